Context: an optimization exercise on an open-source flow, tuned for small area. The choices shown serve that exercise and are no tape-out recipe.
The RTL was checked by simulation tests, not by an equivalence proof against the original design.
The runs stand in the order in which they began. Some may have run side by side, so a run need not build on the results above it, and the first need not be the original design.
Some runs may be left out. An edit can pass the tests and still lose a function that they never use.
Power and IR drop assume default switching activity.

==> design/flow/design.v <==
module dist_feed #(
    parameter int DW     = 64,
    parameter int QDEPTH = 4
) (
    input  logic          clk,
    input  logic          rst,
    input  logic          sv_wr_en,
    input  logic [2:0]    sv_wr_idx,
    input  logic [DW-1:0] sv_wr_data,
    input  logic          sv_commit,
    input  logic          q_valid,
    input  logic [DW-1:0] q_data,
    output logic          q_ready,
    output logic [DW-1:0] query,
    output logic [DW-1:0] search_0,
    output logic [DW-1:0] search_1,
    output logic [DW-1:0] search_2,
    output logic [DW-1:0] search_3,
    output logic [DW-1:0] search_4,
    output logic [DW-1:0] search_5,
    output logic [DW-1:0] search_6,
    output logic [DW-1:0] search_7,
    output logic          in_valid,
    output logic          commit_err,
    output logic [15:0]   q_count
);
    localparam int AW = $clog2(QDEPTH);
    typedef enum logic {IDLE, RUN} state_t;
    state_t state, state_nxt;
    logic [DW-1:0] shadow   [8];
    logic [DW-1:0] active   [8];
    logic [DW-1:0] srch     [8];
    logic [DW-1:0] fifo_mem [QDEPTH];
    logic [7:0]    mask, mask_wr;
    logic [AW-1:0] wr_ptr, rd_ptr;
    logic [AW:0]   fifo_count;
    logic          bank_ok, commit_ok, push, pop;
    always_comb begin
        mask_wr   = mask | (sv_wr_en ? (8'h01 << sv_wr_idx) : 8'h00);
        commit_ok = sv_commit && (mask_wr == 8'hFF);
        q_ready   = fifo_count < (AW+1)'(QDEPTH);
        push      = q_valid && q_ready;
        pop       = bank_ok && (fifo_count != '0);
    end
    always_ff @(posedge clk or negedge rst) begin
        if (!rst) state <= IDLE;
        else      state <= state_nxt;
    end
    always_comb begin
        state_nxt = state;
        bank_ok   = 1'b0;
        case (state)
            IDLE: if (commit_ok) state_nxt = RUN;
            RUN:  bank_ok = 1'b1;
            default: state_nxt = IDLE;
        endcase
    end
    always_ff @(posedge clk or negedge rst) begin
        if (!rst) begin
            mask       <= 8'h00;
            commit_err <= 1'b0;
            for (int k = 0; k < 8; k++) begin
                shadow[k] <= '0;
                active[k] <= '0;
            end
        end else begin
            if (sv_wr_en) shadow[sv_wr_idx] <= sv_wr_data;
            if (commit_ok) begin
                mask <= 8'h00;
                for (int k = 0; k < 8; k++)
                    active[k] <= (sv_wr_en && sv_wr_idx == 3'(k)) ? sv_wr_data : shadow[k];
            end else begin
                mask <= mask_wr;
                if (sv_commit) commit_err <= 1'b1;
            end
        end
    end
    always_ff @(posedge clk) begin
        if (push) fifo_mem[wr_ptr] <= q_data;
    end
    always_ff @(posedge clk or negedge rst) begin
        if (!rst) begin
            wr_ptr     <= '0;
            rd_ptr     <= '0;
            fifo_count <= '0;
        end else begin
            if (push) wr_ptr <= wr_ptr + 1'b1;
            if (pop)  rd_ptr <= rd_ptr + 1'b1;
            case ({push, pop})
                2'b10:   fifo_count <= fifo_count + 1'b1;
                2'b01:   fifo_count <= fifo_count - 1'b1;
                default: fifo_count <= fifo_count;
            endcase
        end
    end
    always_ff @(posedge clk or negedge rst) begin
        if (!rst) begin
            in_valid <= 1'b0;
            query    <= '0;
            for (int k = 0; k < 8; k++) srch[k] <= '0;
        end else begin
            in_valid <= pop;
            if (pop) begin
                query <= fifo_mem[rd_ptr];
                for (int k = 0; k < 8; k++) srch[k] <= active[k];
            end
        end
    end
    assign search_0 = srch[0];
    assign search_1 = srch[1];
    assign search_2 = srch[2];
    assign search_3 = srch[3];
    assign search_4 = srch[4];
    assign search_5 = srch[5];
    assign search_6 = srch[6];
    assign search_7 = srch[7];
    logic [15:0] cnt;
    always_ff @(posedge clk or negedge rst) begin
        if (!rst)                            cnt <= 16'h0000;
        else if (in_valid && cnt != 16'hFFFF) cnt <= cnt + 16'h0001;
    end
    assign q_count = cnt;
endmodule
==> design/flow/run.sh <==
#!/bin/bash
# synth_recipe.tcl (not shown) runs the flow's synth.tcl, then flattens the netlist and writes it again
# the make line also repeats each setting of config.mk as NAME=value (left out here)
make -C /OpenROAD-flow-scripts/flow DESIGN_CONFIG=/design/flow/config.mk WORK_HOME=/design/flow/orfs CLKGATE_MAP_FILE= SYNTH_SCRIPT=/design/flow/synth_recipe.tcl finish
==> design/flow/config.mk <==
export PLATFORM = sky130hd
export DESIGN_NAME = dist_feed
export DESIGN_NICKNAME = dist_feed
export VERILOG_FILES = /design/flow/design.v
export SDC_FILE = /design/flow/constraint.sdc
export NUM_CORES = 4
export LEC_CHECK = 0
export CAP_MARGIN = 20
export CORE_MARGIN = 2
export CORE_UTILIZATION = 40
export SLEW_MARGIN = 20
==> design/flow/constraint.sdc <==
create_clock -name core_clock -period 5.0 [get_ports {clk}]
set_input_delay 1.0000 -clock core_clock [delete_from_list [all_inputs] [get_ports {clk}]]
set_output_delay 1.0000 -clock core_clock [all_outputs]
set_load 0.01 [all_outputs]
==> flow_metrics.tcl, run 1 <==
set metrics [dict create \
    layout-drive-gt1-share_pct 23.3 \
    synth.distinct_cells 38 \
    met1_usage_pct 26.3 \
    pre_cts_slack_ps 795 \
    synth_fp_nets 5235 \
    syn_area_um2 72400 \
    power.density_nw_per_um2 626 \
    synth-seq-cells 1890 \
    critPathBufInv 4 \
    use_met2_pct 32.5 \
    grt_pass1_vias 43300 \
    cts_setup_buffers 0 \
    crit_type "in2reg" \
    ir_drop_uv 621 \
    start_util_pct 40.2 \
    start_kind "primary input" \
    fmaxAchievable_ghz 0.295 \
    ff2ff_setup_slack_ps 2220 \
    track_usage_pct 20.0 \
    area_growth_pct 21.8 \
    clk_pin_slew_ps 60 \
    path_cells "clkdlybuf4s50_1 -> inv_1 -> o31ai_2 -> nand2_1 -> nor4b_4 -> buf_12 -> buf_12 -> mux2_2" \
    fp-row-count 156 \
    synth_area_leaders "dfrtp_1 56%, edfxtp_1 11%, mux2_4 9.3%, nand2_1 9.0%, mux2_2 7.7%" \
    dp_hpwl_mm 116 \
    cts_buffer_depth 3 \
    worstHoldPathType "in2async" \
    slowest_stage "clkdlybuf4s50_1" \
    nets 5975 \
    cts_resized 0 \
    wl_per_cell_um 22.0 \
    gp_congestion 0.789 \
    antenna_found_initial 12 \
    slew_viol_final 0 \
    die_h_um 430 \
    clkLatencyLatePin_ps 840 \
    antenna_left 0 \
    drt_iter0_markers 2743 \
    holdBufCountCts 0 \
    die_width_um 430 \
    yosysTopAreaCellShare_pct 56.4 \
    cts_tree "built" \
    core_area_um2 180000 \
    via_per_inst 4.90 \
    grt-busiest-layer "met2" \
    max-cap-violations 0 \
    ys_dominant_reg_cell "dfrtp_1" \
    fin_skew_ps 30.4 \
    fin_crit_sh_pct 67.9 \
    clkSinkCount 1890 \
    clockRootBuffer "clkbuf_16" \
    worst-slew-pin-transition_ps 1050 \
    cp_common_cell "buf_12" \
    seq_area_frac_synth_pct 67.1 \
    cpPeakStageDelay_ps 720 \
    vias 41000 \
    firstDrtPassIters 5 \
    dieArea_um2 185000 \
    rsz0062_at_grt "no" \
    maxSlewHeadroom_pct 30.1 \
    status "timing/DRC/antenna clean" \
    drc 0 \
    critPathArrivalTime_ps 4090 \
    timing.rr.start "fifo_count[0]" \
    finalHoldViolCount 0 \
    synth_edf_count 256 \
    io_pins 731 \
    setup_ws_ps 1610 \
    grt-ovfl-total 0 \
    reg2reg_to "srch[7][56]" \
    cp_top_family "buffers and inverters" \
    report.final.setup_viol 0 \
    yosys_warnings 4 \
    fin_crit_ps 3390 \
    cts_buffers 192 \
    syn_avg_cell_area_um2 14.2 \
    reg2reg_depth 5 \
    portBuffers 730 \
    h-tree-depth 4 \
    grt_pass1_wl_mm 281 \
    cp-end-kind "register" \
    grt_max_degree 183 \
    crit_fanout 70 \
    power.leakage_nw 40.4 \
    setup_tns_ps 0 \
    synthCells 5092 \
    grt_use_met3_pct 4.62 \
    drt-total-wl_mm 184 \
    crit_required_ps 5700 \
    async_flop_share_pct 86.5 \
    synth_top_cell_by_area "dfrtp_1" \
]
==> flip-flops by register name, summed over array words and instances (netlist names), 2 cells and up <==
signal      flops
fifo_mem      256
rd_ptr          2
active        512
shadow        512
mask            8
srch          512
wr_ptr          2
query          64
fifo_count      3
cnt            16
==> power breakdown <==
part	total [W]	switching, W	internal (W)
Combinational	0.0171	0.00865	0.00844
Clock	0.0144	0.00615	0.00827
Sequential	0.0237	0.00310	0.0206
Total	0.0552	0.0179	0.0373
==> cell type report <==
class	count	area [um^2]
Antenna cell	7	17.5
Clock buffer	296	5670
Clock inverter	59	721
Fill cell	15700	92100
Inverter	16	67.6
Multi-Input combinational cell	2926	22000
Sequential cell	1890	48600
Tap cell	2370	2970
Timing Repair Buffer	806	8280
==> cell usage after synthesis, types with 2 or more instances <==
| master | number |
|---|---|
| a21oi_1 | 4 |
| a32oi_1 | 2 |
| and2_1 | 4 |
| and3_1 | 2 |
| and4_1 | 3 |
| buf_1 | 7 |
| buf_12 | 45 |
| buf_2 | 45 |
| buf_4 | 3 |
| buf_6 | 17 |
| clkbuf_1 | 143 |
| dfrtp_1 | 1634 |
| edfxtp_1 | 256 |
| ha_1 | 6 |
| inv_1 | 16 |
| mux2_1 | 81 |
| mux2_2 | 495 |
| mux2_4 | 449 |
| mux2i_1 | 3 |
| mux4_2 | 64 |
| nand2_1 | 1739 |
| nand2b_1 | 2 |
| nand3_1 | 9 |
| nand4_1 | 5 |
| nor2_1 | 15 |
| nor2b_1 | 2 |
| nor3_1 | 4 |
| o21ai_0 | 2 |
| o31ai_1 | 5 |
| or3_1 | 3 |
| xnor2_1 | 15 |
| xor2_1 | 6 |
==> through the flow <==
| step | hold slack, ps | power (W) | area [um^2] | cells | util (%) |
|---|---|---|---|---|---|
| 6_report | 179 | 0.0552 | 88300 | 8370 | 48.9 |
| 5_1_grt | 174 | 0.0584 | 88300 | 8368 | 48.9 |
| 4_1_cts | 125 | 0.0560 | 88300 | 8363 | 48.9 |
| 3_5_place_dp | 447 | 0.0414 | 81900 | 8008 | 45.4 |
| 3_3_place_gp | 447 | 0.0410 | 81900 | 8008 | 45.4 |
| 2_1_floorplan | 432 | 0.0331 | 72400 | 5092 | - |
==> cell usage in the layout (no fill, tap or decap), types with 4 or more instances in the layout <==
| master | Yosys | final |
|---|---|---|
| ha_1 | 6 | 6 |
| clkinv_8 | 0 | 4 |
| diode_2 | 0 | 7 |
| clkinvlp_4 | 0 | 6 |
| xor2_1 | 6 | 6 |
| clkdlybuf4s50_1 | 0 | 729 |
| and2_2 | 0 | 4 |
| o31ai_1 | 5 | 4 |
| inv_6 | 0 | 7 |
| clkbuf_8 | 0 | 45 |
| mux2_2 | 495 | 495 |
| clkbuf_16 | 0 | 193 |
| inv_16 | 0 | 4 |
| xnor2_1 | 15 | 15 |
| clkinv_1 | 0 | 5 |
| nand4_1 | 5 | 5 |
| bufinv_16 | 0 | 8 |
| nor2_1 | 15 | 15 |
| nand2_1 | 1739 | 1739 |
| buf_4 | 3 | 45 |
| dfrtp_1 | 1634 | 1632 |
| a21oi_1 | 4 | 4 |
| mux2_1 | 81 | 81 |
| clkbuf_1 | 143 | 58 |
| mux4_2 | 64 | 64 |
| mux2_4 | 449 | 449 |
| clkinv_2 | 0 | 20 |
| buf_12 | 45 | 31 |
| inv_1 | 16 | 15 |
| nand3_1 | 9 | 8 |
| edfxtp_1 | 256 | 256 |
==> kinds of logic after synthesis <==
kind of cell | synth area share [%]
DFF | 67.1
and+or+nand+nor | 9.40
xor gates and xnor gates | 0.254
adders and majority gates | 0.131
buffers and inverters | 2.71
AOI/OAI and AO/OA | 0.157
muxes | 20.3
==> layer usage <==
layer	wire length (um)	vias to the layer above
met4	5990	8
met5	53	-
met1	79400	21400
met3	9760	272
li1	-	18500
met2	89000	848
==> worst reg2reg max path, delay by kind of cell, from the launching register on <==
family                 cells  cell delay [ps]
AOI/OAI and AO/OA          1              410
and+or+nand+nor            2              340
buffers and inverters      2             1540
DFF                        1              420
==> worst max path at each step <==
stage               cells past startpoint        endpoint  slack, ps         start
floorplan                               3  fifo_mem[0][0]       1700       q_valid
global placement                        8   active[7][17]        740  sv_wr_idx[0]
detailed placement                      8   active[7][18]        800  sv_wr_idx[0]
CTS                                     8   active[7][22]       1740  sv_wr_idx[0]
global route                            8   active[7][17]       1550  sv_wr_idx[0]
finish                                  8   active[7][22]       1610  sv_wr_idx[1]
==> run 2: changes to the inputs <==
==> design/flow/design.v (replaced) <==
module dist_feed #(
    parameter int DW     = 64,
    parameter int QDEPTH = 4
) (
    input  logic          clk,
    input  logic          rst,
    input  logic          sv_wr_en,
    input  logic [2:0]    sv_wr_idx,
    input  logic [DW-1:0] sv_wr_data,
    input  logic          sv_commit,
    input  logic          q_valid,
    input  logic [DW-1:0] q_data,
    output logic          q_ready,
    output logic [DW-1:0] query,
    output logic [DW-1:0] search_0,
    output logic [DW-1:0] search_1,
    output logic [DW-1:0] search_2,
    output logic [DW-1:0] search_3,
    output logic [DW-1:0] search_4,
    output logic [DW-1:0] search_5,
    output logic [DW-1:0] search_6,
    output logic [DW-1:0] search_7,
    output logic          in_valid,
    output logic          commit_err,
    output logic [15:0]   q_count
);
    logic [DW-1:0] shadow   [8];
    logic [DW-1:0] active   [8];
    logic [DW-1:0] fifo_mem [4];
    logic [7:0]    mask, wr_sel, mask_wr;
    logic [1:0]    wr_ptr, rd_ptr, last_ptr;
    logic [2:0]    fifo_count;
    logic          running, pending, commit_ok, push, pop;
    always_comb begin
        wr_sel    = sv_wr_en ? (8'h01 << sv_wr_idx) : 8'h00;
        mask_wr   = mask | wr_sel;
        commit_ok = sv_commit && (mask_wr == 8'hFF);
        q_ready   = !fifo_count[2];
        push      = q_valid && q_ready;
        pop       = running && (fifo_count != 3'd0);
    end
    always_ff @(posedge clk or negedge rst) begin
        if (!rst) begin
            running    <= 1'b0;
            mask       <= 8'h00;
            commit_err <= 1'b0;
        end else begin
            if (commit_ok) begin
                running <= 1'b1;
                mask    <= 8'h00;
            end else begin
                mask <= mask_wr;
                if (sv_commit) commit_err <= 1'b1;
            end
        end
    end
    always_ff @(posedge clk) begin
        pending <= commit_ok;
    end
    always_ff @(posedge clk) begin
        for (int k = 0; k < 8; k++) begin
            if (wr_sel[k]) shadow[k] <= sv_wr_data;
            if (pending)   active[k] <= shadow[k];
        end
    end
    always_ff @(posedge clk) begin
        if (push) fifo_mem[wr_ptr] <= q_data;
    end
    always_ff @(posedge clk or negedge rst) begin
        if (!rst) begin
            wr_ptr     <= '0;
            rd_ptr     <= '0;
            fifo_count <= '0;
            in_valid   <= 1'b0;
        end else begin
            in_valid <= pop;
            if (push) wr_ptr <= wr_ptr + 1'b1;
            if (pop)  rd_ptr <= rd_ptr + 1'b1;
            case ({push, pop})
                2'b10:   fifo_count <= fifo_count + 1'b1;
                2'b01:   fifo_count <= fifo_count - 1'b1;
                default: fifo_count <= fifo_count;
            endcase
        end
    end
    assign last_ptr = rd_ptr - 1'b1;
    assign query    = fifo_mem[last_ptr];
    assign search_0 = active[0];
    assign search_1 = active[1];
    assign search_2 = active[2];
    assign search_3 = active[3];
    assign search_4 = active[4];
    assign search_5 = active[5];
    assign search_6 = active[6];
    assign search_7 = active[7];
    logic [15:0] cnt;
    always_ff @(posedge clk or negedge rst) begin
        if (!rst)                             cnt <= 16'h0000;
        else if (in_valid && cnt != 16'hFFFF) cnt <= cnt + 16'h0001;
    end
    assign q_count = cnt;
endmodule
==> run 2 against run 1 <==
  * Die area decreased by 42%
  * Maximum frequency is 17% lower
  * Via count fell by 54%
  * Combinational power is 78% lower
  * Count of clock-buffer cells in the layout fell by 130
  * Largest power group unchanged
  * Highest routed layer unchanged
  * Power down 51%
  * Still clean
  * Clock power fell by 31%
  * Largest cell class unchanged
  * Sequential cell count fell by 575
  * Setup slack got worse by 700 ps
  * Global-route usage down 1.2 points
  * Core utilization is 4.8 points higher
  * Wire length fell by 45%
==> flow_metrics.tcl, run 2 <==
set metrics [dict create \
    fin_skew_ps 34.9 \
    synth_top_cell_by_area "edfxtp_1" \
    dp_hpwl_mm 68.9 \
    switchingPower_w 0.00638 \
    cts_resized 0 \
    portBuffers 730 \
    grt_pass1_wl_mm 142 \
    cp-end-kind "primary output" \
    maxSlewHeadroom_pct 30.8 \
    syn_area_um2 41700 \
    worst-slew-pin-transition_ps 1040 \
    layout_commonest_cell "edfxtp_1" \
    crit_required_ps 4000 \
    yosysMostFrequentCell "edfxtp_1" \
    area_growth_pct 33.3 \
    cts_buffer_depth 3 \
    ys_dominant_reg_cell "edfxtp_1" \
    reg2reg_to "fifo_mem[0][0]" \
    cts_tree "built" \
    pre_cts_slack_ps 1480 \
    setup_tns_ps 0 \
    async_flop_share_pct 2.59 \
    gp_congestion 0.819 \
    start_util_pct 40.3 \
    holdBufCountCts 0 \
    die_h_um 327 \
    grt_pass1_vias 18900 \
    power.density_nw_per_um2 489 \
    cts_setup_buffers 0 \
    clkPwrFrac_pct 36.4 \
    fin_crit_sh_pct 81.9 \
    setup_ws_ps 907 \
    reg_top3 "active: 512 flops, shadow: 512 flops, fifo_mem: 256 flops" \
    status "timing/DRC/antenna clean" \
    final_util_pct 53.7 \
    grt_max_degree 137 \
    track_usage_pct 18.7 \
    reg2reg_depth 3 \
    start_kind "register" \
    power.leakage_nw 18.0 \
    h-tree-depth 4 \
    dieArea_um2 107000 \
    io_pins 731 \
    vias 18800 \
    slew_viol_final 0 \
    wl_per_cell_um 25.9 \
    max-cap-violations 0 \
    rsz0062_at_grt "no" \
    synth.distinct_cells 43 \
    yosysTopAreaCellShare_pct 92.2 \
    seq_area_frac_synth_pct 94.2 \
    drc 0 \
    drt-total-wl_mm 101 \
    synth_area_leaders "edfxtp_1 92%, mux4_2 3.5%, dfrtp_1 2.0%, xnor2_1 0.21%, ha_1 0.18%" \
    fin_crit_ps 4090 \
    clkSinkCount 1315 \
    internal_power_w 0.0208 \
    seqPwrFrac_pct 49.9 \
    via_per_inst 4.81 \
    ff2ff_setup_slack_ps 2860 \
    critPathArrivalTime_ps 3090 \
    antenna_found_initial 12 \
    synthTopCellsByCount "1280 x edfxtp_1, 64 x mux4_2, 34 x dfrtp_1" \
    die_width_um 327 \
    antenna_left 0 \
    crit_fanout 34 \
    cts_buffers 133 \
    layout-drive-gt1-share_pct 12.4 \
    clockRootBuffer "clkbuf_16" \
    nFillCells 7770 \
    firstDrtPassIters 5 \
    timing.rr.start "fifo_count[2]" \
    nets 2552 \
    synth-seq-cells 1315 \
    clk_pin_slew_ps 60 \
    core_area_um2 103000 \
    yosys_warnings 3 \
    grt-ovfl-total 0 \
    synth_fp_nets 1670 \
    syn_avg_cell_area_um2 27.3 \
    mostFrequentLayoutCells "1280 x edfxtp_1, 730 x clkdlybuf4s50_1, 138 x clkbuf_16, 64 x mux4_2, 32 x dfrtp_1" \
    sw_frac_of_total_pct 23.4 \
    min-delay-start "shadow[6][42]" \
    drt_iter0_markers 1640 \
    finalHoldViolCount 0 \
    worstHoldPathType "reg2reg" \
    synth_edf_count 1280 \
    ir_drop_uv 371 \
    clkLatencyLatePin_ps 740 \
    min_to "active[6][42]" \
    synthCells 1527 \
    crit_type "reg2out" \
    fp-row-count 118 \
    report.final.setup_viol 0 \
    fmaxAchievable_ghz 0.244 \
    p_comb_share_pct 13.8 \
    min_delay_path_depth 0 \
]
-- run 2: power by group through the flow --
stage	sequential, W	clock [W]	combinational (W)
after floorplan	0.0140	0	0.00141
after global placement	0.0138	0	0.00376
after detailed placement	0.0138	0	0.00379
after CTS	0.0136	0.0101	0.00383
after global routing	0.0137	0.0106	0.00399
final	0.0136	0.00989	0.00374
-- run 2: cell families (layout without fill, tap and decap cells) --
kind of cell	count (synthesis)	count (layout)	share of synthesized area [%]
flip-flops	1315	1315	94.2
multiplexers	72	72	3.66
AND/OR/NAND/NOR	58	58	0.726
AO/OA/AOI/OAI	32	32	0.555
buffers and inverters	30	1018	0.315
XOR/XNOR	13	13	0.273
adder cells (fa/ha/maj)	7	7	0.228
other	0	4	0
-- run 2: stage by stage --
stage | instance area (um^2) | hold slack, ps | instances | power (W)
2_1_floorplan | 41700 | 400 | 1527 | 0.0154
3_3_place_gp | 51200 | 401 | 3654 | 0.0176
3_5_place_dp | 51200 | 405 | 3654 | 0.0176
4_1_cts | 55600 | 408 | 3895 | 0.0276
5_1_grt | 55600 | 417 | 3897 | 0.0282
6_report | 55600 | 405 | 3899 | 0.0272
-- run 2: area by class of cell --
| cell class | instances | area, um^2 | share of cell area (%) |
|---|---|---|---|
| Clock buffer | 166 | 3580 | 6.44 |
| Sequential cell | 1315 | 39300 | 70.7 |
| Inverter | 11 | 41.3 | 0.0743 |
| Tap cell | 1380 | 1730 | 3.11 |
| Timing Repair Buffer | 766 | 7740 | 13.9 |
| Clock inverter | 75 | 851 | 1.53 |
| Multi-Input combinational cell | 182 | 2340 | 4.21 |
| Antenna cell | 4 | 10.0 | 0.0180 |
-- run 2: worst max-delay path by stage --
stage	from	to	slack, ps	depth (start not counted)
2_1_floorplan	sv_wr_idx[2]	shadow[1][0]	420	3
3_3_place_gp	sv_wr_idx[2]	shadow[5][18]	1500	4
3_5_place_dp	sv_wr_idx[2]	shadow[5][15]	1480	4
4_1_cts	rd_ptr[0]	query[36]	740	3
5_1_grt	rd_ptr[0]	query[31]	670	3
6_report	rd_ptr[0]	query[36]	910	3
-- run 2: worst max-delay path: stages, from the launching register on --
cell and delay (ps):
dfrtp_4 860, buf_12 340, mux4_2 550, clkdlybuf4s50_1 530
-- run 2: per-layer routing --
metal / track usage [%] / routed length, um / vias up
li1: - / - / 8050
met1: 23.2 / 38700 / 9751
met2: 31.2 / 51000 / 811
met3: 6.93 / 9470 / 136
met4: 5.00 / 1860 / 14
met5: 0 / 103 / -
==> run 3: changes to the inputs <==
--- a/design/flow/design.v
+++ b/design/flow/design.v
@@ -83,8 +83,14 @@
             endcase
         end
     end
+    logic [3:0] last_sel;
     assign last_ptr = rd_ptr - 1'b1;
-    assign query    = fifo_mem[last_ptr];
+    assign last_sel = 4'b0001 << last_ptr;
+    always_comb begin
+        query = '0;
+        for (int i = 0; i < 4; i++)
+            query |= {DW{last_sel[i]}} & fifo_mem[i];
+    end
     assign search_0 = active[0];
     assign search_1 = active[1];
     assign search_2 = active[2];
==> design/flow/flow/run.sh (new file) <==
#!/bin/bash
# Layout flow: the standard ORFS flow (standard.sh, standard synthesis unchanged) with
#  - port buffers made of buf_1 instead of the default clkdlybuf4s50_1,
#  - clock tree of clkbuf_8 leaves, 18 sinks per cluster, without dummy loads.
# Each port still gets its own buffer; clock period and constraints are the standard flow's.
set -euo pipefail
export BUFFER_PORTS_ARGS="-buffer_cell sky130_fd_sc_hd__buf_1"
export CTS_ARGS="-sink_clustering_enable -repair_clock_nets -dont_use_dummy_load -buf_list {sky130_fd_sc_hd__clkbuf_8} -sink_clustering_size 18 -sink_clustering_max_diameter 60"
bash standard.sh > standard.log 2>&1
==> design/flow/standard.sh (new file) <==
#!/bin/bash
# synth_recipe.tcl (not shown) runs the flow's synth.tcl, then flattens the netlist and writes it again
# the make line also repeats each setting of config.mk as NAME=value (left out here)
make -C /OpenROAD-flow-scripts/flow DESIGN_CONFIG=/design/flow/config.mk WORK_HOME=/design/flow/orfs CLKGATE_MAP_FILE= SYNTH_SCRIPT=/design/flow/synth_recipe.tcl "${@:-finish}"
--- a/design/flow/config.mk
+++ b/design/flow/config.mk
@@ -7,5 +7,5 @@
 export LEC_CHECK = 0
 export CAP_MARGIN = 20
 export CORE_MARGIN = 2
-export CORE_UTILIZATION = 40
+export CORE_UTILIZATION = 60
 export SLEW_MARGIN = 20
removed: design/flow/run.sh
==> run 3 against run 2 <==
  * Power is 23% lower
  * Cell area is 16% lower
  * Critical path depth is 3 higher
  * Sequential power about the same
  * Hold slack got worse by 32 ps
  * Non-clock buffer count is 12 lower
  * Global-route usage is 8.0 points higher
==> flow_metrics.tcl, run 3 <==
set metrics [dict create \
    met1_usage_pct 33.1 \
    synth_fp_nets 1830 \
    worst-slew-pin-transition_ps 977 \
    via_per_inst 5.56 \
    crit_type "reg2out" \
    grt_pass1_vias 18500 \
    grt_max_degree 164 \
    holdBufCountCts 0 \
    synth.distinct_cells 44 \
    layout-drive-gt1-share_pct 5.35 \
    dieArea_um2 71500 \
    start_util_pct 60.7 \
    io_pins 731 \
    gp_congestion 0.853 \
    yosysMostFrequentCell "edfxtp_1" \
    syn_area_um2 41600 \
    holdWs_ps 373 \
    yosysTopAreaCellShare_pct 92.3 \
    synth_area_leaders "edfxtp_1 92%, a22oi_1 2.3%, dfrtp_1 2.0%, nand2_1 0.73%, ha_1 0.30%" \
    nFillCells 4404 \
    nets 2636 \
    report.final.setup_viol 0 \
    total_power_w 0.0210 \
    reg_top3 "active: 512 flops, shadow: 512 flops, fifo_mem: 256 flops" \
    clk_pin_slew_ps 100 \
    max-cap-violations 0 \
    status "timing/DRC/antenna clean" \
    grt-busiest-layer "met2" \
    cp-end-kind "primary output" \
    fin_skew_ps 55.3 \
    drt-total-wl_mm 96.9 \
    reg2reg_to "fifo_mem[2][35]" \
    die_width_um 267 \
    fin_crit_ps 3990 \
    worstHoldPathType "reg2reg" \
    antenna_found_initial 9 \
    synthCells 1683 \
    clkSinkCount 1315 \
    syn_avg_cell_area_um2 24.7 \
    ys_dominant_reg_cell "edfxtp_1" \
    portBuffers 730 \
    crit_required_ps 4000 \
    die_h_um 267 \
    crit_fanout 33 \
    finalHoldViolCount 0 \
    use_met2_pct 44.7 \
    reg2reg_depth 3 \
    crit_end "query[55]" \
    fmaxAchievable_ghz 0.251 \
    cts_tree "built" \
    start_kind "register" \
    instances_no_fill 3421 \
    power.leakage_nw 14.6 \
    ir_drop_uv 336 \
    cts_buffer_depth 3 \
    yosys_warnings 3 \
    timing.rr.start "fifo_count[2]" \
    dp.cells 3334 \
    cts_buffers 84 \
    dp_hpwl_mm 65.7 \
    drc 0 \
    grt-ovfl-total 0 \
    synthTopCellsByCount "1280 x edfxtp_1, 128 x a22oi_1, 81 x nand2_1" \
    layout_commonest_cell "edfxtp_1" \
    area_growth_pct 12.7 \
    min_delay_path_depth 0 \
    core_area_um2 68600 \
    wl_per_cell_um 28.3 \
    cts_resized 0 \
    grt_pass1_wl_mm 133 \
    clkLatencyLatePin_ps 680 \
    setup_tns_ps 0 \
    seq_area_frac_synth_pct 94.4 \
    track_usage_pct 26.8 \
    async_flop_share_pct 2.59 \
    synth_top_cell_by_area "edfxtp_1" \
    synth_edf_count 1280 \
    ff2ff_setup_slack_ps 2530 \
    grt_use_met3_pct 8.57 \
    critPathLaunch "rd_ptr[1]" \
    firstDrtPassIters 5 \
    h-tree-depth 3 \
    antenna_left 0 \
    drt_iter0_markers 2266 \
    fp-row-count 96 \
    vias 19000 \
    slew_viol_final 0 \
    critPathArrivalTime_ps 2990 \
    rsz0062_at_grt "no" \
    fin_crit_sh_pct 79.7 \
    maxSlewHeadroom_pct 34.9 \
    power.density_nw_per_um2 448 \
    mostFrequentLayoutCells "1280 x edfxtp_1, 729 x buf_1, 128 x a22oi_1, 84 x clkbuf_8, 81 x nand2_1" \
    synth-seq-cells 1315 \
    cts_setup_buffers 0 \
    clockRootBuffer "clkbuf_8" \
]
## run 3: through the flow
stage	utilization [%]	setup WS (ps)	area, um^2
global route	68.4	808	46900
floorplan	-	434	41600
detailed placement	66.7	1700	45800
finish	68.4	1010	46900
global placement	66.7	1760	45800
CTS	68.4	944	46900
## run 3: layer usage
layer	share of wire (%)	wire length (um)
met1	36	35100
met2	51	49000
met3	9.5	9250
met4	3.5	3390
met5	0.18	177
## run 3: worst min-delay path by stage
stage	from	to
after detailed placement	shadow[0][12]	active[0][12]
after global routing	shadow[4][53]	active[4][53]
after floorplan	shadow[0][0]	active[0][0]
after global placement	shadow[5][42]	active[5][42]
final	shadow[4][53]	active[4][53]
after CTS	shadow[4][53]	active[4][53]
## run 3: layout make-up
cell class                 instances  area (um^2)  area share (%)
multi-input combinational        321         2220            4.73
antenna                            3         7.51          0.0160
sequential                      1315        39300            83.8
inverter                          13         48.8           0.104
tap                              931         1160            2.48
timing repair buffer             754         3020            6.44
clock buffer                      84         1160            2.46
## run 3: cell families (layout without fill, tap and decap cells)
kind of cell | after synthesis | after routing | share of synthesized area [%]
adder cells (fa/ha/maj) | 11 | 11 | 0.349
multiplexers | 8 | 8 | 0.222
AO/OA/AOI/OAI | 160 | 160 | 2.87
AND/OR/NAND/NOR | 130 | 130 | 1.42
other | 0 | 3 | 0
buffers and inverters | 47 | 851 | 0.454
XOR/XNOR | 12 | 12 | 0.253
flip-flops | 1315 | 1315 | 94.4
## run 3: where the power goes
group	total (W)	switching, W	internal, W
registers	0.0134	0.000353	0.0131
clock network	0.00447	0.00295	0.00152
logic	0.00312	0.00227	0.000849
total	0.0210	0.00558	0.0154
## run 3: worst max-delay path, cell delays in order (launching register included)
cell and delay (ps):
dfrtp_1 450, inv_1 110, ha_2 740, buf_4 520
a22oi_1 170, nand2_1 110, buf_1 210
==> run 4: changes to the inputs <==
--- a/design/flow/design.v
+++ b/design/flow/design.v
@@ -28,9 +28,10 @@
     logic [DW-1:0] active   [8];
     logic [DW-1:0] fifo_mem [4];
     logic [7:0]    mask, wr_sel, mask_wr;
-    logic [1:0]    wr_ptr, rd_ptr, last_ptr;
+    logic [1:0]    rd_ptr, last_ptr;
+    logic [3:0]    wr_oh, wr_oh_n, fifo_ld, fifo_hold;
     logic [2:0]    fifo_count;
-    logic          running, pending, commit_ok, push, pop;
+    logic          running, pending, pending_n, commit_ok, push, pop;
     always_comb begin
         wr_sel    = sv_wr_en ? (8'h01 << sv_wr_idx) : 8'h00;
         mask_wr   = mask | wr_sel;
@@ -55,26 +56,36 @@
         end
     end
     always_ff @(posedge clk) begin
-        pending <= commit_ok;
+        pending   <= commit_ok;
+        pending_n <= !commit_ok;
     end
     always_ff @(posedge clk) begin
         for (int k = 0; k < 8; k++) begin
             if (wr_sel[k]) shadow[k] <= sv_wr_data;
-            if (pending)   active[k] <= shadow[k];
+            active[k] <= ({DW{pending}} & shadow[k]) | ({DW{pending_n}} & active[k]);
         end
     end
+    always_comb begin
+        fifo_ld   = {4{push}} & wr_oh;
+        fifo_hold = {4{!push}} | wr_oh_n;
+    end
     always_ff @(posedge clk) begin
-        if (push) fifo_mem[wr_ptr] <= q_data;
+        for (int i = 0; i < 4; i++)
+            fifo_mem[i] <= ({DW{fifo_ld[i]}} & q_data) | ({DW{fifo_hold[i]}} & fifo_mem[i]);
     end
     always_ff @(posedge clk or negedge rst) begin
         if (!rst) begin
-            wr_ptr     <= '0;
+            wr_oh      <= 4'b0001;
+            wr_oh_n    <= 4'b1110;
             rd_ptr     <= '0;
             fifo_count <= '0;
             in_valid   <= 1'b0;
         end else begin
             in_valid <= pop;
-            if (push) wr_ptr <= wr_ptr + 1'b1;
+            if (push) begin
+                wr_oh   <= {wr_oh[2:0], wr_oh[3]};
+                wr_oh_n <= {wr_oh_n[2:0], wr_oh_n[3]};
+            end
             if (pop)  rd_ptr <= rd_ptr + 1'b1;
             case ({push, pop})
                 2'b10:   fifo_count <= fifo_count + 1'b1;
==> run 4 against run 3 <==
  * Global-route usage up 4.9 points
  * Sequential cell count up 7
  * Count of clock-buffer cells in the layout unchanged
  * Final cell count up 23%
  * Critical path type unchanged
  * Largest power group unchanged
==> flow_metrics.tcl, run 4 <==
set metrics [dict create \
    synth-seq-cells 1322 \
    drt-total-wl_mm 116 \
    fp-row-count 96 \
    layout-drive-gt1-share_pct 4.32 \
    pre_cts_slack_ps 1790 \
    drt_iter0_markers 2429 \
    area.sequential_um2 31800 \
    setup_tns_ps 0 \
    die_width_um 267 \
    h-tree-depth 3 \
    grt-ovfl-total 0 \
    clk_pin_slew_ps 110 \
    reg_top3 "active: 512 flops, shadow: 512 flops, fifo_mem: 256 flops" \
    final_area_um2 46200 \
    yosys_warnings 4 \
    async_flop_share_pct 3.03 \
    rsz0062_at_grt "no" \
    drc 0 \
    wl_per_cell_um 27.6 \
    grt-busiest-layer "met2" \
    power.density_nw_per_um2 566 \
    worst-slew-pin-transition_ps 1120 \
    clkLatencyLatePin_ps 740 \
    dieArea_um2 71300 \
    grt_pass1_wl_mm 169 \
    io_pins 731 \
    synth_fp_nets 2771 \
    crit_required_ps 4000 \
    fmaxAchievable_ghz 0.251 \
    ir_drop_uv 400 \
    synth_top_cell_by_area "dfxtp_1" \
    grt_max_degree 232 \
    vias 26000 \
    die_h_um 267 \
    grt_use_met3_pct 10.5 \
    cts_buffers 84 \
    post_dp_cell_area_um2 45000 \
    fin_skew_ps 43.9 \
    use_met2_pct 50.1 \
    critPathArrivalTime_ps 2990 \
    nFillCells 5010 \
    cts_tree "built" \
    syn_avg_cell_area_um2 15.8 \
    start_util_pct 60.5 \
    cp-end-kind "primary output" \
    synthCells 2628 \
    grt_pass1_vias 25300 \
    core_area_um2 68600 \
    fin_crit_sh_pct 79.8 \
    yosysTopAreaCellShare_pct 37.1 \
    cts_buffer_depth 3 \
    final_util_pct 67.4 \
    max-cap-violations 0 \
    clkSinkCount 1322 \
    crit_type "reg2out" \
    status "timing/DRC/antenna clean" \
    worstHoldPathType "in2async" \
    yosysMostFrequentCell "dfxtp_1" \
    finalHoldViolCount 0 \
    slew_viol_final 0 \
    cts_setup_buffers 0 \
    antenna_left 0 \
    report.final.setup_viol 0 \
    track_usage_pct 31.6 \
    seq_area_frac_synth_pct 76.6 \
    synth_edf_count 512 \
    area_growth_pct 11.3 \
    via_per_inst 6.20 \
    cts_resized 0 \
    mostFrequentLayoutCells "768 x a22o_1, 768 x dfxtp_1, 729 x buf_1, 512 x edfxtp_1, 128 x a22oi_1" \
    crit_fanout 39 \
    holdBufCountCts 0 \
    start_kind "register" \
    syn_area_um2 41500 \
    synth.distinct_cells 40 \
    nets 3411 \
    met1_usage_pct 40.2 \
    ys_dominant_reg_cell "dfxtp_1" \
    clockRootBuffer "clkbuf_8" \
    synthTopCellsByCount "770 x dfxtp_1, 768 x a22o_1, 512 x edfxtp_1" \
    portBuffers 730 \
    maxSlewHeadroom_pct 25.1 \
    firstDrtPassIters 5 \
    antenna_found_initial 11 \
    setup_ws_ps 1010 \
    synth_area_leaders "dfxtp_1 37%, edfxtp_1 37%, a22o_1 16%, a22oi_1 2.3%, dfrtp_1 2.2%" \
    power.leakage_nw 17.5 \
    multiInputGateArea_um2 8990 \
    dp_hpwl_mm 74.9 \
    fin_crit_ps 3990 \
    gp_congestion 0.837 \
]
[run 4: power by group]
| part | switching (W) | internal [W] |
|---|---|---|
| registers | 0.00134 | 0.0134 |
| clock network | 0.00308 | 0.00152 |
| logic | 0.00451 | 0.00237 |
| total | 0.00893 | 0.0172 |
[run 4: cell families (layout without fill, tap and decap cells)]
kind of cell / count (synthesis) / in the layout / share of synthesized area (%)
AOI/OAI and AO/OA: 920 / 920 / 19.0
xor gates and xnor gates: 18 / 18 / 0.380
adders and majority gates: 7 / 7 / 0.229
buffers and inverters: 212 / 850 / 2.10
DFF: 1322 / 1322 / 76.6
muxes: 6 / 6 / 0.148
other: 0 / 6 / 0
and+or+nand+nor: 143 / 143 / 1.52
[run 4: metal layers]
metal,vias to the layer above,wire (um)
met2,974,54700
met3,239,10300
met4,10,5260
met5,-,69
met1,13400,45600
li1,11400,-
[run 4: stage by stage]
stage | cells | hold slack [ps] | power (W)
after detailed placement | 4113 | 451 | 0.0217
after global routing | 4202 | 282 | 0.0272
after global placement | 4113 | 450 | 0.0216
final | 4203 | 293 | 0.0262
after floorplan | 2628 | 428 | 0.0182
after CTS | 4197 | 469 | 0.0262
[run 4: worst max-delay path, stage by stage (launching register included)]
cell	delay, ps
dfrtp_1	470
inv_1	150
ha_2	590
buf_4	550
a22oi_1	180
nand2_1	100
buf_1	200
[run 4: final cells by class]
| class | count | share of cell area, % |
|---|---|---|
| Multi-Input combinational cell | 1094 | 19.5 |
| Timing Repair Buffer | 756 | 6.60 |
| Clock buffer | 84 | 2.50 |
| Tap cell | 931 | 2.52 |
| Sequential cell | 1322 | 68.8 |
| Antenna cell | 6 | 0.0325 |
| Inverter | 10 | 0.0812 |
[run 4: worst paths after layout]
path	start	cells past startpoint	slack (ps)	to
worst max-delay path	rd_ptr[1]	6	1010	query[4]
worst min-delay path	rst	1	290	in_valid
worst max register to register	fifo_count[2]	6	2670	fifo_count[1]
worst min register to register	shadow[5][11]	1	470	active[5][11]
max in group asynchronous	rst	1	4300	wr_oh_n[2]
min in group core_clock	shadow[5][11]	1	470	active[5][11]
==> run 5: changes to the inputs <==
--- a/design/flow/config.mk
+++ b/design/flow/config.mk
@@ -5,7 +5,7 @@
 export SDC_FILE = /design/flow/constraint.sdc
 export NUM_CORES = 4
 export LEC_CHECK = 0
-export CAP_MARGIN = 20
+export CAP_MARGIN = 0
 export CORE_MARGIN = 2
 export CORE_UTILIZATION = 60
-export SLEW_MARGIN = 20
+export SLEW_MARGIN = 0
==> run 5 against run 4 <==
  * Still clean
  * Combinational power barely moved
  * Sequential power barely moved
  * Final cell count did not move
  * Sequential cell count did not move
  * Hold slack improved by 170 ps
  * Area after synthesis did not move
  * Sequential share of layout area barely moved
  * Synthesized cell count did not move
  * Via count barely moved
  * Global-route usage did not move
  * Critical path type unchanged
==> flow_metrics.tcl, run 5 <==
set metrics [dict create \
    synth_top_cell_by_area "dfxtp_1" \
    cts_buffers 84 \
    drt-total-wl_mm 116 \
    synth_edf_count 512 \
    synth_fp_nets 2771 \
    area_growth_pct 11.3 \
    track_usage_pct 31.6 \
    cts_buffer_depth 3 \
    worstHoldPathType "reg2reg" \
    critPathBufInv 3 \
    drt_iter0_markers 2421 \
    io_pins 731 \
    yosys_warnings 4 \
    ir_drop_uv 400 \
    firstDrtPassIters 6 \
    power.density_nw_per_um2 566 \
    syn_avg_cell_area_um2 15.8 \
    cts_resized 0 \
    dieArea_um2 71300 \
    holdWs_ps 466 \
    setup_tns_ps 0 \
    max-cap-violations 0 \
    async_flop_share_pct 3.03 \
    post_dp_cell_area_um2 45000 \
    clkLatencyLatePin_ps 740 \
    critPathArrivalTime_ps 2970 \
    holdBufCountCts 0 \
    die_h_um 267 \
    crit_required_ps 4000 \
    synthTopCellsByCount "770 x dfxtp_1, 768 x a22o_1, 512 x edfxtp_1" \
    seq_area_frac_synth_pct 76.6 \
    report.final.setup_viol 0 \
    slowest_stage "ha_2" \
    synth-seq-cells 1322 \
    fin_skew_ps 43.4 \
    grt_pass1_vias 25300 \
    path_cells "inv_1 -> ha_2 -> buf_4 -> a22oi_1 -> nand2_1 -> buf_1" \
    final_area_um2 46200 \
    core_area_um2 68600 \
    gp_congestion 0.837 \
    rsz0062_at_grt "no" \
    nets 3411 \
    dp_hpwl_mm 74.9 \
    reg_top3 "active: 512 flops, shadow: 512 flops, fifo_mem: 256 flops" \
    h-tree-depth 3 \
    start_util_pct 60.5 \
    slew_viol_final 0 \
    grt-ovfl-total 0 \
    fmaxAchievable_ghz 0.252 \
    status "timing/DRC/antenna clean" \
    clk_pin_slew_ps 110 \
    layout-drive-gt1-share_pct 4.32 \
    cts_tree "built" \
    die_width_um 267 \
    synthCells 2628 \
    mostFrequentLayoutCells "768 x a22o_1, 768 x dfxtp_1, 729 x buf_1, 512 x edfxtp_1, 128 x a22oi_1" \
    power.leakage_nw 17.5 \
    antenna_left 0 \
    finalHoldViolCount 0 \
    portBuffers 730 \
    fp-row-count 96 \
    total_power_w 0.0262 \
    synth_area_leaders "dfxtp_1 37%, edfxtp_1 37%, a22o_1 16%, a22oi_1 2.3%, dfrtp_1 2.2%" \
    grt_max_degree 232 \
    ys_dominant_reg_cell "dfxtp_1" \
    maxSlewHeadroom_pct 23.3 \
    vias 26000 \
    start_kind "register" \
    yosysMostFrequentCell "dfxtp_1" \
    crit_fanout 39 \
    clkSinkCount 1322 \
    synth.distinct_cells 40 \
    cpPeakStageDelay_ps 590 \
    syn_area_um2 41500 \
    fin_crit_sh_pct 79.5 \
    cp-end-kind "primary output" \
    cp_top_family "buffers and inverters" \
    grt_pass1_wl_mm 169 \
    antenna_found_initial 11 \
    fin_crit_ps 3970 \
    worst-slew-pin-transition_ps 1150 \
    cts_setup_buffers 0 \
    clockRootBuffer "clkbuf_8" \
    drc 0 \
    wl_per_cell_um 27.6 \
    crit_type "reg2out" \
    yosysTopAreaCellShare_pct 37.1 \
    final_util_pct 67.4 \
    via_per_inst 6.19 \
]
## run 5: cell counts after synthesis
No cell type changed its count.
## run 5: cell type report
type                    count  area (um^2)
inverters                  10         37.5
diodes                      6         15.0
fillers                  5009        22400
clock buffers              84         1160
multi-input cells        1094         8990
well taps                 931         1160
flip-flops and latches   1322        31800
repair buffers            756         3050
## run 5: kinds of logic (layout without fill, tap and decap cells)
logic type,Yosys count,in the layout,synth area share (%)
flip-flops,1322,1322,76.6
AO/OA/AOI/OAI,920,920,19.0
buffers and inverters,212,850,2.10
AND/OR/NAND/NOR,143,143,1.52
XOR/XNOR,18,18,0.380
adder cells (fa/ha/maj),7,7,0.229
multiplexers,6,6,0.148
other,0,6,0
## run 5: path summary, 6_finish.rpt
| kind | startpoint | endpoint | slack, ps | depth (start not counted) |
|---|---|---|---|---|
| worst max-delay path | rd_ptr[1] | query[11] | 1030 | 6 |
| worst min-delay path | shadow[5][11] | active[5][11] | 470 | 1 |
| worst max register to register | fifo_count[2] | fifo_count[1] | 2670 | 6 |
| worst min register to register | shadow[5][11] | active[5][11] | 470 | 1 |
| max in group asynchronous | rst | wr_oh_n[0] | 3770 | 1 |
| min in group asynchronous | rst | cnt[10] | 510 | 1 |
## run 5: worst register-to-register path: stages, from the launching register on
cell and delay (ps):
dfrtp_1 430, o31ai_1 710, inv_1 180, ha_1 280, inv_1 80, fa_1 430, mux2i_1 140
## run 5: per-layer routing
metal,up-vias,share of wire (%),global-route usage (%),routed length (um)
met3,231,9.2,10.5,10700
met1,13300,39,40.2,45400
met4,10,4.5,13.2,5190
met5,-,0.059,0,69
met2,1013,47,50.1,54700
li1,11400,-,-,-
## run 5: power breakdown
part	switching (W)	leakage, nW	internal, W	total (W)
combinational	0.00451	5.40	0.00237	0.00688
clock	0.00308	0.604	0.00152	0.00460
sequential	0.00134	11.5	0.0134	0.0147
total	0.00893	17.5	0.0172	0.0262
## run 5: metrics by stage
step	cells	setup WS [ps]
after floorplan	2628	424
after global placement	4113	1860
after detailed placement	4113	1790
after CTS	4197	1000
after global routing	4202	891
final	4203	1030
==> run 6: changes to the inputs <==
--- a/design/flow/config.mk
+++ b/design/flow/config.mk
@@ -7,5 +7,6 @@
 export LEC_CHECK = 0
 export CAP_MARGIN = 0
 export CORE_MARGIN = 2
-export CORE_UTILIZATION = 60
+export CORE_UTILIZATION = 70
+export PLACE_DENSITY = 0.8
 export SLEW_MARGIN = 0
==> run 6 against run 5 <==
  * Combinational power decreased by 3%
  * Core utilization increased by 11 points
  * Sequential share of layout area increased by 0.25 points
  * Power decreased by 0.80%
  * Die area decreased by 14%
  * Sequential cell count unchanged
  * Sequential power about the same
  * Largest power group unchanged
==> flow_metrics.tcl, run 6 <==
set metrics [dict create \
    use_met2_pct 55.0 \
    path_depth 6 \
    io_pins 731 \
    clkSinkCount 1322 \
    synth_top_cell_by_area "dfxtp_1" \
    drt_iter0_markers 2445 \
    yosys_warnings 4 \
    finalHoldViolCount 0 \
    synthCells 2628 \
    dp_hpwl_mm 73.9 \
    cts_tree "built" \
    wl_per_cell_um 27.9 \
    rsz0062_at_grt "no" \
    critPathBufInv 3 \
    dieArea_um2 61300 \
    grt_pass1_wl_mm 163 \
    cts_buffers 83 \
    cp-end-kind "primary output" \
    yosysMostFrequentCell "dfxtp_1" \
    crit_fanout 40 \
    synth.distinct_cells 40 \
    reg2reg_depth 4 \
    grt_pass1_vias 25400 \
    crit_required_ps 4000 \
    cts_resized 0 \
    fp-row-count 89 \
    cts_buffer_depth 3 \
    maxSlewHeadroom_pct 24.5 \
    mostFrequentLayoutCells "768 x a22o_1, 768 x dfxtp_1, 729 x buf_1, 512 x edfxtp_1, 128 x a22oi_1" \
    syn_avg_cell_area_um2 15.8 \
    fin_crit_ps 3950 \
    worstHoldPathType "reg2reg" \
    max-cap-violations 0 \
    fin_crit_sh_pct 79.1 \
    setup_tns_ps 0 \
    crit_type "reg2out" \
    power.leakage_nw 17.5 \
    setup_ws_ps 1050 \
    via_per_inst 6.57 \
    synth_fp_nets 2771 \
    nets 3419 \
    antenna_found_initial 11 \
    yosysTopAreaCellShare_pct 37.1 \
    final_util_pct 78.3 \
    holdBufCountCts 0 \
    grt-busiest-layer "met2" \
    cpPeakStageDelay_ps 820 \
    syn_area_um2 41500 \
    worst-slew-pin-transition_ps 1130 \
    cts_setup_buffers 0 \
    critPathArrivalTime_ps 2950 \
    slowest_stage "ha_2" \
    vias 26700 \
    fin_skew_ps 43.2 \
    power.density_nw_per_um2 564 \
    min_delay_path_depth 2 \
    portBuffers 730 \
    gp_congestion 0.900 \
    start_util_pct 70.6 \
    synth-seq-cells 1322 \
    track_usage_pct 35.9 \
    synth_area_leaders "dfxtp_1 37%, edfxtp_1 37%, a22o_1 16%, a22oi_1 2.3%, dfrtp_1 2.2%" \
    core_area_um2 58800 \
    async_flop_share_pct 3.03 \
    status "timing/DRC/antenna clean" \
    drc 0 \
    ir_drop_uv 454 \
    pre_cts_slack_ps 1530 \
    met1_usage_pct 47.1 \
    clkLatencyLatePin_ps 700 \
    grt_use_met3_pct 9.97 \
    synth_edf_count 512 \
    cp_top_family "adder cells" \
    grt_max_degree 210 \
    layout-drive-gt1-share_pct 4.55 \
    reg_top3 "active: 512 flops, shadow: 512 flops, fifo_mem: 256 flops" \
    slew_viol_final 0 \
    path_cells "inv_1 -> ha_2 -> buf_4 -> a22oi_1 -> nand2_1 -> buf_1" \
    area_growth_pct 10.9 \
    antenna_left 0 \
    start_kind "register" \
    fmaxAchievable_ghz 0.253 \
    grt-ovfl-total 0 \
    seq_area_frac_synth_pct 76.6 \
    die_h_um 248 \
    die_width_um 248 \
    synthTopCellsByCount "770 x dfxtp_1, 768 x a22o_1, 512 x edfxtp_1" \
    h-tree-depth 3 \
    drt-total-wl_mm 113 \
    ys_dominant_reg_cell "dfxtp_1" \
    firstDrtPassIters 5 \
    clk_pin_slew_ps 110 \
    clockRootBuffer "clkbuf_8" \
    report.final.setup_viol 0 \
]
-- run 6: cell counts after synthesis --
No cell type changed its count.
-- run 6: stage by stage --
step	cells	hold WS (ps)	cell area [um^2]	power [W]
6_report	4061	447	46000	0.0260
5_1_grt	4054	474	46000	0.0269
4_1_cts	4047	444	46000	0.0259
3_5_place_dp	3964	451	44900	0.0215
3_3_place_gp	3964	449	44900	0.0212
2_1_floorplan	2628	428	41500	0.0182
-- run 6: final cells by class --
type                       instances  area (um^2)
antenna                           14         35.0
multi-input combinational       1094         8950
tap                              773          967
inverter                          10         37.5
clock buffer                      83         1140
sequential                      1322        31800
fill                            3461        12700
timing repair buffer             765         3120
-- run 6: cells by family (layout without fill, tap and decap cells) --
family,after synthesis,in the layout,share of synthesized area (%)
flops,1322,1322,76.6
compound gates,920,920,19.0
buf+inv,212,858,2.10
simple gates,143,143,1.52
xor+xnor,18,18,0.380
fa+ha+maj,7,7,0.229
mux,6,6,0.148
other cells,0,14,0
-- run 6: final timing paths --
kind	start	slack [ps]	end
setup / recovery	rd_ptr[0]	1050	query[32]
hold / removal	wr_oh_n[2]	450	wr_oh_n[3]
setup reg to reg	fifo_count[2]	2270	fifo_mem[1][39]
hold reg to reg	wr_oh_n[2]	450	wr_oh_n[3]
max in group asynchronous	rst	3820	commit_err
min in group asynchronous	rst	480	cnt[3]
-- run 6: power breakdown --
group	switching (W)	internal, W
Sequential	0.00137	0.0134
Clock	0.00303	0.00150
Combinational	0.00433	0.00237
Total	0.00873	0.0172
-- run 6: worst min-delay path, stage by stage, from the launching register on --
cell     delay, ps
dfstp_2        390
nand2_1         50
nand2_1         50
-- run 6: layer usage --
metal | wire length (um) | share of wire (%)
met5 | 137 | 0.12
met4 | 6750 | 6.0
met3 | 12300 | 11
met2 | 52000 | 46
met1 | 42000 | 37
==> run 7: changes to the inputs <==
--- a/design/flow/design.v
+++ b/design/flow/design.v
@@ -28,10 +28,13 @@
     logic [DW-1:0] active   [8];
     logic [DW-1:0] fifo_mem [4];
     logic [7:0]    mask, wr_sel, mask_wr;
-    logic [1:0]    rd_ptr, last_ptr;
-    logic [3:0]    wr_oh, wr_oh_n, fifo_ld, fifo_hold;
+    logic [1:0]    wr_ptr, rd_ptr, last_ptr;
     logic [2:0]    fifo_count;
-    logic          running, pending, pending_n, commit_ok, push, pop;
+    logic          running, pending, commit_ok, push, pop;
+    logic [3:0]    fifo_ld;
+    logic [DW-1:0] shadow_d [8];
+    logic [DW-1:0] active_d [8];
+    logic [DW-1:0] fifo_d   [4];
     always_comb begin
         wr_sel    = sv_wr_en ? (8'h01 << sv_wr_idx) : 8'h00;
         mask_wr   = mask | wr_sel;
@@ -56,36 +59,39 @@
         end
     end
     always_ff @(posedge clk) begin
-        pending   <= commit_ok;
-        pending_n <= !commit_ok;
+        pending <= commit_ok;
+    end
+    assign fifo_ld = {4{push}} & (4'b0001 << wr_ptr);
+    for (genvar k = 0; k < 8; k++) begin : g_bank
+        dist_feed_hold #(.W(DW)) u_shadow (
+            .ld(wr_sel[k]), .hold(!wr_sel[k]), .d(sv_wr_data), .q(shadow[k]), .y(shadow_d[k])
+        );
+        dist_feed_hold #(.W(DW)) u_active (
+            .ld(pending), .hold(!pending), .d(shadow[k]), .q(active[k]), .y(active_d[k])
+        );
+    end
+    for (genvar i = 0; i < 4; i++) begin : g_fifo
+        dist_feed_hold #(.W(DW)) u_slot (
+            .ld(fifo_ld[i]), .hold(!fifo_ld[i]), .d(q_data), .q(fifo_mem[i]), .y(fifo_d[i])
+        );
     end
     always_ff @(posedge clk) begin
         for (int k = 0; k < 8; k++) begin
-            if (wr_sel[k]) shadow[k] <= sv_wr_data;
-            active[k] <= ({DW{pending}} & shadow[k]) | ({DW{pending_n}} & active[k]);
+            shadow[k] <= shadow_d[k];
+            active[k] <= active_d[k];
         end
-    end
-    always_comb begin
-        fifo_ld   = {4{push}} & wr_oh;
-        fifo_hold = {4{!push}} | wr_oh_n;
-    end
-    always_ff @(posedge clk) begin
         for (int i = 0; i < 4; i++)
-            fifo_mem[i] <= ({DW{fifo_ld[i]}} & q_data) | ({DW{fifo_hold[i]}} & fifo_mem[i]);
+            fifo_mem[i] <= fifo_d[i];
     end
     always_ff @(posedge clk or negedge rst) begin
         if (!rst) begin
-            wr_oh      <= 4'b0001;
-            wr_oh_n    <= 4'b1110;
+            wr_ptr     <= '0;
             rd_ptr     <= '0;
             fifo_count <= '0;
             in_valid   <= 1'b0;
         end else begin
             in_valid <= pop;
-            if (push) begin
-                wr_oh   <= {wr_oh[2:0], wr_oh[3]};
-                wr_oh_n <= {wr_oh_n[2:0], wr_oh_n[3]};
-            end
+            if (push) wr_ptr <= wr_ptr + 1'b1;
             if (pop)  rd_ptr <= rd_ptr + 1'b1;
             case ({push, pop})
                 2'b10:   fifo_count <= fifo_count + 1'b1;
@@ -117,3 +123,14 @@
     end
     assign q_count = cnt;
 endmodule
+module dist_feed_hold #(
+    parameter int W = 64
+) (
+    input  logic         ld,
+    input  logic         hold,
+    input  logic [W-1:0] d,
+    input  logic [W-1:0] q,
+    output logic [W-1:0] y
+);
+    assign y = ({W{ld}} & d) | ({W{hold}} & q);
+endmodule
==> design/flow/config.mk (replaced) <==
export PLATFORM = sky130hd
export DESIGN_NAME = dist_feed
export DESIGN_NICKNAME = dist_feed
export VERILOG_FILES = /design/flow/design.v
export SDC_FILE = /design/flow/constraint.sdc
export NUM_CORES = 4
export LEC_CHECK = 0
export CAP_MARGIN = 20
export CORE_MARGIN = 2
export CORE_UTILIZATION = 60
export SLEW_MARGIN = 20
export SYNTH_HIERARCHICAL = 1
==> run 7 against run 6 <==
  * Via count grew 16%
  * Area after synthesis grew 3.9%
  * Die area grew 21%
  * Combinational power grew 31%
  * Non-clock buffer count grew 2
  * Wire length grew 16%
  * Count of clock-buffer cells in the layout grew 4
  * Sequential cell count shrank 7
  * Cell area shrank 1.2%
  * First-iteration DRC count grew 21%
  * Largest power group unchanged
  * Power grew 13%
  * Critical endpoint is now query[18]
==> flow_metrics.tcl, run 7 <==
set metrics [dict create \
    via_per_inst 6.51 \
    slew_viol_final 0 \
    firstDrtPassIters 7 \
    critPathBufInv 2 \
    clkLatencyLatePin_ps 720 \
    yosys_warnings 16 \
    cpPeakStageDelay_ps 780 \
    critPathArrivalTime_ps 2840 \
    reg_top3 "active: 512 flops, shadow: 512 flops, fifo_mem: 256 flops" \
    cts_buffer_depth 3 \
    yosysMostFrequentCell "dfxtp_1" \
    synth_area_leaders "dfxtp_1 59%, a22o_1 26%, buf_6 7.3%, a22oi_1 2.2%, dfrtp_1 2.0%" \
    ys_dominant_reg_cell "dfxtp_1" \
    finalHoldViolCount 0 \
    dieArea_um2 74100 \
    clk_pin_slew_ps 110 \
    setup_tns_ps 0 \
    total_power_w 0.0294 \
    final_area_um2 45500 \
    fp-row-count 98 \
    synth_comb_area_leader "compound AO/OA/AOI/OAI gates" \
    antenna_found_initial 10 \
    path_cells "inv_1 -> ha_4 -> a22oi_1 -> nand2_1 -> buf_1" \
    crit_type "reg2out" \
    dp_hpwl_mm 83.7 \
    grt_pass1_vias 29300 \
    final_util_pct 63.8 \
    report.final.setup_viol 0 \
    synthAdderAreaFrac_pct 0.336 \
    muxShareOfSynthArea_pct 0.180 \
    layout-drive-gt1-share_pct 4.17 \
    yosysTopAreaCellShare_pct 59.4 \
    status "timing/DRC/antenna clean" \
    fin_skew_ps 53.7 \
    fin_crit_sh_pct 76.7 \
    syn_area_um2 43100 \
    power.density_nw_per_um2 647 \
    die_width_um 272 \
    clockRootBuffer "clkbuf_8" \
    area_growth_pct 5.48 \
    post_dp_cell_area_um2 44300 \
    slowest_stage "ha_4" \
    ir_drop_uv 398 \
    synthTopCellsByCount "1281 x dfxtp_1, 1280 x a22o_1, 281 x buf_6" \
    fin_crit_ps 3840 \
    synth_compound_area_share_pct 28.5 \
    clkSinkCount 1315 \
    async_flop_share_pct 2.59 \
    grt_pass1_wl_mm 192 \
    wl_per_cell_um 27.6 \
    worst-slew-pin-transition_ps 1150 \
    seq_area_frac_synth_pct 61.4 \
    synth.distinct_cells 39 \
    maxSlewHeadroom_pct 23.2 \
    gp_congestion 0.853 \
    cp-end-kind "primary output" \
    crit_required_ps 4000 \
    worstHoldPathType "in2async" \
    cts_setup_buffers 0 \
    synthSimpleGateAreaFrac_pct 1.32 \
    start_util_pct 60.5 \
    power.leakage_nw 19.6 \
    io_pins 731 \
    drt_iter0_markers 2953 \
    antenna_left 0 \
    holdBufCountCts 0 \
    crit_fanout 64 \
    grt-ovfl-total 0 \
    synth_edf_count 0 \
    track_usage_pct 33.5 \
    synth_fp_nets 3395 \
    timing.rr.start "fifo_count[2]" \
    portBuffers 730 \
    grt_max_degree 185 \
    cts_resized 0 \
    cts_buffers 87 \
    vias 30900 \
    cts_tree "built" \
    nets 3937 \
    synth_xor_xnor_area_share_pct 0.365 \
    synth-seq-cells 1315 \
    syn_avg_cell_area_um2 13.3 \
    ff2ff_setup_slack_ps 2310 \
    drt-total-wl_mm 131 \
    drc 0 \
    mostFrequentLayoutCells "1280 x a22o_1, 1280 x dfxtp_1, 729 x buf_1, 128 x a22oi_1, 87 x clkbuf_8" \
    die_h_um 272 \
    h-tree-depth 3 \
    critPathLaunch "rd_ptr[0]" \
    start_kind "register" \
    rsz0062_at_grt "no" \
    synth_top_cell_by_area "dfxtp_1" \
    max-cap-violations 0 \
    core_area_um2 71400 \
    cp_top_family "adder cells" \
    fmaxAchievable_ghz 0.261 \
    synthCells 3248 \
]
-- run 7: changes by cell type after synthesis, sizes merged, moves of 5 or more --
cell	before	now
inv	9	27
mux2	1	6
nand2b	7	1
nor2	12	17
dfxtp	770	1281
a21oi	2	8
a2bb2oi	7	1
a22o	768	1280
nand2	92	83
buf	46	291
edfxtp	512	0
clkbuf	156	23
-- run 7: kinds of logic (layout without fill, tap and decap cells) --
| group | count (synthesis) | after routing |
|---|---|---|
| flip-flops | 1315 | 1315 |
| buffers and inverters | 341 | 881 |
| multiplexers | 7 | 7 |
| AO/OA/AOI/OAI | 1428 | 1428 |
| adder cells (fa/ha/maj) | 11 | 11 |
| AND/OR/NAND/NOR | 128 | 128 |
| XOR/XNOR | 18 | 18 |
| other | 0 | 7 |
-- run 7: final cells by class --
class                      count  area, um^2
sequential                  1315       26500
fill                        5698       25800
multi-input combinational   1592       13400
timing repair buffer         767        3110
clock buffer                  87        1200
tap                          950        1190
inverter                      27         109
antenna                        7        17.5
-- run 7: metrics by stage --
stage | setup WS [ps] | hold WS (ps) | cells
after floorplan | 2610 | 428 | 3248
after global placement | 1540 | 444 | 4651
after detailed placement | 1410 | 449 | 4651
after CTS | 1150 | 413 | 4738
after global routing | 1050 | 461 | 4742
final | 1160 | 435 | 4745
-- run 7: report_power, final --
| group | switching (W) | total [W] | internal, W |
|---|---|---|---|
| clock network | 0.00313 | 0.00469 | 0.00157 |
| logic | 0.00518 | 0.00880 | 0.00362 |
| registers | 0.00205 | 0.0160 | 0.0139 |
| total | 0.0104 | 0.0294 | 0.0191 |
-- run 7: final timing paths --
kind / end / cells after the start
max in group asynchronous: mask[1] / 1
setup / recovery: query[18] / 5
hold / removal: mask[5] / 1
setup reg to reg: fifo_mem[0][24] / 5
hold reg to reg: active[0][25] / 1
min in group core_clock: active[0][25] / 1
-- run 7: per-layer routing --
layer / up-vias / GRT usage [%] / part of all wire, %
li1: 13500 / - / -
met1: 15700 / 42.9 / 40
met2: 1379 / 53.7 / 47
met3: 308 / 8.01 / 8.1
met4: 10 / 15.8 / 5.2
met5: - / 0 / 0.054
==> run 8: changes to the inputs <==
--- a/design/flow/design.v
+++ b/design/flow/design.v
@@ -28,10 +28,9 @@
     logic [DW-1:0] active   [8];
     logic [DW-1:0] fifo_mem [4];
     logic [7:0]    mask, wr_sel, mask_wr;
-    logic [1:0]    wr_ptr, rd_ptr, last_ptr;
     logic [2:0]    fifo_count;
     logic          running, pending, commit_ok, push, pop;
-    logic [3:0]    fifo_ld;
+    logic [3:0]    fifo_ld, fifo_sh, fifo_hold;
     logic [DW-1:0] shadow_d [8];
     logic [DW-1:0] active_d [8];
     logic [DW-1:0] fifo_d   [4];
@@ -40,6 +39,11 @@
         mask_wr   = mask | wr_sel;
         commit_ok = sv_commit && (mask_wr == 8'hFF);
         q_ready   = !fifo_count[2];
+        for (int i = 0; i < 4; i++) begin
+            fifo_ld[i]   = push && (fifo_count == 3'(i));
+            fifo_sh[i]   = in_valid && !fifo_ld[i];
+            fifo_hold[i] = !in_valid && !fifo_ld[i];
+        end
         push      = q_valid && q_ready;
         pop       = running && (fifo_count != 3'd0);
     end
@@ -61,7 +65,6 @@
     always_ff @(posedge clk) begin
         pending <= commit_ok;
     end
-    assign fifo_ld = {4{push}} & (4'b0001 << wr_ptr);
     for (genvar k = 0; k < 8; k++) begin : g_bank
         dist_feed_hold #(.W(DW)) u_shadow (
             .ld(wr_sel[k]), .hold(!wr_sel[k]), .d(sv_wr_data), .q(shadow[k]), .y(shadow_d[k])
@@ -70,11 +73,15 @@
             .ld(pending), .hold(!pending), .d(shadow[k]), .q(active[k]), .y(active_d[k])
         );
     end
-    for (genvar i = 0; i < 4; i++) begin : g_fifo
-        dist_feed_hold #(.W(DW)) u_slot (
-            .ld(fifo_ld[i]), .hold(!fifo_ld[i]), .d(q_data), .q(fifo_mem[i]), .y(fifo_d[i])
+    for (genvar i = 0; i < 3; i++) begin : g_fifo
+        dist_feed_shift #(.W(DW)) u_slot (
+            .ld(fifo_ld[i]), .sh(fifo_sh[i]), .hold(fifo_hold[i]),
+            .d(q_data), .x(fifo_mem[i+1]), .q(fifo_mem[i]), .y(fifo_d[i])
         );
     end
+    dist_feed_hold #(.W(DW)) u_slot3 (
+        .ld(fifo_ld[3]), .hold(!fifo_ld[3]), .d(q_data), .q(fifo_mem[3]), .y(fifo_d[3])
+    );
     always_ff @(posedge clk) begin
         for (int k = 0; k < 8; k++) begin
             shadow[k] <= shadow_d[k];
@@ -85,14 +92,10 @@
     end
     always_ff @(posedge clk or negedge rst) begin
         if (!rst) begin
-            wr_ptr     <= '0;
-            rd_ptr     <= '0;
             fifo_count <= '0;
             in_valid   <= 1'b0;
         end else begin
             in_valid <= pop;
-            if (push) wr_ptr <= wr_ptr + 1'b1;
-            if (pop)  rd_ptr <= rd_ptr + 1'b1;
             case ({push, pop})
                 2'b10:   fifo_count <= fifo_count + 1'b1;
                 2'b01:   fifo_count <= fifo_count - 1'b1;
@@ -100,14 +103,7 @@
             endcase
         end
     end
-    logic [3:0] last_sel;
-    assign last_ptr = rd_ptr - 1'b1;
-    assign last_sel = 4'b0001 << last_ptr;
-    always_comb begin
-        query = '0;
-        for (int i = 0; i < 4; i++)
-            query |= {DW{last_sel[i]}} & fifo_mem[i];
-    end
+    assign query    = fifo_mem[0];
     assign search_0 = active[0];
     assign search_1 = active[1];
     assign search_2 = active[2];
@@ -134,3 +130,16 @@
 );
     assign y = ({W{ld}} & d) | ({W{hold}} & q);
 endmodule
+module dist_feed_shift #(
+    parameter int W = 64
+) (
+    input  logic         ld,
+    input  logic         sh,
+    input  logic         hold,
+    input  logic [W-1:0] d,
+    input  logic [W-1:0] x,
+    input  logic [W-1:0] q,
+    output logic [W-1:0] y
+);
+    assign y = ({W{ld}} & d) | ({W{sh}} & x) | ({W{hold}} & q);
+endmodule
==> run 8 against run 7 <==
  * Still clean
  * Cell area fell by 0.96%
  * Core utilization is 0.37 points higher
  * Hold slack worse by 56 ps
  * Global-route usage increased by 0.14 points
  * Register-to-register slack better by 30 ps
  * Final cell count is 0.40% lower
  * Sequential cell count decreased by 4
  * Die area fell by 0.91%
  * Critical endpoint is now shadow[0][62]
==> flow_metrics.tcl, run 8 <==
set metrics [dict create \
    status "timing/DRC/antenna clean" \
    grt_pass1_vias 29400 \
    finalHoldViolCount 0 \
    dp_hpwl_mm 82.0 \
    firstDrtPassIters 11 \
    rsz0062_at_grt "no" \
    yosysMostFrequentCell "dfxtp_1" \
    layout_commonest_cell "dfxtp_1" \
    antenna_found_initial 15 \
    synthTopCellsByCount "1281 x dfxtp_1, 1088 x a22o_1, 280 x buf_6" \
    max-cap-violations 0 \
    fin_crit_sh_pct 60.7 \
    clk_pin_slew_ps 110 \
    critPathBufInv 3 \
    fp-row-count 97 \
    instances_no_fill 4726 \
    drt_iter0_markers 3761 \
    synth_top_cell_by_area "dfxtp_1" \
    core_area_um2 70300 \
    slowest_stage "buf_4" \
    post_dp_cell_area_um2 43900 \
    clockRootBuffer "clkbuf_8" \
    crit_required_ps 5610 \
    h-tree-depth 3 \
    holdBufCountCts 0 \
    layout-drive-gt1-share_pct 4.31 \
    ys_dominant_reg_cell "dfxtp_1" \
    die_h_um 271 \
    start_util_pct 60.8 \
    crit_type "in2reg" \
    seq_area_frac_synth_pct 61.7 \
    track_usage_pct 33.7 \
    critPathArrivalTime_ps 3640 \
    nets 3924 \
    synth-seq-cells 1311 \
    grt_pass1_wl_mm 192 \
    clkLatencyLatePin_ps 730 \
    p_comb_share_pct 29.4 \
    reg2reg_depth 5 \
    crit_fanout 65 \
    sw_frac_of_total_pct 35.3 \
    setup_tns_ps 0 \
    cts_tree "built" \
    grt_max_degree 225 \
    cts_resized 0 \
    area_growth_pct 5.43 \
    reg_top3 "active: 512 flops, shadow: 512 flops, fifo_mem: 256 flops" \
    clkPwrFrac_pct 16.1 \
    yosys_warnings 16 \
    die_width_um 271 \
    path_cells "buf_1 -> nor2b_1 -> nand2_4 -> buf_4 -> inv_4 -> a22o_1" \
    vias 30700 \
    worst-slew-pin-transition_ps 1290 \
    drc 0 \
    via_per_inst 6.50 \
    internal_power_w 0.0188 \
    portBuffers 730 \
    dieArea_um2 73400 \
    antenna_left 0 \
    slew_viol_final 0 \
    dp.cells 4632 \
    synth.distinct_cells 40 \
    synth_area_leaders "dfxtp_1 60%, a22o_1 22%, buf_6 7.4%, a222oi_1 4.5%, inv_1 1.9%" \
    start_kind "primary input" \
    synth_fp_nets 3373 \
    gp_congestion 0.885 \
    final_area_um2 45100 \
    cp-end-kind "register" \
    fmaxAchievable_ghz 0.329 \
    cpPeakStageDelay_ps 690 \
    cp_top_family "buffers and inverters" \
    synthCells 3229 \
    power.leakage_nw 19.9 \
    yosysTopAreaCellShare_pct 60.0 \
    cts_setup_buffers 0 \
    async_flop_share_pct 2.29 \
    synth_edf_count 0 \
    drt-total-wl_mm 130 \
    switchingPower_w 0.0102 \
    syn_area_um2 42800 \
    reg2reg_to "fifo_mem[0][61]" \
    io_pins 731 \
    ir_drop_uv 452 \
    ff2ff_setup_slack_ps 2340 \
    cts_buffer_depth 3 \
    grt-ovfl-total 0 \
    syn_avg_cell_area_um2 13.2 \
    report.final.setup_viol 0 \
    clkSinkCount 1311 \
    fin_skew_ps 39.2 \
    mostFrequentLayoutCells "1280 x dfxtp_1, 1088 x a22o_1, 729 x buf_1, 205 x inv_1, 192 x a222oi_1" \
    wl_per_cell_um 27.5 \
    maxSlewHeadroom_pct 14.2 \
    timing.rr.start "in_valid" \
    seqPwrFrac_pct 54.5 \
    power.density_nw_per_um2 644 \
    cts_buffers 86 \
    fin_crit_ps 3040 \
    worstHoldPathType "in2async" \
]
[run 8: changes by cell type after synthesis, moves of 5 or more]
| cell | change |
|---|---|
| xor2_1 | -5 |
| clkbuf_1 | -20 |
| a22o_1 | -192 |
| buf_2 | +21 |
| nand2_1 | -74 |
| a222oi_1 | +192 |
| a22oi_1 | -128 |
| buf_1 | -7 |
| inv_1 | +187 |
[run 8: how the worst max path moves through the flow]
stage,endpoint,cells after the start,startpoint,slack (ps)
5_1_grt,shadow[0][62],6,sv_wr_idx[2],1850
4_1_cts,shadow[0][62],6,sv_wr_idx[2],1190
3_3_place_gp,shadow[0][62],6,sv_wr_idx[2],580
3_5_place_dp,shadow[0][62],6,sv_wr_idx[2],420
2_1_floorplan,mask[0],6,sv_wr_idx[2],2800
6_report,shadow[0][62],6,sv_wr_idx[2],1960
[run 8: layout make-up]
| type | instances | area [um^2] |
|---|---|---|
| antenna | 8 | 20.0 |
| clock buffer | 86 | 1180 |
| fill | 5587 | 25200 |
| inverter | 214 | 815 |
| multi-input combinational | 1398 | 12400 |
| sequential | 1311 | 26400 |
| tap | 940 | 1180 |
| timing repair buffer | 769 | 3080 |
[run 8: worst register-to-register path: stages (launching register included)]
cell and delay, ps:
dfrtp_1 680, inv_1 310, nor2_4 720, buf_4 590
a222oi_1 190, inv_1 90
[run 8: cell families (layout without fill, tap and decap cells)]
logic type / after synthesis / count (layout) / share of synthesized area [%]
other cells: 0 / 8 / 0
buf+inv: 520 / 1069 / 9.56
xor+xnor: 14 / 14 / 0.287
simple gates: 65 / 65 / 0.790
compound gates: 1304 / 1304 / 27.2
fa+ha+maj: 8 / 8 / 0.234
mux: 7 / 7 / 0.190
flops: 1311 / 1311 / 61.7
[run 8: per-layer routing]
layer / vias up / global-route usage, % / routed length [um]
met1: 15500 / 42.5 / 50600
met2: 1415 / 52.8 / 59700
met3: 310 / 9.56 / 12000
met4: 16 / 17.2 / 7510
li1: 13400 / - / -
met5: - / 0 / 103
[run 8: power groups by stage]
stage | clock, W | sequential, W | combinational, W
after detailed placement | 0 | 0.0159 | 0.00845
after CTS | 0.00476 | 0.0157 | 0.00848
after global routing | 0.00511 | 0.0161 | 0.00910
after floorplan | 0 | 0.0163 | 0.00488
final | 0.00468 | 0.0158 | 0.00852
after global placement | 0 | 0.0158 | 0.00822
[run 8: per-stage QoR]
| stage | utilization, % | power, W | hold WS (ps) | worst slack (ps) |
|---|---|---|---|---|
| finish | 64.1 | 0.0290 | 379 | 1960 |
| global route | 64.1 | 0.0303 | 389 | 1850 |
| CTS | 64.1 | 0.0290 | 342 | 1190 |
| detailed placement | 62.4 | 0.0244 | 448 | 424 |
| global placement | 62.4 | 0.0240 | 442 | 578 |
| floorplan | - | 0.0212 | 421 | 2800 |
==> run 9: changes to the inputs <==
--- a/design/flow/design.v
+++ b/design/flow/design.v
@@ -29,7 +29,7 @@
     logic [DW-1:0] fifo_mem [4];
     logic [7:0]    mask, wr_sel, mask_wr;
     logic [2:0]    fifo_count;
-    logic          running, pending, commit_ok, push, pop;
+    logic          running, pending, pending_n, commit_ok, push, pop;
     logic [3:0]    fifo_ld, fifo_sh, fifo_hold;
     logic [DW-1:0] shadow_d [8];
     logic [DW-1:0] active_d [8];
@@ -63,14 +63,15 @@
         end
     end
     always_ff @(posedge clk) begin
-        pending <= commit_ok;
+        pending   <= commit_ok;
+        pending_n <= !commit_ok;
     end
     for (genvar k = 0; k < 8; k++) begin : g_bank
         dist_feed_hold #(.W(DW)) u_shadow (
             .ld(wr_sel[k]), .hold(!wr_sel[k]), .d(sv_wr_data), .q(shadow[k]), .y(shadow_d[k])
         );
         dist_feed_hold #(.W(DW)) u_active (
-            .ld(pending), .hold(!pending), .d(shadow[k]), .q(active[k]), .y(active_d[k])
+            .ld(pending), .hold(pending_n), .d(shadow[k]), .q(active[k]), .y(active_d[k])
         );
     end
     for (genvar i = 0; i < 3; i++) begin : g_fifo
==> design/flow/flow/run.sh (replaced) <==
#!/bin/bash
# Layout flow: the standard ORFS flow (standard.sh, standard synthesis unchanged) with
#  - port buffers made of buf_1 instead of the default clkdlybuf4s50_1,
#  - clock tree of clkbuf_4 leaves, 11 sinks per cluster, without dummy loads.
# Each port still gets its own buffer; clock period and constraints are the standard flow's.
set -euo pipefail
export BUFFER_PORTS_ARGS="-buffer_cell sky130_fd_sc_hd__buf_1"
export CTS_ARGS="-sink_clustering_enable -repair_clock_nets -dont_use_dummy_load -buf_list {sky130_fd_sc_hd__clkbuf_4} -sink_clustering_size 11 -sink_clustering_max_diameter 40"
bash standard.sh > standard.log 2>&1
==> run 9 against run 8 <==
  * Clock power is 1% lower
  * Via count is 0.93% higher
  * Still clean on timing, DRC and antenna
  * Core utilization is 0.080 points higher
  * Area after synthesis hardly changed
  * Sequential cell count is 1 higher
==> flow_metrics.tcl, run 9 <==
set metrics [dict create \
    synth_top_cell_by_area "dfxtp_1" \
    cts_buffer_depth 3 \
    drt-total-wl_mm 129 \
    maxSlewHeadroom_pct 29.4 \
    cts_tree "built" \
    dieArea_um2 73500 \
    synth_edf_count 0 \
    async_flop_share_pct 2.29 \
    grt_max_degree 156 \
    drc 0 \
    portBuffers 730 \
    worst-slew-pin-transition_ps 1060 \
    synth-seq-cells 1312 \
    fin_crit_sh_pct 61.0 \
    synth_fp_nets 3375 \
    fin_crit_ps 3050 \
    syn_area_um2 42800 \
    yosys_warnings 16 \
    ys_dominant_reg_cell "dfxtp_1" \
    power.density_nw_per_um2 640 \
    slowest_stage "dfrtp_1" \
    min-delay-start "q_data[34]" \
    cp_top_family "flip-flops" \
    gp_congestion 0.844 \
    layout_commonest_cell "dfxtp_1" \
    grt-ovfl-total 0 \
    via_per_inst 6.46 \
    ir_drop_uv 496 \
    report.final.setup_viol 0 \
    grt_pass1_wl_mm 190 \
    fmaxAchievable_ghz 0.328 \
    wl_per_cell_um 26.9 \
    nFillCells 5592 \
    worstHoldPathType "in2reg" \
    power.leakage_nw 20.1 \
    rsz0062_at_grt "no" \
    critPathBufInv 1 \
    syn_avg_cell_area_um2 13.2 \
    timing.rr.start "fifo_count[0]" \
    track_usage_pct 33.5 \
    antenna_left 0 \
    mostFrequentLayoutCells "1280 x dfxtp_1, 1088 x a22o_1, 729 x buf_1, 201 x inv_1, 192 x a222oi_1" \
    h-tree-depth 4 \
    cts_buffers 153 \
    crit_required_ps 4000 \
    start_util_pct 60.9 \
    path_cells "buf_1" \
    clkLatencyLatePin_ps 1030 \
    start_kind "register" \
    fp-row-count 97 \
    synth.distinct_cells 47 \
    yosysTopAreaCellShare_pct 60.0 \
    cts_resized 0 \
    layout-drive-gt1-share_pct 5.90 \
    critPathLaunch "in_valid" \
    antenna_found_initial 18 \
    status "timing/DRC/antenna clean" \
    fin_skew_ps 97.7 \
    yosysMostFrequentCell "dfxtp_1" \
    clkSinkCount 1312 \
    crit_fanout 13 \
    die_width_um 271 \
    max-cap-violations 0 \
    core_area_um2 70300 \
    reg_top3 "active: 512 flops, shadow: 512 flops, fifo_mem: 256 flops" \
    seq_area_frac_synth_pct 61.7 \
    io_pins 731 \
    slew_viol_final 0 \
    synthTopCellsByCount "1282 x dfxtp_1, 1088 x a22o_1, 281 x buf_6" \
    cp-end-kind "primary output" \
    nets 3991 \
    dp_hpwl_mm 81.1 \
    grt_pass1_vias 29700 \
    clk_pin_slew_ps 100 \
    drt_iter0_markers 3491 \
    vias 31000 \
    area_growth_pct 5.46 \
    cpPeakStageDelay_ps 860 \
    critPathArrivalTime_ps 2050 \
    synthCells 3231 \
    synth_area_leaders "dfxtp_1 60%, a22o_1 22%, buf_6 7.4%, a222oi_1 4.5%, inv_1 1.8%" \
    clockRootBuffer "clkbuf_4" \
    crit_type "reg2out" \
    finalHoldViolCount 0 \
    die_h_um 271 \
    firstDrtPassIters 8 \
    setup_tns_ps 0 \
    final_util_pct 64.2 \
]
[run 9: cell types whose count changed in the layout (fill, tap and decap cells not counted), sizes merged, moves of 3 or more]
cell / change
inv: -4
diode: +3
clkbuf: +67
buf: -3
nor2b: +3
nor2: -5
xnor2: +3
[run 9: per-layer routing]
layer  track usage, %  vias to the layer above  share of wire (%)
li1                 -                    13600                  -
met1             42.3                    15600                 40
met2             52.3                     1425                 46
met3             9.63                      323                9.1
met4             17.1                       18                5.2
met5                0                        -              0.085
[run 9: stage by stage]
stage                     setup slack, ps  instances  hold WS [ps]  instance area, um^2  total power [W]
final                                1950       4796           304                45100           0.0289
after detailed placement             1560       4630           447                43900           0.0244
after global placement               1630       4630           442                43900           0.0240
after global routing                 1830       4793           232                45100           0.0303
after floorplan                      2840       3231           421                42800           0.0212
after CTS                            1860       4784           211                45100           0.0289
[run 9: worst paths after layout]
kind	to	slack, ps	depth (start not counted)
worst min register to register	active[4][19]	420	1
worst max register to register	fifo_mem[0][40]	2010	8
worst max-delay path	in_valid	1950	1
max in group asynchronous	mask[6]	3770	2
min in group asynchronous	cnt[2]	600	2
worst min-delay path	fifo_mem[3][34]	300	2
[run 9: layout make-up]
class / instances / area [um^2] / area share, %
Sequential cell: 1312 / 26400 / 58.5
Multi-Input combinational cell: 1404 / 12400 / 27.5
Timing Repair Buffer: 767 / 3140 / 6.96
Tap cell: 940 / 1180 / 2.61
Clock buffer: 153 / 1150 / 2.54
Inverter: 209 / 785 / 1.74
Antenna cell: 11 / 27.5 / 0.0610
[run 9: timing repair]
item / in CTS / in global routing
endpoints found under the setup margin: 0 / 0
setup buffers: 0 / 0
endpoints found under the hold margin: 5 / 0
hold buffers: 1 / 0
[run 9: kinds of logic (layout without fill, tap and decap cells)]
family                   count (synthesis)  in the layout  share of synthesized area, %
buffers and inverters                  515           1129                          9.52
multiplexers                             5              5                         0.137
AO/OA/AOI/OAI                         1306           1306                          27.2
other                                    0             11                             0
flip-flops                            1312           1312                          61.7
AND/OR/NAND/NOR                         70             70                         0.912
XOR/XNOR                                15             15                         0.307
adder cells (fa/ha/maj)                  8              8                         0.234
[run 9: report_power, final]
part	internal, W	switching, W
clock network	0.00141	0.00320
registers	0.0138	0.00199
logic	0.00341	0.00505
total	0.0187	0.0102

-- re-timing with driven ports --
The results above use ideal ports. As a check the final layouts listed here were re-extracted and re-timed, cells and wires unchanged.
Step 1: set_driving_cell puts a clkbuf_16 on clk and a buf_2 on each other input, an assumption about the parent block.
Step 2, shift: input delay + t, output delay - t, t = (earliest + latest rising clock arrival at the registers) / 2. This alone moves slack from input paths to output paths.
a / b / c = ideal ports / drivers / drivers and shift; a / b = the first two.
run | shift t [ns] | setup slack, ns | worst setup path at the end | latest minus earliest clock arrival (ns) | cell pins on the clock port's net
run 1 | 0.897 | 1.606 / 1.468 / 0.571 | input to register | 0.036 / 0.035 | 1
run 2 | 0.785 | 0.907 / 0.840 / 1.485 | input to register | 0.035 / 0.036 | 1
run 3 | 0.717 | 1.014 / 0.953 / 1.669 | register to output | 0.060 / 0.061 | 1
run 4 | 0.762 | 1.012 / 0.953 / 1.715 | register to output | 0.069 / 0.069 | 1
run 5 | 0.760 | 1.025 / 0.966 / 1.726 | register to output | 0.071 / 0.071 | 1
run 6 | 0.744 | 1.047 / 0.983 / 1.510 | input to register | 0.046 / 0.047 | 1
run 7 | 0.764 | 1.164 / 1.095 / 1.328 | input to register | 0.060 / 0.059 | 1
run 8 | 0.774 | 1.965 / 1.953 / 1.180 | input to register | 0.044 / 0.043 | 1
run 9 | 1.049 | 1.951 / 1.885 / 1.445 | input to register | 0.110 / 0.110 | 1
After both steps every run listed still meets setup and hold. For run 1, which loses most, drivers alone change the setup slack by -0.138 ns; drivers and shift together by -1.035 ns.
